Background: an optimization exercise with open tools, aiming at small area. Do not read the settings as production practice. Function was checked by simulation only, so behaviour that the tests miss may differ from the original. Runs are listed by start time; runs that overlapped did not see each other's results, and the first one shown may already differ from the original design. Not every run is shown, and edits may drop behaviour that the tests do not exercise. Power figures rest on the tool's default switching activity, not on a simulated workload.

File: design/flow/config.mk
export PLATFORM = sky130hd
export DESIGN_NAME = alu_issue_stage
export DESIGN_NICKNAME = alu_issue_stage
export VERILOG_FILES = /design/flow/design.v
export SDC_FILE = /design/flow/constraint.sdc
export NUM_CORES = 4
export LEC_CHECK = 0
export CAP_MARGIN = 35
export CORE_MARGIN = 2
export CORE_UTILIZATION = 25
export PLACE_DENSITY = 0.35
export SLEW_MARGIN = 35
File: design/flow/constraint.sdc
create_clock -name core_clock -period 8.0 [get_ports {clk}]
set_input_delay 1.6000 -clock core_clock [delete_from_list [all_inputs] [get_ports {clk}]]
set_output_delay 1.6000 -clock core_clock [all_outputs]
set_load 0.01 [all_outputs]
File: design/flow/design.v
module alu_issue_stage #(
  parameter int N    = 32,
  parameter int NREG = 32,
  parameter int AW   = $clog2(NREG)
) (
  input  logic          clk,
  input  logic          rst,
  input  logic          cmd_valid,
  output logic          cmd_ready,
  input  logic [3:0]    cmd_op,
  input  logic [AW-1:0] cmd_rd,
  input  logic [AW-1:0] cmd_rs,
  input  logic [AW-1:0] cmd_rt,
  input  logic          ld_en,
  input  logic [AW-1:0] ld_addr,
  input  logic [N-1:0]  ld_data,
  output logic [N-1:0]  alu_X,
  output logic [N-1:0]  alu_Y,
  output logic [3:0]    alu_op,
  input  logic [N-1:0]  alu_Z,
  input  logic          alu_equal,
  input  logic          alu_overflow,
  input  logic          alu_zero,
  output logic          wb_valid,
  output logic [AW-1:0] wb_rd,
  output logic [N-1:0]  wb_data,
  output logic          flag_equal,
  output logic          flag_zero,
  output logic          flag_ovf,
  output logic          sticky_ovf,
  input  logic          flag_clr,
  output logic          bad_op,
  input  logic [AW-1:0] dbg_addr,
  output logic [N-1:0]  dbg_data,
  output logic [1:0]    dbg_state
);
  typedef enum logic [1:0] {
    S_IDLE = 2'd0,
    S_EXEC = 2'd1,
    S_WB   = 2'd2,
    S_TRAP = 2'd3
  } state_t;
  state_t        state_q, state_d;
  logic [N-1:0]  regs_q [NREG];
  logic [N-1:0]  alu_x_q, alu_y_q;
  logic [3:0]    alu_op_q;
  logic [AW-1:0] rd_q;
  logic          wb_valid_q;
  logic [AW-1:0] wb_rd_q;
  logic [N-1:0]  wb_data_q;
  logic          flag_eq_q, flag_zero_q, flag_ovf_q;
  logic          bad_op_q;
  logic          wr_en_q;
  logic          sticky_q, sticky_d;
  logic          accept;
  logic          op_reserved;
  logic          op_arith;
  logic          ovf_masked;
  logic          wr_allowed;
  always_comb begin
    op_reserved = (alu_op_q == 4'd4) || (alu_op_q >= 4'd11);
    op_arith    = (alu_op_q == 4'd5) || (alu_op_q == 4'd6);
    ovf_masked  = alu_overflow & op_arith;
    wr_allowed  = (rd_q != '0) && !op_reserved && !ovf_masked;
  end
  always_comb begin
    cmd_ready = (state_q == S_IDLE) && !ld_en;
    accept    = cmd_ready && cmd_valid;
  end
  always_comb begin
    state_d = state_q;
    case (state_q)
      S_IDLE: if (accept) state_d = S_EXEC;
      S_EXEC: state_d = S_WB;
      S_WB:   state_d = flag_ovf_q ? S_TRAP : S_IDLE;
      S_TRAP: if (flag_clr) state_d = S_IDLE;
      default: state_d = S_IDLE;
    endcase
  end
  always_ff @(posedge clk or posedge rst) begin
    if (rst) state_q <= S_IDLE;
    else     state_q <= state_d;
  end
  always_ff @(posedge clk or posedge rst) begin
    if (rst) begin
      alu_x_q  <= '0;
      alu_y_q  <= '0;
      alu_op_q <= '0;
      rd_q     <= '0;
    end else if (accept) begin
      alu_x_q  <= (cmd_rs == '0) ? '0 : regs_q[cmd_rs];
      alu_y_q  <= (cmd_rt == '0) ? '0 : regs_q[cmd_rt];
      alu_op_q <= cmd_op;
      rd_q     <= cmd_rd;
    end
  end
  always_ff @(posedge clk or posedge rst) begin
    if (rst) begin
      wb_valid_q  <= 1'b0;
      wb_rd_q     <= '0;
      wb_data_q   <= '0;
      flag_eq_q   <= 1'b0;
      flag_zero_q <= 1'b0;
      flag_ovf_q  <= 1'b0;
      bad_op_q    <= 1'b0;
      wr_en_q     <= 1'b0;
    end else if (state_q == S_EXEC) begin
      wb_valid_q  <= 1'b1;
      wb_rd_q     <= rd_q;
      wb_data_q   <= alu_Z;
      flag_eq_q   <= alu_equal & !op_reserved;
      flag_zero_q <= alu_zero  & !op_reserved;
      flag_ovf_q  <= ovf_masked;
      bad_op_q    <= op_reserved;
      wr_en_q     <= wr_allowed;
    end else begin
      wb_valid_q  <= 1'b0;
      bad_op_q    <= 1'b0;
      wr_en_q     <= 1'b0;
    end
  end
  always_comb begin
    sticky_d = sticky_q;
    if (flag_clr)                            sticky_d = 1'b0;
    else if (state_q == S_WB && flag_ovf_q)  sticky_d = 1'b1;
  end
  always_ff @(posedge clk or posedge rst) begin
    if (rst) sticky_q <= 1'b0;
    else     sticky_q <= sticky_d;
  end
  always_ff @(posedge clk or posedge rst) begin
    if (rst) begin
      for (int i = 0; i < NREG; i++) regs_q[i] <= '0;
    end else if (state_q == S_IDLE && ld_en && ld_addr != '0) begin
      regs_q[ld_addr] <= ld_data;
    end else if (state_q == S_WB && wr_en_q) begin
      regs_q[wb_rd_q] <= wb_data_q;
    end
  end
  always_comb begin
    alu_X      = alu_x_q;
    alu_Y      = alu_y_q;
    alu_op     = alu_op_q;
    wb_valid   = wb_valid_q;
    wb_rd      = wb_rd_q;
    wb_data    = wb_data_q;
    flag_equal = flag_eq_q;
    flag_zero  = flag_zero_q;
    flag_ovf   = flag_ovf_q;
    sticky_ovf = sticky_q;
    bad_op     = bad_op_q;
    dbg_data   = regs_q[dbg_addr];
    dbg_state  = state_q;
  end
endmodule
File: design/flow/run.sh
#!/bin/bash
# synth_recipe.tcl (not shown) runs the flow's synth.tcl, then flattens the netlist and writes it again
# the make line also repeats each setting of config.mk as NAME=value (left out here)
make -C /OpenROAD-flow-scripts/flow DESIGN_CONFIG=/design/flow/config.mk WORK_HOME=/design/flow/orfs CLKGATE_MAP_FILE= SYNTH_SCRIPT=/design/flow/synth_recipe.tcl finish
==> summary.txt, run 1 <==
post-synth cell types = 76
pin count of the biggest net entering global routing = 153
FFs w/ async S/R, synth = 100%
Initial Utilization = 25.1%
Seq/Total Area, Yosys = 46.5%
Final Setup Violations = 0
Post-CTS Resized = 0
Mapped Area = 0.0616 mm²
layout overhead on the synthesized area = 23.4%
Worst setup EP type = output pin
Skew-Pair Late Insertion Delay = 0.86 ns
Synth Warn # = 2
Maximum Capacitance Violations = 0
root buf cell = clkbuf_16
RR Endpoint = regs_q[21][19]$_DFFE_PP0P_
Synth top area share = 46.5%
status = timing/DRC/antenna clean
initial antenna violation count = 92
CTS Buf Count = 148
total negative slack = 0 ns
leading area contributor after synthesis = dfrtp_1
Global Route Usage Sum = 40.2%
clock transition at the registers of the reported paths = 0.06 ns
top cells by area, synth = dfrtp_1 (46%), a22oi_1 (12%), a21oi_1 (7.7%)
Final Max Slew Viols = 0
DR vias = 70,935
Die W = 500 µm
CTS Sinks = 1,143
Hold Path Depth = 2
Net Count, Synth = 7,098
number of flops mapped to enable cells by yosys = 0
top_reg_cell synth = dfrtp_1
Period minus WS final = 7.61 ns
share of layout cells above drive strength 1 = 14.4%
global-route wire length before repair = 670,000 µm
RSZ-0062 raised after global routing = no
Std-Cell Rows = 182
hpwl dp = 340,000 µm
drt initial violations = 13,068
min-delay src = alu_x_q[15]$_DFFE_PP0P_
clock skew = 0.0449 ns
core box area = 0.245 mm²
FF+latch count, synth = 1,143
CP startpoint kind = primary input
IO Count = 247
Placement Setup Slack = 0.629 ns
Leak Pwr = 32.5 nW
worst r2r src = state_q[1]$_DFFE_PP0P_
flop-to-flop setup slack = 3.93 ns
average via count per standard cell = 6.73
end-of-flow core utilization = 31.0%
fillers = 25,598
DR pass1 iterations = 11
Detailed Route WL = 520,000 µm
overall power = 27.6 mW
Setup WS post-layout = 0.388 ns
arrival time at the worst endpoint = 6.01 ns
worst-margin pin slew = 1.19 ns
Die Height = 500 µm
gp weighted congestion = 0.985
vias in the first global route = 64,503
final worst path period share = 95.2%
die area = 0.250 mm²
post-CTS setup buffers = 0
worst hold path type = flip-flop to flip-flop
Final nets = 7,231
CTS H-Tree Depth = 4
DR WL/cell = 49.3 µm
pwr dens = 363 mW/mm²
clock buffer depth = 3
slowest CP cell = nor2_4
CTS tree = built
post-route ant nets = 0
worst hold endpoint = alu_x_q[15]$_DFFE_PP0P_
WS Path Type = primary input to output pin
Synth Instances = 6,997
total gr overflow = 0
worst path bufs/invs = 4
commonest non-fill, non-tap cells in the layout = dfrtp_1 (1,143), a22oi_1 (1,005), a21oi_1 (947)
Crit path max-delay family = buffers and inverters
Residual DRC = 0
worst rel slew slack = 20.8%
crit-path cells = buf_2 > buf_4 > nand3_1 > nor2_4 > buf_12 > a32oi_1 > nand4_1 > nor3_1 > a21oi_1 > clkdlybuf4s50_1
final hold vios = 0
# hold bufs at CTS = 0
Max VDD drop = 0.240 mV
fmax = 131 MHz
worst reg2reg path depth = 7
CP peak stage delay = 0.81 ns
IO buf count = 246
commonest non-fill, non-tap cell in the layout = dfrtp_1
syn_area_per_cell = 8.80 µm²
Worst Path Required = 6.40 ns
worst-path maximum fanout = 28
-- layout make-up --
class / count / area, µm² / share of cell area (%)
repair buffers: 649 / 6650 / 8.75
well taps: 3220 / 4030 / 5.30
diodes: 69 / 173 / 0.227
multi-input cells: 5177 / 31600 / 41.6
flip-flops and latches: 1143 / 28600 / 37.6
clock inverters: 56 / 628 / 0.826
clock buffers: 208 / 4270 / 5.62
inverters: 11 / 45.0 / 0.0593
-- cells by family (layout without fill, tap and decap cells) --
family	count (synthesis)	count (layout)	synth area share, %
and+or+nand+nor	2561	2561	19.6
AOI/OAI and AO/OA	2405	2405	25.6
DFF	1143	1143	46.5
buffers and inverters	677	924	4.38
muxes	210	210	3.96
xor gates and xnor gates	1	1	0.0142
other	0	69	0
-- metrics by stage --
step	hold WS, ns	instances	area [µm²]
after global placement	0.464	10150	69700
final	0.477	10533	76000
after detailed placement	0.474	10197	70800
after CTS	0.487	10461	75700
after global routing	0.508	10477	75900
after floorplan	0.447	6997	61600
-- power breakdown --
part,internal [mW],leakage (nW),total [mW],switching (mW)
Sequential,8.43,14.4,13.3,4.84
Combinational,2.93,15.7,7.45,4.52
Clock,3.94,2.41,6.87,2.93
Total,15.3,32.5,27.6,12.3
-- how the worst max path moves through the flow --
stage / end / slack, ns / cells after the start / from
6_report: dbg_data[31] / 0.39 / 10 / dbg_addr[2]
5_1_grt: dbg_data[27] / 0.60 / 10 / dbg_addr[1]
4_1_cts: dbg_data[31] / 0.65 / 10 / dbg_addr[2]
3_5_place_dp: dbg_data[31] / 0.63 / 10 / dbg_addr[2]
3_3_place_gp: dbg_data[31] / 0.72 / 10 / dbg_addr[2]
2_1_floorplan: alu_op_q[0]$_DFFE_PP0P_ / -9.38 / 1 / rst
-- state kept, by name (all words and copies together), names as in the netlist, 2 cells and up --
signal,flops
alu_x_q,32
regs_q,1024
state_q,2
wb_rd_q,5
alu_op_q,4
rd_q,5
wb_data_q,32
alu_y_q,32
-- metal layers --
metal / wire length (µm) / GRT usage, % / share of wire (%)
met1: 207000 / 52.2 / 40
met2: 214000 / 56.6 / 41
met3: 61100 / 14.0 / 12
met4: 37600 / 25.3 / 7.2
met5: 259 / 0.328 / 0.050
-- synth_stat cells, types with 20 or more instances --
cell	instances
nand4_1	145
a2111oi_0	140
a22oi_1	1007
and3_1	427
a222oi_1	20
buf_1	31
nand2_1	529
buf_2	94
mux2i_2	32
nor3_1	57
dfrtp_1	1143
a21oi_1	952
nor4_1	79
nand2b_1	23
mux2_2	162
o21ai_0	125
nor2_1	1027
a31oi_1	24
clkbuf_1	531
nand3_1	147
a22o_1	21
-- worst register-to-register path: stages (launching register included) --
cell	delay [ns]
dfrtp_1	0.64
nand3b_1	0.44
nor2_1	0.20
nand2_1	0.49
o22ai_4	0.53
buf_4	0.59
buf_4	0.76
a21oi_1	0.26
==> run 2, diff against run 1 <==
==> design/flow/design.v (replaced) <==
module alu_issue_stage #(
  parameter int N    = 32,
  parameter int NREG = 32,
  parameter int AW   = $clog2(NREG)
) (
  input  logic          clk,
  input  logic          rst,
  input  logic          cmd_valid,
  output logic          cmd_ready,
  input  logic [3:0]    cmd_op,
  input  logic [AW-1:0] cmd_rd,
  input  logic [AW-1:0] cmd_rs,
  input  logic [AW-1:0] cmd_rt,
  input  logic          ld_en,
  input  logic [AW-1:0] ld_addr,
  input  logic [N-1:0]  ld_data,
  output logic [N-1:0]  alu_X,
  output logic [N-1:0]  alu_Y,
  output logic [3:0]    alu_op,
  input  logic [N-1:0]  alu_Z,
  input  logic          alu_equal,
  input  logic          alu_overflow,
  input  logic          alu_zero,
  output logic          wb_valid,
  output logic [AW-1:0] wb_rd,
  output logic [N-1:0]  wb_data,
  output logic          flag_equal,
  output logic          flag_zero,
  output logic          flag_ovf,
  output logic          sticky_ovf,
  input  logic          flag_clr,
  output logic          bad_op,
  input  logic [AW-1:0] dbg_addr,
  output logic [N-1:0]  dbg_data,
  output logic [1:0]    dbg_state
);
  localparam logic [1:0] S_IDLE = 2'd0;
  localparam logic [1:0] S_EXEC = 2'd1;
  localparam logic [1:0] S_WB   = 2'd2;
  localparam logic [1:0] S_TRAP = 2'd3;
  logic [1:0]    state_q, state_d;
  logic          in_idle, in_wb;
  logic [N-1:0]  regs_q [NREG];    
  logic [N-1:0]  regs_d [NREG];
  logic [NREG-1:0] vld_q;          
  logic [N-1:0]  xz_q;             
  logic [AW-1:0] rt_q;             
  logic [3:0]    op_q;             
  logic [AW-1:0] rd_q;             
  logic          eq_q, zero_q, ovf_q;
  logic          sticky_q;
  logic          op_reserved, op_arith;
  logic          accept;
  logic [AW-1:0] pa_addr;
  logic [NREG-1:0] pa_sel, pd_sel;
  logic [N-1:0]  pa_data, pd_data;
  logic          we;
  logic [AW-1:0] wa;
  logic [N-1:0]  wd;
  logic [NREG-1:0] row_we, row_nwe;
  assign in_idle = (state_q == S_IDLE);
  assign in_wb   = (state_q == S_WB);
  assign op_reserved = (op_q == 4'd4) || (op_q >= 4'd11);
  assign op_arith    = (op_q == 4'd5) || (op_q == 4'd6);
  assign cmd_ready = in_idle && !ld_en;
  assign accept    = cmd_ready && cmd_valid;
  always_comb begin
    state_d = state_q;
    case (state_q)
      S_IDLE: if (accept) state_d = S_EXEC;
      S_EXEC: state_d = S_WB;
      S_WB:   state_d = ovf_q ? S_TRAP : S_IDLE;
      S_TRAP: if (flag_clr) state_d = S_IDLE;
      default: state_d = S_IDLE;
    endcase
  end
  always_ff @(posedge clk or posedge rst) begin
    if (rst) begin
      state_q  <= S_IDLE;
      sticky_q <= 1'b0;
    end else begin
      state_q  <= state_d;
      if (flag_clr)            sticky_q <= 1'b0;
      else if (in_wb && ovf_q) sticky_q <= 1'b1;
    end
  end
  assign pa_addr = in_idle ? cmd_rs : rt_q;
  always_comb begin
    pa_sel = '0;
    pd_sel = '0;
    for (int i = 1; i < NREG; i++) begin
      pa_sel[i] = (pa_addr == i) && vld_q[i];
      pd_sel[i] = (dbg_addr == i) && vld_q[i];
    end
  end
  for (genvar b = 0; b < N; b++) begin : g_rd
    logic [NREG-1:0] col;
    for (genvar i = 0; i < NREG; i++) begin : g_col
      assign col[i] = regs_q[i][b];
    end
    ais_read31 u_pa (.sel(pa_sel[NREG-1:1]), .d(col[NREG-1:1]), .y(pa_data[b]));
    ais_read31 u_pd (.sel(pd_sel[NREG-1:1]), .d(col[NREG-1:1]), .y(pd_data[b]));
  end
  always_ff @(posedge clk) begin
    xz_q   <= in_idle ? pa_data : alu_Z;
    rt_q   <= cmd_rt;
    eq_q   <= alu_equal;
    zero_q <= alu_zero;
    ovf_q  <= alu_overflow && op_arith;
    if (in_idle) begin
      op_q <= cmd_op;
      rd_q <= cmd_rd;
    end
  end
  assign wa = in_idle ? ld_addr : rd_q;
  assign wd = in_idle ? ld_data : xz_q;
  assign we = in_idle ? ld_en : (in_wb && !op_reserved && !ovf_q);
  always_comb begin
    row_we  = '0;
    row_nwe = '1;
    for (int i = 1; i < NREG; i++) begin
      row_we[i]  = we && (wa == i);
      row_nwe[i] = !(we && (wa == i));
    end
  end
  always_ff @(posedge clk or posedge rst) begin
    if (rst) begin
      vld_q <= '0;
    end else begin
      for (int i = 1; i < NREG; i++)
        if (row_we[i]) vld_q[i] <= 1'b1;
    end
  end
  assign regs_d[0] = '0;
  for (genvar i = 1; i < NREG; i++) begin : g_row
    for (genvar b = 0; b < N; b++) begin : g_bit
      ais_wsel u_w (.q(regs_q[i][b]), .d(wd[b]), .we(row_we[i]), .nwe(row_nwe[i]),
                    .y(regs_d[i][b]));
    end
  end
  always_ff @(posedge clk) begin
    for (int i = 1; i < NREG; i++) regs_q[i] <= regs_d[i];
  end
  always_comb begin
    alu_X      = xz_q;
    alu_Y      = pa_data;
    alu_op     = op_q;
    wb_valid   = in_wb;
    wb_rd      = rd_q;
    wb_data    = xz_q;
    flag_equal = eq_q && !op_reserved;
    flag_zero  = zero_q && !op_reserved;
    flag_ovf   = ovf_q;
    sticky_ovf = sticky_q;
    bad_op     = in_wb && op_reserved;
    dbg_data   = pd_data;
    dbg_state  = state_q;
  end
endmodule
module ais_wsel (
  input  logic q,
  input  logic d,
  input  logic we,
  input  logic nwe,
  output logic y
);
  assign y = (q | we) & (d | nwe);
endmodule
module ais_read31 (
  input  logic [30:0] sel,
  input  logic [30:0] d,
  output logic        y
);
  logic [10:0] t_n;
  for (genvar g = 0; g < 10; g++) begin : g_aoi
    ais_aoi222 u_a (.a(d[3*g+2:3*g]), .s(sel[3*g+2:3*g]), .y(t_n[g]));
  end
  assign t_n[10] = !(d[30] && sel[30]);
  ais_nand11 u_n (.a(t_n), .y(y));
endmodule
module ais_aoi222 (
  input  logic [2:0] a,
  input  logic [2:0] s,
  output logic       y
);
  assign y = !((a[0] & s[0]) | (a[1] & s[1]) | (a[2] & s[2]));
endmodule
module ais_nand11 (
  input  logic [10:0] a,
  output logic        y
);
  assign y = !(&a);
endmodule
--- a/design/flow/config.mk
+++ b/design/flow/config.mk
@@ -7,6 +7,8 @@
 export LEC_CHECK = 0
-export CAP_MARGIN = 35
+export CAP_MARGIN = 10
 export CORE_MARGIN = 2
-export CORE_UTILIZATION = 25
-export PLACE_DENSITY = 0.35
-export SLEW_MARGIN = 35
+export CORE_UTILIZATION = 60
+export CTS_BUF_LIST = sky130_fd_sc_hd__clkbuf_8
+export PLACE_DENSITY = 0.7
+export SLEW_MARGIN = 10
+export SYNTH_HIERARCHICAL = 1
==> summary.txt, run 2 <==
status = timing/DRC/antenna clean
DR vias = 43,412 (-39%)
post-synth cell types = 49 (-36%)
slowest CP cell = mux2i_4
M1 GR Usage = 60.0% (+7.8 points)
syn_area_per_cell = 11.6 µm² (+32%)
layer with the highest usage = met2
CP startpoint kind = flip-flop
# hold bufs at CTS = 0 (unchanged)
Skew-Pair Late Insertion Delay = 0.84 ns (-0.02 ns)
Post-CTS Resized = 0 (unchanged)
WS Path Type = flip-flop to output pin
core box area = 0.0687 mm² (-72%)
DR pass1 iterations = 15 (+4)
Maximum Capacitance Violations = 0 (unchanged)
Die Height = 268 µm (-47%)
Std-Cell Rows = 96 (-47%)
pin count of the biggest net entering global routing = 56 (-63%)
drt initial violations = 10,276 (-21%)
Final Setup Violations = 0 (unchanged)
Initial Utilization = 60.7% (+36 points)
top cells by area, synth = dfxtp_1 (50%), o22a_1 (21%), a222oi_1 (15%)
Synth Instances = 3,582 (-49%)
Final nets = 4,183 (-42%)
clock power share = 23.4% (-1.5 points)
post-CTS setup buffers = 0 (unchanged)
arrival time at the worst endpoint = 5.90 ns (-0.11 ns)
Leak Pwr = 18.7 nW (-43%)
commonest non-fill, non-tap cell in the layout = dfxtp_1
FFs w/ async S/R, synth = 3.16% (-97 points)
commonest non-fill, non-tap cells in the layout = dfxtp_1 (1,032), o22a_1 (992), a222oi_1 (640)
FF+latch count, synth = 1,075 (-5.9%)
clock transition at the registers of the reported paths = 0.06 ns (about the same)
most frequent CP cell = buf_4
gp weighted congestion = 0.977 (-0.84%)
Synth top area share = 49.6% (+3.1 points)
final hold vios = 0 (unchanged)
pwr dens = 404 mW/mm² (+11%)
Internal = 13.3 mW (-13%)
layout overhead on the synthesized area = 20.1%
most common cell in the netlist = dfxtp_1
Die W = 268 µm (-47%)
IO buf count = 246 (unchanged)
Setup WS post-layout = 0.496 ns (+0.108 ns)
grt met3 use = 18.8% (+4.8 points)
Synth Warn # = 11 (+9)
RSZ-0062 raised after global routing = no
CTS H-Tree Depth = 4 (unchanged)
average via count per standard cell = 8.45 (+25%)
Max VDD drop = 0.276 mV (+15%)
Worst setup EP type = output pin
Top Registers = regs_q: 992 flops, xz_q: 32 flops, vld_q: 31 flops
met2 Use GR = 68.9% (+12 points)
top_reg_cell synth = dfxtp_1
Worst Path Required = 6.40 ns (about the same)
total gr overflow = 0 (unchanged)
Mapped Area = 0.0417 mm² (-32%)
total negative slack = 0 ns (unchanged)
initial antenna violation count = 4 (-96%)
DR WL/cell = 35.6 µm (-28%)
clock buffer depth = 3 (unchanged)
root buf cell = clkbuf_8
sequential power share = 49.6% (+1.5 points)
CTS tree = built
global-route wire length before repair = 265,000 µm (-60%)
number of flops mapped to enable cells by yosys = 9 (+9)
post-route ant nets = 0 (unchanged)
Seq/Total Area, Yosys = 52.3% (+5.8 points)
Gate power share = 27.0% (about the same)
flop-to-flop setup slack = 3.06 ns (-0.87 ns)
final worst path period share = 93.8% (-1.3 points)
Net Count, Synth = 3,683 (-48%)
Global Route Usage Sum = 49.2% (+9.0 points)
Placement Setup Slack = 1.24 ns (+0.607 ns)
share of layout cells above drive strength 1 = 11.9% (-2.5 points)
crit-path cells = buf_4 > or2_4 > inv_4 > mux2i_4 > nor4_2 > buf_4 > a222oi_1 > nand4_1 > or3_1 > clkdlybuf4s50_1
worst-margin pin slew = 1.29 ns (+0.105 ns)
Final Max Slew Viols = 0 (unchanged)
worst hold path type = flip-flop to flip-flop
vias in the first global route = 42,443 (-34%)
Detailed Route WL = 183,000 µm (-65%)
end-of-flow core utilization = 72.8% (+42 points)
die area = 0.0716 mm² (-71%)
CTS Buf Count = 170 (+15%)
CP peak stage delay = 1.01 ns (+0.20 ns)
IO Count = 247 (unchanged)
overall power = 20.2 mW (-27%)
hpwl dp = 104,000 µm (-69%)
Residual DRC = 0 (unchanged)
Most flops, register = regs_q
fmax = 133 MHz (+1.4%)
worst rel slew slack = 13.8% (-7.0 points)
Net Sw Frac = 34.3% (-10 points)
Period minus WS final = 7.50 ns (-0.108 ns)
clock skew = 0.0421 ns (-0.00283 ns)
Psw = 6.94 mW (-44%)
most frequent cells after synthesis = dfxtp_1 (1,032), o22a_1 (992), a222oi_1 (640), nand2_1 (261), nand4_1 (128)
worst-path maximum fanout = 36 (+29%)
number of flip-flops in the largest register = 992 (-3.1%)
leading area contributor after synthesis = dfxtp_1
CTS Sinks = 1,075 (-5.9%)
-- run 2: cell count changes after synthesis, sizes merged, moves of 140 or more --
cell / previous run / this run
nand2: 529 / 261
dfxtp: 0 / 1032
a2111oi: 140 / 0
and3: 427 / 32
o22a: 2 / 992
mux2: 173 / 0
nor2: 1027 / 8
a222oi: 20 / 640
clkbuf: 533 / 32
dfrtp: 1143 / 34
a22oi: 1007 / 2
a21oi: 953 / 2
-- run 2: through the flow --
stage / instances / hold slack (ns) / instance area [µm²]
after CTS: 5137 / 0.479 / 50000
after global placement: 4841 / 0.458 / 46600
final: 5139 / 0.483 / 50000
after floorplan: 3582 / 0.434 / 41700
after detailed placement: 4841 / 0.465 / 46600
after global routing: 5139 / 0.502 / 50000
-- run 2: power by group through the flow --
stage                     logic, mW  registers (mW)  clock network, mW
after floorplan                3.40            9.51                  0
after global placement         5.03            9.73                  0
after detailed placement       5.26            10.0                  0
after CTS                      5.29            9.93               4.74
after global routing           5.68            10.3               4.98
final                          5.46            10.0               4.74
-- run 2: final cells by class --
type | instances | area (µm²)
Sequential cell | 1075 | 21800
Multi-Input combinational cell | 2374 | 19700
Fill cell | 4956 | 18700
Timing Repair Buffer | 419 | 3760
Clock buffer | 217 | 2990
Tap cell | 931 | 1160
Clock inverter | 79 | 474
Inverter | 42 | 160
Antenna cell | 2 | 5.00
-- run 2: path summary, 6_finish.rpt --
| kind | cells after the start | end | start |
|---|---|---|---|
| max in group asynchronous | 3 | vld_q[1]$_DFFE_PP0P_ | rst |
| min reg2reg | 2 | vld_q[19]$_DFFE_PP0P_ | vld_q[19]$_DFFE_PP0P_ |
| max reg2reg | 11 | xz_q[10]$_DFF_P_ | state_q[1]$_DFFE_PP0P_ |
| min | 2 | vld_q[19]$_DFFE_PP0P_ | vld_q[19]$_DFFE_PP0P_ |
| min in group asynchronous | 3 | vld_q[15]$_DFFE_PP0P_ | rst |
| max | 10 | alu_Y[10] | state_q[1]$_DFFE_PP0P_ |
-- run 2: worst max-delay path: cells and delay by family (launching register included) --
family | cells | cell delay, ns
and+or+nand+nor | 4 | 1.43
AOI/OAI and AO/OA | 1 | 0.65
muxes | 1 | 1.01
buffers and inverters | 4 | 1.58
DFF | 1 | 0.36
-- run 2: logic make-up after synthesis --
kind of cell / after synthesis / share of synthesized area [%]
AOI/OAI and AO/OA: 1693 / 37.5
xor gates and xnor gates: 1 / 0.0210
buffers and inverters: 133 / 1.58
DFF: 1075 / 52.3
muxes: 1 / 0.0240
and+or+nand+nor: 679 / 8.63
-- run 2: metal layers --
layer / vias up / routed length (µm)
met2: 4424 / 73900
met5: - / 32
li1: 17205 / -
met4: 4 / 16300
met1: 20731 / 62000
met3: 1048 / 30900
-- run 2: modules after synthesis (local to each module, per instance) --
module           cells  flops+latches
ais_aoi222           1              0
ais_nand11           4              0
ais_read31           1              0
ais_wsel             1              0
alu_issue_stage   1630           1075
==> run 3, diff against run 2 <==
==> design/flow/flow/run.sh (new file) <==
#!/bin/bash
# Standard ORFS layout with two changes: port buffers use the smallest
# buffer, and clock tree synthesis inserts no dummy loads.
set -euo pipefail
export BUFFER_PORTS_ARGS="-buffer_cell sky130_fd_sc_hd__buf_1"
export CTS_ARGS="-sink_clustering_enable -repair_clock_nets -dont_use_dummy_load -sink_clustering_size 16 -sink_clustering_max_diameter 60 -buf_list sky130_fd_sc_hd__clkbuf_8"
bash standard.sh > flow_make.log 2>&1
==> design/flow/standard.sh (new file) <==
#!/bin/bash
# synth_recipe.tcl (not shown) runs the flow's synth.tcl, then flattens the netlist and writes it again
# the make line also repeats each setting of config.mk as NAME=value (left out here)
make -C /OpenROAD-flow-scripts/flow DESIGN_CONFIG=/design/flow/config.mk WORK_HOME=/design/flow/orfs CLKGATE_MAP_FILE= SYNTH_SCRIPT=/design/flow/synth_recipe.tcl "${@:-finish}"
--- a/design/flow/config.mk
+++ b/design/flow/config.mk
@@ -9,5 +9,7 @@
 export CORE_MARGIN = 2
-export CORE_UTILIZATION = 60
+export CORE_UTILIZATION = 50
 export CTS_BUF_LIST = sky130_fd_sc_hd__clkbuf_8
-export PLACE_DENSITY = 0.7
+export CTS_CLUSTER_DIAMETER = 60
+export CTS_CLUSTER_SIZE = 16
+export PLACE_DENSITY = 0.6
 export SLEW_MARGIN = 10
removed: design/flow/run.sh
==> summary.txt, run 3 <==
fmax = 142 MHz (+6.9%)
initial antenna violation count = 4 (unchanged)
CTS Sinks = 1,075 (unchanged)
RSZ-0062 raised after global routing = no
flop-to-flop setup slack = 3.21 ns (+0.15 ns)
syn_area_per_cell = 11.6 µm² (unchanged)
DR WL/cell = 37.5 µm (+5.2%)
final hold vios = 0 (unchanged)
final worst path period share = 87.8% (-6.0 points)
Worst Path Required = 6.40 ns (about the same)
global-route wire length before repair = 271,000 µm (+2.4%)
top cells by area, synth = dfxtp_1 (50%), o22a_1 (21%), a222oi_1 (15%)
gp weighted congestion = 0.967 (-1.0%)
Synth Instances = 3,582 (unchanged)
total negative slack = 0 ns (unchanged)
worst r2r src = state_q[0]$_DFFE_PP0P_
most common cell in the netlist = dfxtp_1
status = timing/DRC/antenna clean
total gr overflow = 0 (unchanged)
Placed Instance Area = 0.0452 mm² (-3.0%)
CTS tree = built
Std-Cell Rows = 105 (+9.4%)
root buf cell = clkbuf_8
Final Setup Violations = 0 (unchanged)
CTS H-Tree Depth = 3 (-1)
IO Count = 247 (unchanged)
Skew-Pair Late Insertion Delay = 0.75 ns (-0.09 ns)
Net Count, Synth = 3,683 (unchanged)
M1 WL = 69,800 µm (+13%)
FF+latch count, synth = 1,075 (unchanged)
CP Depth = 9 (-1)
share of layout cells above drive strength 1 = 8.66% (-3.3 points)
slowest CP cell = mux2i_4
die area = 0.0857 mm² (+20%)
worst reg2reg path depth = 10 (-1)
CP peak stage delay = 0.87 ns (-0.14 ns)
Synth top area share = 49.6% (unchanged)
Detailed Route WL = 190,000 µm (+3.8%)
FFs w/ async S/R, synth = 3.16% (unchanged)
number of flip-flops in the largest register = 992 (unchanged)
Final Max Slew Viols = 0 (unchanged)
average via count per standard cell = 8.23 (-2.5%)
DR vias = 41,763 (-3.8%)
Global Route Usage Sum = 42.5% (-6.7 points)
# hold bufs at CTS = 0 (unchanged)
met3 routed WL = 27,200 µm (-12%)
Setup WS post-layout = 0.979 ns (+0.484 ns)
Period minus WS final = 7.02 ns (-0.484 ns)
RR Endpoint = xz_q[6]$_DFF_P_
Initial Utilization = 50.7% (-10 points)
IO buf count = 246 (unchanged)
CP startpoint kind = flip-flop
drt initial violations = 8,734 (-15%)
hpwl dp = 109,000 µm (+5.4%)
Final Cell Area = 0.0465 mm² (-7.1%)
pwr dens = 381 mW/mm² (-5.7%)
CTS Buf Count = 91 (-46%)
worst path bufs/invs = 3 (-1)
commonest non-fill, non-tap cell in the layout = dfxtp_1
post-route ant nets = 0 (unchanged)
leading area contributor after synthesis = dfxtp_1
commonest non-fill, non-tap cells in the layout = dfxtp_1 (1,032), o22a_1 (992), a222oi_1 (640)
top_reg_cell synth = dfxtp_1
Worst setup EP type = output pin
Max VDD drop = 0.249 mV (-9.5%)
vias in the first global route = 40,106 (-5.5%)
post-CTS setup buffers = 0 (unchanged)
post-synth cell types = 49 (unchanged)
clock transition at the registers of the reported paths = 0.08 ns (+0.02 ns)
worst-margin pin slew = 1.31 ns (+0.0170 ns)
Seq/Total Area, Yosys = 52.3% (unchanged)
worst hold path type = flip-flop to flip-flop
clock skew = 0.0575 ns (+0.0154 ns)
pin count of the biggest net entering global routing = 58 (+3.6%)
Placement Setup Slack = 1.72 ns (+0.488 ns)
clock buffer depth = 3 (unchanged)
core box area = 0.0822 mm² (+20%)
Post-CTS Resized = 0 (unchanged)
fillers = 7,075 (+43%)
most frequent cells after synthesis = dfxtp_1 (1,032), o22a_1 (992), a222oi_1 (640), nand2_1 (261), nand4_1 (128)
uppermost layer routed = met5
Top Registers = regs_q: 992 flops, xz_q: 32 flops, vld_q: 31 flops
Die Height = 293 µm (+9.4%)
Most flops, register = regs_q
worst rel slew slack = 12.8% (-0.92 points)
number of flops mapped to enable cells by yosys = 9 (unchanged)
met2 wire len = 80,200 µm (+8.4%)
Synth Warn # = 11 (unchanged)
Crit. Startpoint = state_q[0]$_DFFE_PP0P_
arrival time at the worst endpoint = 5.42 ns (-0.48 ns)
worst-path maximum fanout = 32 (-11%)
crit-path cells = or2_4 > inv_4 > mux2i_4 > nor4_2 > buf_4 > a222oi_1 > nand4_1 > or3_1 > buf_1
Residual DRC = 0 (unchanged)
DR pass1 iterations = 15 (unchanged)
Die W = 293 µm (+9.4%)
Final nets = 4,100 (-2.0%)
Crit path max-delay family = simple AND/OR/NAND/NOR gates
critical path endpoint = alu_Y[3]
Maximum Capacitance Violations = 0 (unchanged)
WS Path Type = flip-flop to output pin
Mapped Area = 0.0417 mm² (unchanged)
layout overhead on the synthesized area = 11.5%
Leak Pwr = 16.7 nW (-11%)
## run 3: cell types whose count changed in the layout (fill, tap and decap cells not counted), moves of 4 or more
| cell | before | now |
|---|---|---|
| buf_1 | 0 | 246 |
| inv_8 | 4 | 0 |
| clkbuf_8 | 217 | 91 |
| inv_1 | 91 | 41 |
| buf_4 | 173 | 167 |
| inv_6 | 5 | 0 |
| clkinv_2 | 13 | 0 |
| clkdlybuf4s50_1 | 246 | 0 |
## run 3: per-stage QoR
stage               util [%]  power [mW]  cells  hold slack [ns]
CTS                     56.4        17.5   5065            0.481
global placement        54.9        14.4   4974            0.459
global route            56.5        18.5   5069            0.505
floorplan                  -        12.9   3582            0.434
finish                  56.5        17.7   5072            0.481
detailed placement      54.9        14.8   4974            0.463
## run 3: cell type report
| cell class | count | area, µm² | share of cell area (%) |
|---|---|---|---|
| well taps | 1070 | 1340 | 2.88 |
| inverters | 42 | 160 | 0.345 |
| clock buffers | 91 | 1250 | 2.69 |
| flip-flops and latches | 1075 | 21800 | 46.9 |
| diodes | 5 | 12.5 | 0.0269 |
| multi-input cells | 2374 | 19700 | 42.4 |
| repair buffers | 415 | 2220 | 4.78 |
## run 3: routing by layer
metal	vias to the layer above	global-route usage, %
met5	-	0.113
met4	4	26.6
met3	693	11.7
met2	3755	62.1
met1	20409	55.5
li1	16902	-
## run 3: worst min path at each step
stage | endpoint | depth (start not counted) | from | slack (ns)
2_1_floorplan | vld_q[16]$_DFFE_PP0P_ | 2 | vld_q[16]$_DFFE_PP0P_ | 0.43
3_3_place_gp | vld_q[26]$_DFFE_PP0P_ | 2 | vld_q[26]$_DFFE_PP0P_ | 0.46
3_5_place_dp | vld_q[9]$_DFFE_PP0P_ | 2 | vld_q[9]$_DFFE_PP0P_ | 0.46
4_1_cts | vld_q[9]$_DFFE_PP0P_ | 2 | vld_q[9]$_DFFE_PP0P_ | 0.48
5_1_grt | vld_q[25]$_DFFE_PP0P_ | 2 | vld_q[25]$_DFFE_PP0P_ | 0.51
6_report | vld_q[9]$_DFFE_PP0P_ | 2 | vld_q[9]$_DFFE_PP0P_ | 0.48
## run 3: per-module statistics from Yosys (local to each module, per instance)
module           flops+latches  cell area, µm²  times used  cells inside
alu_issue_stage           1075           24800           1          1630
ais_nand11                   0            23.8          64             4
ais_aoi222                   0            10.0         640             1
ais_wsel                     0            8.76         992             1
ais_read31                   0            3.75          64             1
## run 3: where the power goes
group / internal, mW / switching [mW] / leakage [nW] / total [mW]
clock network: 1.01 / 1.78 / 0.654 / 2.79
registers: 7.93 / 2.06 / 9.06 / 9.99
logic: 2.39 / 2.54 / 6.97 / 4.94
## run 3: cell families (layout without fill, tap and decap cells)
family / Yosys count / count (layout) / synth area share, %
buf+inv: 133 / 548 / 1.58
mux: 1 / 1 / 0.0240
flops: 1075 / 1075 / 52.3
other cells: 0 / 5 / 0
compound gates: 1693 / 1693 / 37.5
xor+xnor: 1 / 1 / 0.0210
simple gates: 679 / 679 / 8.63
## run 3: tightest hold or removal path, cell delays in order, from the launching register on
cell     delay (ns)
dfrtp_1        0.33
inv_1          0.06
o41ai_1        0.05
==> run 4, diff against run 3 <==
--- a/design/flow/config.mk
+++ b/design/flow/config.mk
@@ -7,5 +7,5 @@
 export LEC_CHECK = 0
-export CAP_MARGIN = 10
+export CAP_MARGIN = 0
 export CORE_MARGIN = 2
-export CORE_UTILIZATION = 50
+export CORE_UTILIZATION = 55
 export CTS_BUF_LIST = sky130_fd_sc_hd__clkbuf_8
@@ -13,4 +13,4 @@
 export CTS_CLUSTER_SIZE = 16
-export PLACE_DENSITY = 0.6
-export SLEW_MARGIN = 10
+export PLACE_DENSITY = 0.7
+export SLEW_MARGIN = 0
 export SYNTH_HIERARCHICAL = 1
==> summary.txt, run 4 <==
arrival time at the worst endpoint = 5.53 ns (+0.11 ns)
Period minus WS final = 7.13 ns (+0.108 ns)
Maximum Capacitance Violations = 0 (unchanged)
Skew-Pair Late Insertion Delay = 0.76 ns (about the same)
Final nets = 4,089 (-0.27%)
status = timing/DRC/antenna clean
Gate power share = 28.1% (+0.2 points)
most common cell in the netlist = dfxtp_1
worst-margin pin slew = 1.38 ns (+0.0757 ns)
worst r2r src = state_q[0]$_DFFE_PP0P_
Most flops, register = regs_q
gp weighted congestion = 1.06 (+9.2%)
DR vias = 42,567 (+1.9%)
worst hold path type = flip-flop to flip-flop
Die W = 279 µm (-4.6%)
global-route wire length before repair = 267,000 µm (-1.6%)
worst path bufs/invs = 3 (unchanged)
Worst Path Required = 6.40 ns (about the same)
IO Count = 247 (unchanged)
fmax = 140 MHz (-1.5%)
top_reg_cell synth = dfxtp_1
pin count of the biggest net entering global routing = 71 (+22%)
Psw = 6.34 mW (-0.65%)
Top Registers = regs_q: 992 flops, xz_q: 32 flops, vld_q: 31 flops
Leak Pwr = 16.6 nW (-0.46%)
worst-path maximum fanout = 35 (+9.4%)
Net Count, Synth = 3,683 (unchanged)
vias in the first global route = 41,082 (+2.4%)
hpwl dp = 107,000 µm (-2.2%)
Mapped Area = 0.0417 mm² (unchanged)
clock power share = 15.1% (-0.7 points)
Internal = 11.2 mW (-1.0%)
post-CTS setup buffers = 0 (unchanged)
total negative slack = 0 ns (unchanged)
CTS tree = built
initial antenna violation count = 3 (-1)
Synth Instances = 3,582 (unchanged)
XOR/XNOR Fraction of Synth Area = 0.0210% (unchanged)
final hold vios = 0 (unchanged)
Placed Instance Area = 0.0450 mm² (-0.27%)
FF+latch count, synth = 1,075 (unchanged)
Final Setup Violations = 0 (unchanged)
core box area = 0.0747 mm² (-9.2%)
worst rel slew slack = 7.37% (-5.5 points)
Residual DRC = 0 (unchanged)
number of flops mapped to enable cells by yosys = 9 (unchanged)
DR pass1 iterations = 14 (-1)
WS Path Type = flip-flop to output pin
clock buffer depth = 3 (unchanged)
post-synth cell types = 49 (unchanged)
top cells by area, synth = dfxtp_1 (50%), o22a_1 (21%), a222oi_1 (15%)
Std-Cell Rows = 100 (-4.8%)
Simple-Gate Fraction of Synth Area = 8.63% (unchanged)
RSZ-0062 raised after global routing = no
clock skew = 0.0893 ns (+0.0318 ns)
pwr dens = 380 mW/mm² (-0.24%)
Crit path max-delay family = simple AND/OR/NAND/NOR gates
Net Sw Frac = 36.1% (+0.090 points)
slowest CP cell = mux2i_4
Crit. Startpoint = state_q[0]$_DFFE_PP0P_
Worst setup EP type = output pin
commonest non-fill, non-tap cells in the layout = dfxtp_1 (1,032), o22a_1 (992), a222oi_1 (640)
compound-gate portion of the synthesized area = 37.5% (unchanged)
Max VDD drop = 0.272 mV (+9.2%)
layout overhead on the synthesized area = 10.8%
min-delay src = vld_q[4]$_DFFE_PP0P_
share of layout cells above drive strength 1 = 8.35% (-0.30 points)
root buf cell = clkbuf_8
Detailed Route WL = 186,000 µm (-2.1%)
final worst path period share = 89.1% (+1.3 points)
drt initial violations = 10,336 (+18%)
Post-CTS Resized = 0 (unchanged)
average via count per standard cell = 8.58 (+4.2%)
CP startpoint kind = flip-flop
number of flip-flops in the largest register = 992 (unchanged)
clock transition at the registers of the reported paths = 0.10 ns (+0.02 ns)
FFs w/ async S/R, synth = 3.16% (unchanged)
total gr overflow = 0 (unchanged)
die area = 0.0780 mm² (-9.0%)
DR WL/cell = 37.5 µm (about the same)
main combinational cell family by area after synthesis = compound AO/OA/AOI/OAI gates
CTS H-Tree Depth = 3 (unchanged)
post-route ant nets = 0 (unchanged)
syn_area_per_cell = 11.6 µm² (unchanged)
end-of-flow core utilization = 61.8% (+5.3 points)
crit-path cells = or2_4 > inv_4 > mux2i_4 > nor4_2 > buf_4 > a222oi_1 > nand4_1 > or3_1 > buf_1
Synth Warn # = 11 (unchanged)
commonest non-fill, non-tap cell in the layout = dfxtp_1
CTS Sinks = 1,075 (unchanged)
Initial Utilization = 55.8% (+5.1 points)
Global Route Usage Sum = 45.6% (+3.2 points)
Final Cell Area = 0.0462 mm² (-0.66%)
most frequent cells after synthesis = dfxtp_1 (1,032), o22a_1 (992), a222oi_1 (640), nand2_1 (261), nand4_1 (128)
Seq/Total Area, Yosys = 52.3% (unchanged)
adder-cell share of the synthesized area = 0% (unchanged)
leading area contributor after synthesis = dfxtp_1
Final Max Slew Viols = 0 (unchanged)
mux contribution to synthesized area = 0.0240% (unchanged)
CTS Buf Count = 82 (-9.9%)
# hold bufs at CTS = 0 (unchanged)
flop-to-flop setup slack = 3.10 ns (-0.11 ns)
Synth top area share = 49.6% (unchanged)
IO buf count = 246 (unchanged)
CP peak stage delay = 1.00 ns (+0.13 ns)
Die Height = 279 µm (-4.6%)
sequential power share = 56.8% (+0.4 points)
[run 4: cell counts after synthesis]
No cell type changed its count.
[run 4: per-layer routing]
| layer | wire length [µm] | global-route usage, % | share of wire (%) |
|---|---|---|---|
| met1 | 63600 | 58.0 | 34 |
| met2 | 74700 | 63.4 | 40 |
| met3 | 32400 | 16.3 | 17 |
| met4 | 15400 | 33.6 | 8.3 |
| met5 | 27 | 0.688 | 0.015 |
[run 4: layout make-up]
type | count | area [µm²]
inverter | 42 | 160
tap | 969 | 1210
timing repair buffer | 413 | 2180
clock buffer | 82 | 1130
sequential | 1075 | 21800
antenna | 5 | 12.5
fill | 6033 | 28500
multi-input combinational | 2374 | 19700
[run 4: final timing paths]
check | depth (start not counted) | end
min in group asynchronous | 3 | vld_q[12]$_DFFE_PP0P_
worst min register to register | 2 | vld_q[4]$_DFFE_PP0P_
worst max-delay path | 9 | alu_Y[8]
worst max register to register | 10 | xz_q[8]$_DFF_P_
worst min-delay path | 2 | vld_q[4]$_DFFE_PP0P_
max in group asynchronous | 3 | vld_q[23]$_DFFE_PP0P_
[run 4: stage by stage]
stage / power [mW] / std cells / setup slack, ns / hold WS [ns]
final: 17.6 / 4960 / 0.872 / 0.491
after CTS: 17.3 / 4955 / 1.13 / 0.485
after detailed placement: 14.8 / 4873 / 1.69 / 0.465
after floorplan: 12.9 / 3582 / 1.21 / 0.434
after global routing: 18.3 / 4956 / 0.796 / 0.502
after global placement: 14.3 / 4873 / 1.78 / 0.460
[run 4: power by group through the flow]
| stage | Clock (mW) | Sequential, mW | Combinational [mW] |
|---|---|---|---|
| 2_1_floorplan | 0 | 9.51 | 3.40 |
| 3_3_place_gp | 0 | 9.74 | 4.57 |
| 3_5_place_dp | 0 | 10.0 | 4.77 |
| 4_1_cts | 2.65 | 9.88 | 4.79 |
| 5_1_grt | 2.84 | 10.3 | 5.17 |
| 6_report | 2.65 | 9.98 | 4.93 |
[run 4: cell families (layout without fill, tap and decap cells)]
| group | count (synthesis) | count (layout) |
|---|---|---|
| AOI/OAI and AO/OA | 1693 | 1693 |
| DFF | 1075 | 1075 |
| and+or+nand+nor | 679 | 679 |
| buffers and inverters | 133 | 537 |
| xor gates and xnor gates | 1 | 1 |
| muxes | 1 | 1 |
| other | 0 | 5 |
[run 4: modules after synthesis, one instance, submodules excluded]
module / times used / flip-flops and latches / cell area [µm²] / cells inside
alu_issue_stage: 1 / 1075 / 24800 / 1630
ais_nand11: 64 / 0 / 23.8 / 4
ais_aoi222: 640 / 0 / 10.0 / 1
ais_wsel: 992 / 0 / 8.76 / 1
ais_read31: 64 / 0 / 3.75 / 1
[run 4: worst reg2reg max path, delay by kind of cell, from the launching register on]
kind | cells | cell delay (ns)
AND/OR/NAND/NOR | 6 | 1.89
multiplexers | 1 | 1.01
buffers and inverters | 2 | 0.86
AO/OA/AOI/OAI | 1 | 0.45
flip-flops | 1 | 0.63
==> run 5, diff against run 4 <==
--- a/design/flow/design.v
+++ b/design/flow/design.v
@@ -54,3 +54,3 @@
   logic [AW-1:0] pa_addr;
-  logic [NREG-1:0] pa_sel, pd_sel;
+  logic [NREG-1:0] pa_sel, pd_sel, pa_sel_n, pd_sel_n;
   logic [N-1:0]  pa_data, pd_data;
@@ -58,4 +58,4 @@
   logic [AW-1:0] wa;
-  logic [N-1:0]  wd;
-  logic [NREG-1:0] row_we, row_nwe;
+  logic [N-1:0]  wd, wd_n;
+  logic [NREG-1:0] row_hit, row_we, row_nwe;
   assign in_idle = (state_q == S_IDLE);
@@ -88,8 +88,14 @@
   always_comb begin
-    pa_sel = '0;
-    pd_sel = '0;
+    pa_sel_n = '1;
+    pd_sel_n = '1;
     for (int i = 1; i < NREG; i++) begin
-      pa_sel[i] = (pa_addr == i) && vld_q[i];
-      pd_sel[i] = (dbg_addr == i) && vld_q[i];
-    end
+      pa_sel_n[i] = !((pa_addr == i) && vld_q[i]);
+      pd_sel_n[i] = !((dbg_addr == i) && vld_q[i]);
+    end
+  end
+  assign pa_sel[0] = 1'b0;
+  assign pd_sel[0] = 1'b0;
+  for (genvar i = 1; i < NREG; i++) begin : g_rsel
+    ais_inv u_pa (.a(pa_sel_n[i]), .y(pa_sel[i]));
+    ais_inv u_pd (.a(pd_sel_n[i]), .y(pd_sel[i]));
   end
@@ -115,11 +121,16 @@
   assign wa = in_idle ? ld_addr : rd_q;
-  assign wd = in_idle ? ld_data : xz_q;
+  for (genvar b = 0; b < N; b++) begin : g_wd
+    ais_mux2i u_m (.a(xz_q[b]), .b(ld_data[b]), .s(in_idle), .y(wd_n[b]));
+    ais_inv   u_i (.a(wd_n[b]), .y(wd[b]));
+  end
   assign we = in_idle ? ld_en : (in_wb && !op_reserved && !ovf_q);
   always_comb begin
-    row_we  = '0;
-    row_nwe = '1;
-    for (int i = 1; i < NREG; i++) begin
-      row_we[i]  = we && (wa == i);
-      row_nwe[i] = !(we && (wa == i));
-    end
+    row_hit = '0;
+    for (int i = 1; i < NREG; i++) row_hit[i] = we && (wa == i);
+  end
+  assign row_nwe[0] = 1'b1;
+  assign row_we[0]  = 1'b0;
+  for (genvar i = 1; i < NREG; i++) begin : g_wen
+    ais_inv u_n (.a(row_hit[i]), .y(row_nwe[i]));
+    ais_inv u_p (.a(row_nwe[i]), .y(row_we[i]));
   end
@@ -130,3 +141,3 @@
       for (int i = 1; i < NREG; i++)
-        if (row_we[i]) vld_q[i] <= 1'b1;
+        if (row_hit[i]) vld_q[i] <= 1'b1;
     end
@@ -193 +204,15 @@
 endmodule
+module ais_inv (
+  input  logic a,
+  output logic y
+);
+  assign y = !a;
+endmodule
+module ais_mux2i (
+  input  logic a,
+  input  logic b,
+  input  logic s,
+  output logic y
+);
+  assign y = !(s ? b : a);
+endmodule
--- a/design/flow/config.mk
+++ b/design/flow/config.mk
@@ -7,5 +7,5 @@
 export LEC_CHECK = 0
-export CAP_MARGIN = 0
+export CAP_MARGIN = 10
 export CORE_MARGIN = 2
-export CORE_UTILIZATION = 55
+export CORE_UTILIZATION = 50
 export CTS_BUF_LIST = sky130_fd_sc_hd__clkbuf_8
@@ -13,4 +13,5 @@
 export CTS_CLUSTER_SIZE = 16
-export PLACE_DENSITY = 0.7
-export SLEW_MARGIN = 0
+export GPL_TIMING_DRIVEN = 0
+export PLACE_DENSITY = 0.6
+export SLEW_MARGIN = 10
 export SYNTH_HIERARCHICAL = 1
==> summary.txt, run 5 <==
status = timing/DRC/antenna clean
Psw = 6.33 mW (-0.21%)
layout overhead on the synthesized area = 13.5%
Skew-Pair Late Insertion Delay = 0.76 ns (about the same)
uppermost layer routed = met5
Placement Setup Slack = 1.76 ns (+0.0627 ns)
top_reg_cell synth = dfxtp_1
post-CTS setup buffers = 0 (unchanged)
flop-to-flop setup slack = 3.80 ns (+0.70 ns)
worst r2r src = state_q[1]$_DFFE_PP0P_
Period minus WS final = 6.43 ns (-0.696 ns)
Worst Path Required = 6.40 ns (about the same)
most frequent CP cell = buf_1
final worst path period share = 80.4% (-8.7 points)
crit-path cells = buf_1 > nor4b_1 > a31oi_1 > nor2_1 > nand3_1 > inv_2 > a222oi_1 > nand4_1 > or3_1 > buf_1
worst hold path type = flip-flop to flip-flop
Max VDD drop = 0.235 mV (-14%)
worst rel slew slack = 12.7% (+5.3 points)
leading area contributor after synthesis = dfxtp_1
DR WL/cell = 37.7 µm (+0.54%)
Crit path max-delay family = simple AND/OR/NAND/NOR gates
Final nets = 4,147 (+1.4%)
Post-CTS Resized = 0 (unchanged)
Global Route Usage Sum = 43.0% (-2.6 points)
arrival time at the worst endpoint = 4.83 ns (-0.70 ns)
Seq/Total Area, Yosys = 52.0% (-0.22 points)
DR pass1 iterations = 14 (unchanged)
IO Count = 247 (unchanged)
Synth top area share = 49.4% (-0.20 points)
WS Path Type = primary input to output pin
fmax = 155 MHz (+11%)
most frequent cells after synthesis = dfxtp_1 (1,032), o22a_1 (992), a222oi_1 (640), nand2_1 (176), inv_1 (163)
total gr overflow = 0 (unchanged)
commonest non-fill, non-tap cells in the layout = dfxtp_1 (1,032), o22a_1 (992), a222oi_1 (640)
core box area = 0.0833 mm² (+12%)
pwr dens = 379 mW/mm² (-0.30%)
drt initial violations = 8,539 (-17%)
Die Height = 293 µm (+5.0%)
Residual DRC = 0 (unchanged)
FF+latch count, synth = 1,075 (unchanged)
clock buffer depth = 3 (unchanged)
die area = 0.0860 mm² (+10%)
Worst setup EP type = output pin
global-route wire length before repair = 273,000 µm (+2.3%)
min-delay src = regs_q[31][19]$_DFF_P_
overall power = 18.0 mW (+2.6%)
Top Registers = regs_q: 992 flops, xz_q: 32 flops, vld_q: 31 flops
CTS Sinks = 1,075 (unchanged)
DR vias = 41,384 (-2.8%)
worst-path maximum fanout = 32 (-8.6%)
pin count of the biggest net entering global routing = 35 (-51%)
syn_area_per_cell = 11.6 µm² (-0.36%)
FFs w/ async S/R, synth = 3.16% (unchanged)
post-route ant nets = 0 (unchanged)
M1 WL = 69,800 µm (+9.7%)
CTS tree = built
CTS H-Tree Depth = 3 (unchanged)
gp weighted congestion = 1.05 (-0.71%)
final hold vios = 0 (unchanged)
Hold Path Depth = 1 (-1)
worst hold endpoint = regs_q[31][19]$_DFF_P_
root buf cell = clkbuf_8
Net Sw Frac = 35.1% (-0.97 points)
vias in the first global route = 40,560 (-1.3%)
CP startpoint kind = primary input
slowest CP cell = inv_2
post-synth cell types = 62 (+27%)
Final Max Slew Viols = 0 (unchanged)
met2 wire len = 81,800 µm (+9.6%)
IO buf count = 246 (unchanged)
hpwl dp = 118,000 µm (+10%)
Die W = 293 µm (+5.0%)
CTS Buf Count = 92 (+12%)
RR Endpoint = xz_q[18]$_DFF_P_
Gate power share = 27.3% (-0.8 points)
initial antenna violation count = 7 (+4)
worst-margin pin slew = 1.31 ns (-0.0749 ns)
met3 routed WL = 28,100 µm (-13%)
Synth Instances = 3,610 (+0.78%)
CP peak stage delay = 0.76 ns (-0.24 ns)
clock power share = 15.6% (+0.5 points)
Maximum Capacitance Violations = 0 (unchanged)
worst path bufs/invs = 3 (unchanged)
average via count per standard cell = 8.07 (-6.0%)
number of flops mapped to enable cells by yosys = 9 (unchanged)
Initial Utilization = 50.2% (-5.5 points)
Leak Pwr = 17.7 nW (+6.6%)
number of flip-flops in the largest register = 992 (unchanged)
worst reg2reg path depth = 11 (+1)
Setup WS post-layout = 1.57 ns (+0.696 ns)
end-of-flow core utilization = 57.0% (-4.8 points)
Net Count, Synth = 3,711 (+0.76%)
Internal = 11.7 mW (+4.1%)
Synth Warn # = 11 (unchanged)
share of layout cells above drive strength 1 = 9.94% (+1.6 points)
Final Setup Violations = 0 (unchanged)
Most flops, register = regs_q
Mapped Area = 0.0418 mm² (+0.41%)
RSZ-0062 raised after global routing = no
top cells by area, synth = dfxtp_1 (49%), o22a_1 (21%), a222oi_1 (15%)
Std-Cell Rows = 106 (+6.0%)
sequential power share = 57.1% (+0.3 points)
commonest non-fill, non-tap cell in the layout = dfxtp_1
most common cell in the netlist = dfxtp_1
# hold bufs at CTS = 0 (unchanged)
clock transition at the registers of the reported paths = 0.05 ns (-0.05 ns)
Detailed Route WL = 194,000 µm (+4.0%)
clock skew = 0.0651 ns (-0.0242 ns)
total negative slack = 0 ns (unchanged)
[run 5: changes by cell type in the layout (fill, tap and decap cells not counted), moves of 28 or more]
cell	before	now
and3_1	31	3
buf_12	0	73
buf_4	167	34
inv_2	0	124
mux2i_1	0	33
nand2_1	261	176
nand3_1	65	130
nor4_2	47	0
[run 5: per-module statistics from Yosys, one instance, submodules excluded, a selection]
module / cells inside / times used / cell area [µm²]
ais_nand11: 4 / 64 / 23.8
ais_mux2i: 1 / 32 / 10.0
ais_wsel: 1 / 992 / 8.76
ais_inv: 1 / 156 / 3.75
ais_aoi222: 1 / 640 / 10.0
alu_issue_stage: 1470 / 1 / 24100
[run 5: power groups by stage]
stage / Combinational (mW) / Sequential, mW / Clock [mW]
6_report: 4.92 / 10.3 / 2.81
5_1_grt: 5.19 / 10.6 / 3.00
4_1_cts: 4.80 / 10.2 / 2.81
3_5_place_dp: 4.79 / 10.3 / 0
3_3_place_gp: 4.50 / 9.98 / 0
2_1_floorplan: 3.37 / 9.82 / 0
[run 5: worst register-to-register path, delay by kind of cell, from the launching register on]
| kind | cells | cell delay [ns] |
|---|---|---|
| buffers and inverters | 2 | 0.89 |
| multiplexers | 1 | 0.39 |
| AND/OR/NAND/NOR | 7 | 2.05 |
| flip-flops | 1 | 0.48 |
| AO/OA/AOI/OAI | 1 | 0.29 |
[run 5: final cells by class]
type                            count  area, µm²
Fill cell                        7080      35800
Antenna cell                        5       12.5
Tap cell                         1080       1350
Inverter                          164        618
Multi-Input combinational cell   2317      19100
Buffer                             54        360
Clock buffer                       92       1270
Sequential cell                  1075      21800
Timing Repair Buffer              342       3020
[run 5: per-layer routing]
metal | track usage, % | vias to the layer above
met4 | 27.4 | 4
met2 | 64.0 | 3543
met1 | 54.1 | 20310
met3 | 13.3 | 686
li1 | - | 16841
met5 | 0 | -
[run 5: cell families (layout without fill, tap and decap cells)]
group           count (synthesis)  after routing  synth area share (%)
other cells                     0              5                     0
buf+inv                       218            652                  2.33
xor+xnor                        1              1                0.0209
mux                            38             38                 0.954
compound gates               1690           1690                  37.3
simple gates                  588            588                  7.34
flops                        1075           1075                  52.0
[run 5: how the worst max path moves through the flow]
stage / from / end / slack, ns / cells past startpoint
2_1_floorplan: cmd_rs[1] / alu_Y[0] / 3.12 / 8
3_5_place_dp: cmd_rs[0] / alu_Y[19] / 1.76 / 10
6_report: cmd_rs[0] / alu_Y[19] / 1.57 / 10
4_1_cts: cmd_rs[0] / alu_Y[19] / 1.75 / 10
5_1_grt: cmd_rs[1] / alu_Y[0] / 1.56 / 10
3_3_place_gp: dbg_addr[0] / dbg_data[28] / 1.18 / 8
[run 5: stage by stage]
stage | hold slack (ns) | area [µm²] | std cells
final | 0.496 | 47500 | 5129
after global routing | 0.507 | 47500 | 5126
after detailed placement | 0.478 | 46100 | 5029
after floorplan | 0.448 | 41800 | 3610
after global placement | 0.466 | 44100 | 4936
after CTS | 0.495 | 47400 | 5121
==> run 6, diff against run 5 <==
--- a/design/flow/config.mk
+++ b/design/flow/config.mk
@@ -7,5 +7,5 @@
 export LEC_CHECK = 0
-export CAP_MARGIN = 10
+export CAP_MARGIN = 5
 export CORE_MARGIN = 2
-export CORE_UTILIZATION = 50
+export CORE_UTILIZATION = 55
 export CTS_BUF_LIST = sky130_fd_sc_hd__clkbuf_8
@@ -14,4 +14,4 @@
 export GPL_TIMING_DRIVEN = 0
-export PLACE_DENSITY = 0.6
-export SLEW_MARGIN = 10
+export PLACE_DENSITY = 0.7
+export SLEW_MARGIN = 5
 export SYNTH_HIERARCHICAL = 1
==> summary.txt, run 6 <==
gp weighted congestion = 1.17 (+12%)
Final Setup Violations = 0 (unchanged)
Placement Setup Slack = 1.66 ns (-0.0998 ns)
overall power = 17.6 mW (-2.1%)
Detailed Route WL = 179,000 µm (-7.5%)
Setup WS post-layout = 1.18 ns (-0.392 ns)
post-synth cell types = 62 (unchanged)
syn_area_per_cell = 11.6 µm² (unchanged)
DR WL/cell = 36.2 µm (-4.1%)
number of flops mapped to enable cells by yosys = 9 (unchanged)
Top Registers = regs_q: 992 flops, xz_q: 32 flops, vld_q: 31 flops
Maximum Capacitance Violations = 2 (+2)
FF+latch count, synth = 1,075 (unchanged)
Worst Path Required = 6.40 ns (about the same)
post-CTS setup buffers = 0 (unchanged)
fmax = 147 MHz (-5.7%)
Seq/Total Area, Yosys = 52.0% (unchanged)
leading area contributor after synthesis = dfxtp_1
CTS H-Tree Depth = 3 (unchanged)
Most flops, register = regs_q
most frequent cells after synthesis = dfxtp_1 (1,032), o22a_1 (992), a222oi_1 (640), nand2_1 (176), inv_1 (163)
total negative slack = 0 ns (unchanged)
top_reg_cell synth = dfxtp_1
RSZ-0062 raised after global routing = no
average via count per standard cell = 8.23 (+1.9%)
global-route wire length before repair = 254,000 µm (-7.0%)
DR vias = 40,690 (-1.7%)
worst-path maximum fanout = 32 (unchanged)
number of flip-flops in the largest register = 992 (unchanged)
fillers = 6,540 (-7.6%)
WS Path Type = flip-flop to output pin
commonest non-fill, non-tap cell in the layout = dfxtp_1
CP startpoint kind = flip-flop
Synth Warn # = 11 (unchanged)
worst rel slew slack = -1.44% (-14 points)
share of layout cells above drive strength 1 = 7.79% (-2.2 points)
Final Max Slew Viols = 33 (+33)
Die Height = 280 µm (-4.6%)
arrival time at the worst endpoint = 5.22 ns (+0.39 ns)
Synth top area share = 49.4% (unchanged)
clock transition at the registers of the reported paths = 0.06 ns (about the same)
Global Route Usage Sum = 43.8% (+0.80 points)
IO buf count = 246 (unchanged)
most common cell in the netlist = dfxtp_1
Mapped Area = 0.0418 mm² (unchanged)
top cells by area, synth = dfxtp_1 (49%), o22a_1 (21%), a222oi_1 (15%)
FFs w/ async S/R, synth = 3.16% (unchanged)
Max VDD drop = 0.249 mV (+6.1%)
Std-Cell Rows = 101 (-4.7%)
core box area = 0.0756 mm² (-9.3%)
Post-CTS Resized = 0 (unchanged)
worst hold path type = flip-flop to flip-flop
die area = 0.0783 mm² (-9.0%)
root buf cell = clkbuf_8
Worst setup EP type = output pin
status = complete, but fails checks
commonest non-fill, non-tap cells in the layout = dfxtp_1 (1,032), o22a_1 (992), a222oi_1 (640)
post-route ant nets = 0 (unchanged)
total gr overflow = 0 (unchanged)
end-of-flow core utilization = 60.6% (+3.6 points)
vias in the first global route = 38,201 (-5.8%)
clock buffer depth = 3 (unchanged)
Leak Pwr = 17.1 nW (-3.6%)
CTS tree = built
Final Hold Slack = 0.501 ns (+0.00558 ns)
CTS Sinks = 1,075 (unchanged)
hpwl dp = 100,000 µm (-15%)
initial antenna violation count = 10 (+3)
CTS Buf Count = 84 (-8.7%)
Die W = 280 µm (-4.6%)
Synth Instances = 3,610 (unchanged)
clock skew = 0.0716 ns (+0.00656 ns)
DR pass1 iterations = 14 (unchanged)
Skew-Pair Late Insertion Delay = 0.75 ns (about the same)
Net Count, Synth = 3,711 (unchanged)
IO Count = 247 (unchanged)
Residual DRC = 0 (unchanged)
Final nets = 4,071 (-1.8%)
# hold bufs at CTS = 0 (unchanged)
Failing Checks = max-capacitance violations, max-slew violations
Initial Utilization = 55.4% (+5.1 points)
layout overhead on the synthesized area = 9.48%
final hold vios = 0 (unchanged)
pin count of the biggest net entering global routing = 35 (unchanged)
Period minus WS final = 6.82 ns (+0.392 ns)
worst-margin pin slew = 1.51 ns (+0.204 ns)
final worst path period share = 85.3% (+4.9 points)
drt initial violations = 8,469 (-0.82%)
pwr dens = 385 mW/mm² (+1.5%)
run 6: path summary, 6_finish.rpt:
| path | depth (start not counted) | to | startpoint | slack, ns |
|---|---|---|---|---|
| setup / recovery | 11 | alu_Y[31] | state_q[1]$_DFFE_PP0P_ | 1.18 |
| min in group asynchronous | 2 | vld_q[31]$_DFFE_PP0P_ | rst | 0.96 |
| max in group asynchronous | 2 | state_q[1]$_DFFE_PP0P_ | rst | 6.48 |
| hold reg to reg | 1 | regs_q[11][21]$_DFF_P_ | regs_q[11][21]$_DFF_P_ | 0.50 |
| hold / removal | 1 | regs_q[11][21]$_DFF_P_ | regs_q[11][21]$_DFF_P_ | 0.50 |
| setup reg to reg | 12 | xz_q[31]$_DFF_P_ | state_q[1]$_DFFE_PP0P_ | 3.46 |
run 6: where the power goes:
part / switching [mW] / internal [mW]
Sequential: 2.09 / 8.13
Clock: 1.75 / 0.941
Combinational: 2.27 / 2.47
run 6: area by class of cell:
type                    count  area, µm²  share of cell area, %
diodes                      1       2.50                0.00546
plain buffers              54        358                  0.781
clock buffers              84       1160                   2.52
inverters                 164        618                   1.35
multi-input cells        2317      19100                   41.7
flip-flops and latches   1075      21800                   47.5
well taps                 978       1220                   2.67
repair buffers            274       1580                   3.45
run 6: metal layers:
layer	routed length [µm]	vias to the layer above	track usage, %
met5	221	-	1.56
met4	13300	14	29.3
met3	27900	742	14.6
met2	73900	3496	63.2
met1	63700	19772	55.4
li1	-	16666	-
run 6: per-stage QoR:
step | instance area [µm²] | instances
finish | 45800 | 4947
global placement | 44000 | 4834
global route | 45800 | 4947
CTS | 45700 | 4942
floorplan | 41800 | 3610
detailed placement | 44500 | 4858
run 6: cells by family after synthesis:
logic type      synth area share, %
xor+xnor                     0.0209
buf+inv                        2.33
flops                          52.0
simple gates                   7.34
compound gates                 37.3
mux                           0.954
run 6: per-module statistics from Yosys, one instance, submodules excluded:
| module | cells inside | cell area, µm² | times used |
|---|---|---|---|
| ais_inv | 1 | 3.75 | 156 |
| ais_mux2i | 1 | 10.0 | 32 |
| ais_read31 | 1 | 3.75 | 64 |
| ais_wsel | 1 | 8.76 | 992 |
| alu_issue_stage | 1470 | 24100 | 1 |
| ais_nand11 | 4 | 23.8 | 64 |
| ais_aoi222 | 1 | 10.0 | 640 |
run 6: worst max-delay path, cell delays in order, from the launching register on:
cell and delay (ns):
dfrtp_1 0.47, or2_4 0.29, buf_6 0.15, buf_2 0.21
nand3b_1 0.12, nand2_1 0.27, nand3_1 0.20, clkinv_1 1.06
a222oi_1 0.73, nand3_1 0.31, or3_1 0.51, buf_1 0.17
==> run 7, diff against run 6 <==
==> design/flow/flow/run.sh (replaced) <==
#!/bin/bash
# Standard ORFS layout with two changes: port buffers use the smallest
# buffer, and clock tree synthesis inserts no dummy loads.
set -euo pipefail
export BUFFER_PORTS_ARGS="-buffer_cell sky130_fd_sc_hd__buf_1"
export CTS_ARGS="-sink_clustering_enable -repair_clock_nets -dont_use_dummy_load -sink_clustering_size 18 -sink_clustering_max_diameter 60 -buf_list sky130_fd_sc_hd__clkbuf_8"
bash standard.sh > flow_make.log 2>&1
==> design/flow/config.mk (replaced) <==
export PLATFORM = sky130hd
export DESIGN_NAME = alu_issue_stage
export DESIGN_NICKNAME = alu_issue_stage
export VERILOG_FILES = /design/flow/design.v
export SDC_FILE = /design/flow/constraint.sdc
export NUM_CORES = 4
export LEC_CHECK = 0
export CAP_MARGIN = 10
export CORE_MARGIN = 2
export CORE_UTILIZATION = 50
export CTS_BUF_LIST = sky130_fd_sc_hd__clkbuf_8
export CTS_CLUSTER_DIAMETER = 60
export CTS_CLUSTER_SIZE = 18
export PLACE_DENSITY = 0.6
export SLEW_MARGIN = 10
export SYNTH_HIERARCHICAL = 1
==> summary.txt, run 7 <==
share of layout cells above drive strength 1 = 7.11% (-0.67 points)
final worst path period share = 84.8% (-0.52 points)
hpwl dp = 118,000 µm (+18%)
initial antenna violation count = 8 (-2)
Detailed Route WL = 190,000 µm (+6.3%)
core box area = 0.0833 mm² (+10%)
post-CTS setup buffers = 0 (unchanged)
Placed Instance Area = 0.0448 mm² (+0.67%)
IO Count = 247 (unchanged)
Psw = 6.37 mW (+4.2%)
Synth top area share = 49.4% (unchanged)
total negative slack = 0 ns (unchanged)
Register Area = 0.0218 mm² (unchanged)
main combinational cell family by area after synthesis = compound AO/OA/AOI/OAI gates
FFs w/ async S/R, synth = 3.16% (unchanged)
clock transition at the registers of the reported paths = 0.09 ns (+0.03 ns)
Internal = 11.6 mW (+0.16%)
post-synth cell types = 62 (unchanged)
clock buffer depth = 3 (unchanged)
Final Setup Violations = 0 (unchanged)
commonest non-fill, non-tap cell in the layout = dfxtp_1
RSZ-0062 raised after global routing = no
die area = 0.0860 mm² (+9.9%)
Top Registers = regs_q: 992 flops, xz_q: 32 flops, vld_q: 31 flops
fillers = 7,351 (+12%)
mux contribution to synthesized area = 0.954% (unchanged)
drt initial violations = 9,333 (+10%)
root buf cell = clkbuf_8
Leak Pwr = 17.3 nW (+1.5%)
Final Max Slew Viols = 0 (-100%)
DR pass1 iterations = 15 (+1)
slowest CP cell = or3_1
Synth Warn # = 11 (unchanged)
Final Cell Area = 0.0462 mm² (+0.85%)
worst reg2reg path depth = 11 (-1)
CP startpoint kind = flip-flop
syn_area_per_cell = 11.6 µm² (unchanged)
DR WL/cell = 37.2 µm (+2.7%)
Max VDD drop = 0.236 mV (-5.2%)
clock skew = 0.0826 ns (+0.0110 ns)
status = timing/DRC/antenna clean
FF+latch count, synth = 1,075 (unchanged)
# hold bufs at CTS = 0 (unchanged)
vias in the first global route = 39,380 (+3.1%)
Final nets = 4,138 (+1.6%)
sequential power share = 57.9% (about the same)
Std-Cell Rows = 106 (+5.0%)
Die Height = 293 µm (+4.8%)
top cells by area, synth = dfxtp_1 (49%), o22a_1 (21%), a222oi_1 (15%)
Initial Utilization = 50.2% (-5.1 points)
Seq/Total Area, Yosys = 52.0% (unchanged)
adder-cell share of the synthesized area = 0% (unchanged)
crit-path cells = or2_4 > inv_4 > mux2i_1 > nor2_1 > nand3_1 > inv_1 > buf_4 > a222oi_1 > nand4_1 > or3_1 > buf_1
CTS H-Tree Depth = 3 (unchanged)
arrival time at the worst endpoint = 5.18 ns (-0.04 ns)
CTS tree = built
most common cell in the netlist = dfxtp_1
fmax = 147 MHz (+0.61%)
most frequent cells after synthesis = dfxtp_1 (1,032), o22a_1 (992), a222oi_1 (640), nand2_1 (176), inv_1 (163)
commonest non-fill, non-tap cells in the layout = dfxtp_1 (1,032), o22a_1 (992), a222oi_1 (640)
WS Path Type = flip-flop to output pin
CTS Sinks = 1,075 (unchanged)
Global Route Usage Sum = 42.4% (-1.4 points)
Net Count, Synth = 3,711 (unchanged)
DR vias = 41,133 (+1.1%)
global-route wire length before repair = 271,000 µm (+6.8%)
CP peak stage delay = 0.63 ns (-0.43 ns)
end-of-flow core utilization = 55.5% (-5.2 points)
worst rel slew slack = 8.70% (+10 points)
Most flops, register = regs_q
Maximum Capacitance Violations = 0 (-2)
clock power share = 15.4% (about the same)
CTS Buf Count = 88 (+4.8%)
layout overhead on the synthesized area = 10.4%
number of flip-flops in the largest register = 992 (unchanged)
total gr overflow = 0 (unchanged)
IO buf count = 246 (unchanged)
final hold vios = 0 (unchanged)
area of the multi-input gates = 0.0191 mm² (about the same)
worst-margin pin slew = 1.37 ns (-0.144 ns)
average via count per standard cell = 8.04 (-2.3%)
Synth Instances = 3,610 (unchanged)
worst-path maximum fanout = 18 (-44%)
XOR/XNOR Fraction of Synth Area = 0.0209% (unchanged)
Net Sw Frac = 35.5% (+0.91 points)
Skew-Pair Late Insertion Delay = 0.77 ns (+0.02 ns)
Residual DRC = 0 (unchanged)
Die W = 293 µm (+4.8%)
number of flops mapped to enable cells by yosys = 9 (unchanged)
pin count of the biggest net entering global routing = 47 (+34%)
Period minus WS final = 6.78 ns (-0.0413 ns)
leading area contributor after synthesis = dfxtp_1
Gate power share = 26.6% (-0.2 points)
compound-gate portion of the synthesized area = 37.3% (unchanged)
pwr dens = 388 mW/mm² (+0.72%)
gp weighted congestion = 1.06 (-9.2%)
Worst setup EP type = output pin
Hold Path Depth = 1 (unchanged)
worst hold path type = flip-flop to flip-flop
Post-CTS Resized = 0 (unchanged)
top_reg_cell synth = dfxtp_1
Mapped Area = 0.0418 mm² (unchanged)
Simple-Gate Fraction of Synth Area = 7.34% (unchanged)
Worst Path Required = 6.40 ns (about the same)
post-route ant nets = 0 (unchanged)
-- run 7: cell count changes in the layout (fill, tap and decap cells not counted), moves of 7 or more --
cell	previous run	this run
buf_12	15	0
buf_2	10	0
buf_4	34	139
buf_16	13	6
inv_1	48	124
clkinv_1	6	28
inv_2	109	11
-- run 7: layer usage --
layer | share of wire, % | track usage (%)
met4 | 6.6 | 24.8
met5 | 0.019 | 0
met3 | 14 | 11.5
met1 | 37 | 55.3
met2 | 42 | 63.1
-- run 7: modules after synthesis, one instance, submodules excluded --
module | cells | times used | flops+latches | cell area, µm²
ais_aoi222 | 1 | 640 | 0 | 10.0
ais_inv | 1 | 156 | 0 | 3.75
ais_mux2i | 1 | 32 | 0 | 10.0
ais_nand11 | 4 | 64 | 0 | 23.8
ais_read31 | 1 | 64 | 0 | 3.75
ais_wsel | 1 | 992 | 0 | 8.76
alu_issue_stage | 1470 | 1 | 1075 | 24100
-- run 7: layout make-up --
cell class              instances  share of cell area, %
inverters                     164                   1.34
repair buffers                391                   4.61
clock buffers                  88                   2.62
well taps                    1080                   2.92
multi-input cells            2317                   41.3
diodes                          4                 0.0217
flip-flops and latches       1075                   47.1
-- run 7: kinds of logic (layout without fill, tap and decap cells) --
| group | Yosys count | in the layout |
|---|---|---|
| other | 0 | 4 |
| xor gates and xnor gates | 1 | 1 |
| AOI/OAI and AO/OA | 1690 | 1690 |
| buffers and inverters | 218 | 643 |
| muxes | 38 | 38 |
| DFF | 1075 | 1075 |
| and+or+nand+nor | 588 | 588 |
-- run 7: power groups by stage --
stage | clock [mW] | combinational (mW) | sequential [mW]
floorplan | 0 | 3.37 | 9.82
global placement | 0 | 4.44 | 10.2
detailed placement | 0 | 4.64 | 10.4
CTS | 2.78 | 4.66 | 10.3
global route | 2.96 | 5.06 | 10.7
finish | 2.77 | 4.77 | 10.4
-- run 7: worst max-delay path: cells and delay by family (launching register included) --
kind / cells / cell delay (ns)
compound gates: 1 / 0.38
mux: 1 / 0.41
buf+inv: 4 / 1.20
flops: 1 / 0.58
simple gates: 5 / 1.85
-- run 7: final timing paths --
check                                  startpoint                     to  slack, ns
min reg2reg                     op_q[3]$_DFFE_PP_          ovf_q$_DFF_P_       0.49
min                             op_q[3]$_DFFE_PP_          ovf_q$_DFF_P_       0.49
max in group asynchronous                     rst  vld_q[13]$_DFFE_PP0P_       6.65
max reg2reg                state_q[1]$_DFFE_PP0P_   regs_q[6][2]$_DFF_P_       2.80
max                        state_q[1]$_DFFE_PP0P_               alu_Y[1]       1.22
min in group asynchronous                     rst  vld_q[18]$_DFFE_PP0P_       0.93
-- run 7: metrics by stage --
step | hold WS [ns] | worst slack [ns] | instances | power (mW)
5_1_grt | 0.511 | 1.15 | 5117 | 18.7
6_report | 0.492 | 1.22 | 5119 | 17.9
2_1_floorplan | 0.448 | 3.12 | 3610 | 13.2
3_5_place_dp | 0.477 | 1.61 | 5022 | 15.0
3_3_place_gp | 0.473 | 1.66 | 5021 | 14.6
4_1_cts | 0.492 | 1.41 | 5110 | 17.7
==> run 8, diff against run 7 <==
==> design/flow/flow/run.sh (replaced) <==
#!/bin/bash
# Standard ORFS layout with two changes: port buffers use the smallest
# buffer, and clock tree synthesis inserts no dummy loads.
set -euo pipefail
export BUFFER_PORTS_ARGS="-buffer_cell sky130_fd_sc_hd__buf_1"
export CTS_ARGS="-sink_clustering_enable -repair_clock_nets -dont_use_dummy_load -sink_clustering_size 16 -sink_clustering_max_diameter 60 -buf_list sky130_fd_sc_hd__clkbuf_8"
bash standard.sh > flow_make.log 2>&1
--- a/design/flow/config.mk
+++ b/design/flow/config.mk
@@ -12,3 +12,3 @@
 export CTS_CLUSTER_DIAMETER = 60
-export CTS_CLUSTER_SIZE = 18
+export CTS_CLUSTER_SIZE = 16
 export PLACE_DENSITY = 0.6
==> summary.txt, run 8 <==
FFs w/ async S/R, synth = 3.16% (unchanged)
CTS tree = built
final hold vios = 0 (unchanged)
DR vias = 41,058 (-0.18%)
status = timing/DRC/antenna clean
CTS Buf Count = 89 (+1.1%)
leading area contributor after synthesis = dfxtp_1
clock power share = 15.5% (about the same)
slowest CP cell = dfrtp_1
most common cell in the netlist = dfxtp_1
FF+latch count, synth = 1,075 (unchanged)
pwr dens = 388 mW/mm² (about the same)
most frequent cells after synthesis = dfxtp_1 (1,032), o22a_1 (992), a222oi_1 (640), nand2_1 (176), inv_1 (163)
arrival time at the worst endpoint = 5.17 ns (about the same)
Die W = 293 µm (unchanged)
Non-Filler Instances = 5,120 (+0.020%)
root buf cell = clkbuf_8
Global Route Usage Sum = 42.4% (about the same)
fillers = 7,357 (+0.082%)
Gate power share = 26.6% (about the same)
crit-path cells = or2_4 > inv_4 > mux2i_1 > nor2_1 > nand3_1 > inv_1 > buf_4 > a222oi_1 > nand4_1 > or3_1 > buf_1
post-route ant nets = 0 (unchanged)
commonest non-fill, non-tap cell in the layout = dfxtp_1
Net Count, Synth = 3,711 (unchanged)
Net Sw Frac = 35.5% (-0.056 points)
total gr overflow = 0 (unchanged)
overall power = 17.9 mW (about the same)
vias in the first global route = 39,385 (+0.013%)
core box area = 0.0833 mm² (unchanged)
die area = 0.0860 mm² (unchanged)
clock skew = 0.0706 ns (-0.0120 ns)
# hold bufs at CTS = 0 (unchanged)
Final Max Slew Viols = 0 (unchanged)
end-of-flow core utilization = 55.5% (about the same)
post-synth cell types = 62 (unchanged)
Synth Instances = 3,610 (unchanged)
Register Area = 0.0218 mm² (unchanged)
DR pass1 iterations = 14 (-1)
area of the multi-input gates = 0.0191 mm² (unchanged)
Post-CTS Resized = 0 (unchanged)
Max VDD drop = 0.207 mV (-12%)
Mapped Area = 0.0418 mm² (unchanged)
Placement Setup Slack = 1.61 ns (unchanged)
Worst Path Required = 6.40 ns (about the same)
Top Registers = regs_q: 992 flops, xz_q: 32 flops, vld_q: 31 flops
Std-Cell Rows = 106 (unchanged)
global-route wire length before repair = 270,000 µm (-0.17%)
total negative slack = 0 ns (unchanged)
worst hold path type = flip-flop to flip-flop
Synth top area share = 49.4% (unchanged)
Maximum Capacitance Violations = 0 (unchanged)
Most flops, register = regs_q
RSZ-0062 raised after global routing = no
drt initial violations = 8,712 (-6.7%)
Psw = 6.35 mW (-0.20%)
Detailed Route WL = 190,000 µm (-0.17%)
CTS H-Tree Depth = 3 (unchanged)
Final Setup Violations = 0 (unchanged)
DR WL/cell = 37.1 µm (-0.19%)
Synth Warn # = 11 (unchanged)
clock buffer depth = 3 (unchanged)
CP startpoint kind = flip-flop
CP peak stage delay = 0.59 ns (-0.04 ns)
layout overhead on the synthesized area = 10.4% (about the same)
Die Height = 293 µm (unchanged)
Leak Pwr = 17.3 nW (about the same)
fmax = 148 MHz (+0.18%)
post-CTS setup buffers = 0 (unchanged)
final worst path period share = 84.6% (-0.16 points)
gp weighted congestion = 1.06 (unchanged)
commonest non-fill, non-tap cells in the layout = dfxtp_1 (1,032), o22a_1 (992), a222oi_1 (640)
Initial Utilization = 50.2% (unchanged)
Skew-Pair Late Insertion Delay = 0.77 ns (about the same)
number of flip-flops in the largest register = 992 (unchanged)
Internal = 11.6 mW (about the same)
worst-path maximum fanout = 17 (-1)
CTS Sinks = 1,075 (unchanged)
sequential power share = 57.9% (about the same)
average via count per standard cell = 8.02 (-0.20%)
IO buf count = 246 (unchanged)
worst-margin pin slew = 1.38 ns (+0.0131 ns)
Final nets = 4,138 (unchanged)
Period minus WS final = 6.77 ns (-0.0124 ns)
Setup WS post-layout = 1.23 ns (+0.0124 ns)
share of layout cells above drive strength 1 = 7.11% (unchanged)
initial antenna violation count = 4 (-4)
WS Path Type = flip-flop to output pin
hpwl dp = 118,000 µm (unchanged)
number of flops mapped to enable cells by yosys = 9 (unchanged)
Residual DRC = 0 (unchanged)
worst rel slew slack = 7.83% (-0.88 points)
top cells by area, synth = dfxtp_1 (49%), o22a_1 (21%), a222oi_1 (15%)
top_reg_cell synth = dfxtp_1
Seq/Total Area, Yosys = 52.0% (unchanged)
IO Count = 247 (unchanged)
clock transition at the registers of the reported paths = 0.09 ns (about the same)
syn_area_per_cell = 11.6 µm² (unchanged)
pin count of the biggest net entering global routing = 47 (unchanged)
placed insts = 5,022 (unchanged)
Worst setup EP type = output pin
==> run 8: cell counts after synthesis <==
Identical to the previous run, type by type.
==> run 8: kinds of logic after synthesis <==
kind of cell           Yosys count  synth area share (%)
AO/OA/AOI/OAI                 1690                  37.3
XOR/XNOR                         1                0.0209
buffers and inverters          218                  2.33
flip-flops                    1075                  52.0
multiplexers                    38                 0.954
AND/OR/NAND/NOR                588                  7.34
==> run 8: modules after synthesis, one instance, submodules excluded <==
module | flip-flops and latches | cells | times used | area [µm²]
ais_read31 | 0 | 1 | 64 | 3.75
ais_mux2i | 0 | 1 | 32 | 10.0
ais_wsel | 0 | 1 | 992 | 8.76
ais_nand11 | 0 | 4 | 64 | 23.8
alu_issue_stage | 1075 | 1470 | 1 | 24100
ais_inv | 0 | 1 | 156 | 3.75
ais_aoi222 | 0 | 1 | 640 | 10.0
==> run 8: power by group through the flow <==
stage	Combinational, mW	Sequential [mW]	Clock, mW
2_1_floorplan	3.37	9.82	0
3_3_place_gp	4.44	10.2	0
3_5_place_dp	4.64	10.4	0
4_1_cts	4.66	10.3	2.79
5_1_grt	5.04	10.7	2.98
6_report	4.76	10.4	2.77
==> run 8: metal layers <==
layer	vias up	GRT usage, %	part of all wire [%]
met5	-	0	0.016
met4	4	25.1	6.7
met3	562	10.8	14
met2	3407	63.2	43
met1	20300	55.5	37
li1	16785	-	-
==> run 8: worst max-delay path, delay by kind of cell (launching register included) <==
| kind | cells | cell delay (ns) |
|---|---|---|
| and+or+nand+nor | 5 | 1.83 |
| AOI/OAI and AO/OA | 1 | 0.38 |
| buffers and inverters | 4 | 1.21 |
| muxes | 1 | 0.43 |
| DFF | 1 | 0.59 |
==> run 8: layout make-up <==
type,count,area share [%]
antenna,5,0.0271
clock buffer,89,2.65
inverter,164,1.34
multi-input combinational,2317,41.3
sequential,1075,47.2
tap,1080,2.93
timing repair buffer,390,4.56
==> run 8: final timing paths <==
kind | startpoint | endpoint | slack (ns) | cells past startpoint
worst max-delay path | state_q[1]$_DFFE_PP0P_ | alu_Y[25] | 1.23 | 11
worst min-delay path | op_q[3]$_DFFE_PP_ | ovf_q$_DFF_P_ | 0.49 | 1
worst max register to register | state_q[1]$_DFFE_PP0P_ | regs_q[6][21]$_DFF_P_ | 2.85 | 11
worst min register to register | op_q[3]$_DFFE_PP_ | ovf_q$_DFF_P_ | 0.49 | 1
max in group asynchronous | rst | vld_q[13]$_DFFE_PP0P_ | 6.66 | 3
min in group asynchronous | rst | vld_q[18]$_DFFE_PP0P_ | 0.93 | 3
==> run 8: per-stage QoR <==
stage	cell area, µm²	hold slack (ns)
floorplan	41800	0.448
global placement	44800	0.473
detailed placement	44800	0.477
CTS	46100	0.493
global route	46200	0.505
finish	46200	0.490
==> run 9, diff against run 8 <==
--- a/design/flow/config.mk
+++ b/design/flow/config.mk
@@ -9,3 +9,3 @@
 export CORE_MARGIN = 2
-export CORE_UTILIZATION = 50
+export CORE_UTILIZATION = 55
 export CTS_BUF_LIST = sky130_fd_sc_hd__clkbuf_8
@@ -13,3 +13,3 @@
 export CTS_CLUSTER_SIZE = 16
-export PLACE_DENSITY = 0.6
+export PLACE_DENSITY = 0.7
 export SLEW_MARGIN = 10
==> summary.txt, run 9 <==
FFs w/ async S/R, synth = 3.16% (unchanged)
Die W = 280 µm (-4.6%)
Residual DRC = 0 (unchanged)
Max VDD drop = 0.242 mV (+17%)
CP startpoint kind = flip-flop
worst reg2reg path depth = 11 (unchanged)
Global Route Usage Sum = 42.9% (+0.50 points)
post-route ant nets = 0 (unchanged)
worst-margin pin slew = 1.35 ns (-0.0319 ns)
most frequent cells after synthesis = dfxtp_1 (1,032), o22a_1 (992), a222oi_1 (640), nand2_1 (176), inv_1 (163)
worst-path maximum fanout = 46 (+29)
share of layout cells above drive strength 1 = 6.89% (-0.23 points)
CTS tree = built
area of the multi-input gates = 0.0191 mm² (unchanged)
average via count per standard cell = 8.17 (+1.9%)
Final nets = 4,140 (+0.048%)
Mapped Area = 0.0418 mm² (unchanged)
top cells by area, synth = dfxtp_1 (49%), o22a_1 (21%), a222oi_1 (15%)
pin count of the biggest net entering global routing = 47 (unchanged)
post-synth cell types = 62 (unchanged)
fillers = 6,588 (-10%)
worst hold path type = flip-flop to flip-flop
Maximum Capacitance Violations = 0 (unchanged)
die area = 0.0783 mm² (-9.0%)
drt initial violations = 9,578 (+9.9%)
Post-CTS Resized = 0 (unchanged)
Crit path max-delay family = buffers and inverters
Final Setup Violations = 0 (unchanged)
worst rel slew slack = 9.96% (+2.1 points)
DR WL/cell = 34.7 µm (-6.4%)
final hold vios = 0 (unchanged)
vias in the first global route = 37,910 (-3.7%)
hpwl dp = 105,000 µm (-11%)
# hold bufs at CTS = 0 (unchanged)
most common cell in the netlist = dfxtp_1
Leak Pwr = 17.5 nW (+1.2%)
clock skew = 0.0596 ns (-0.0110 ns)
fmax = 144 MHz (-2.7%)
Worst setup EP type = output pin
Synth Instances = 3,610 (unchanged)
DR pass1 iterations = 17 (+3)
Seq/Total Area, Yosys = 52.0% (unchanged)
Non-Filler Instances = 5,017 (-2.0%)
FF+latch count, synth = 1,075 (unchanged)
Skew-Pair Late Insertion Delay = 0.75 ns (-0.02 ns)
Register Area = 0.0218 mm² (unchanged)
Die Height = 280 µm (-4.6%)
CTS Buf Count = 84 (-5.6%)
commonest non-fill, non-tap cells in the layout = dfxtp_1 (1,032), o22a_1 (992), a222oi_1 (640)
global-route wire length before repair = 252,000 µm (-6.9%)
core box area = 0.0756 mm² (-9.3%)
Worst Path Required = 6.40 ns (about the same)
CTS H-Tree Depth = 3 (unchanged)
clock buffer depth = 3 (unchanged)
leading area contributor after synthesis = dfxtp_1
CP Depth = 10 (-1)
Initial Utilization = 55.4% (+5.1 points)
final worst path period share = 87.0% (+2.3 points)
Hold Path Depth = 1 (unchanged)
flop-to-flop setup slack = 3.06 ns (+0.21 ns)
Std-Cell Rows = 101 (-4.7%)
slowest CP cell = inv_1
clock transition at the registers of the reported paths = 0.10 ns (about the same)
Synth top area share = 49.4% (unchanged)
overall power = 17.6 mW (-1.7%)
CP peak stage delay = 0.99 ns (+0.40 ns)
initial antenna violation count = 3 (-1)
syn_area_per_cell = 11.6 µm² (unchanged)
top_reg_cell synth = dfxtp_1
Detailed Route WL = 174,000 µm (-8.2%)
Top Registers = regs_q: 992 flops, xz_q: 32 flops, vld_q: 31 flops
total negative slack = 0 ns (unchanged)
layout overhead on the synthesized area = 9.92%
Net Count, Synth = 3,711 (unchanged)
commonest non-fill, non-tap cell in the layout = dfxtp_1
post-CTS setup buffers = 0 (unchanged)
Period minus WS final = 6.96 ns (+0.187 ns)
pwr dens = 383 mW/mm² (-1.2%)
Synth Warn # = 11 (unchanged)
status = timing/DRC/antenna clean
number of flops mapped to enable cells by yosys = 9 (unchanged)
min-delay src = vld_q[26]$_DFFE_PP0P_
worst path bufs/invs = 3 (-1)
WS Path Type = flip-flop to output pin
DR vias = 41,004 (-0.13%)
number of flip-flops in the largest register = 992 (unchanged)
CTS Sinks = 1,075 (unchanged)
total gr overflow = 0 (unchanged)
worst r2r src = state_q[1]$_DFFE_PP0P_
Final Max Slew Viols = 0 (unchanged)
Most flops, register = regs_q
Final Cell Area = 0.0460 mm² (-0.41%)
crit-path cells = or2_4 > buf_4 > a31oi_1 > nor2_1 > nand3_1 > inv_1 > a222oi_1 > nand4_1 > or3_1 > buf_1
RR Endpoint = regs_q[30][20]$_DFF_P_
Placed Instance Area = 0.0448 mm² (-0.20%)
placed insts = 4,928 (-1.9%)
IO buf count = 246 (unchanged)
arrival time at the worst endpoint = 5.36 ns (+0.19 ns)
IO Count = 247 (unchanged)
root buf cell = clkbuf_8
gp weighted congestion = 1.07 (+0.19%)
worst hold endpoint = vld_q[26]$_DFFE_PP0P_
RSZ-0062 raised after global routing = no
-- run 9: cell counts after synthesis --
No cell type changed its count.
-- run 9: cell families after synthesis --
| group | share of synthesized area, % |
|---|---|
| AOI/OAI and AO/OA | 37.3 |
| xor gates and xnor gates | 0.0209 |
| buffers and inverters | 2.33 |
| DFF | 52.0 |
| muxes | 0.954 |
| and+or+nand+nor | 7.34 |
-- run 9: how the worst max path moves through the flow --
stage / slack, ns / from / to
global placement: 1.76 / dbg_addr[0] / dbg_data[12]
floorplan: 3.12 / cmd_rs[1] / alu_Y[0]
global route: 0.95 / state_q[1]$_DFFE_PP0P_ / alu_Y[16]
CTS: 1.23 / state_q[1]$_DFFE_PP0P_ / alu_Y[23]
detailed placement: 1.72 / cmd_rs[1] / alu_Y[23]
finish: 1.04 / state_q[1]$_DFFE_PP0P_ / alu_Y[16]
-- run 9: final cells by class --
| class | count | share of cell area (%) |
|---|---|---|
| sequential | 1075 | 47.4 |
| tap | 978 | 2.66 |
| multi-input combinational | 2317 | 41.5 |
| clock buffer | 84 | 2.51 |
| antenna | 2 | 0.0109 |
| inverter | 164 | 1.34 |
| timing repair buffer | 397 | 4.60 |
-- run 9: per-module statistics from Yosys, one instance, submodules excluded --
module / area, µm² / cells / times used
ais_nand11: 23.8 / 4 / 64
ais_mux2i: 10.0 / 1 / 32
ais_aoi222: 10.0 / 1 / 640
ais_wsel: 8.76 / 1 / 992
ais_inv: 3.75 / 1 / 156
alu_issue_stage: 24100 / 1470 / 1
ais_read31: 3.75 / 1 / 64
-- run 9: report_power, final --
group          leakage [nW]  switching (mW)  internal [mW]  total, mW
Combinational          7.74            2.19           2.41       4.61
Clock                 0.604            1.76          0.941       2.70
Sequential             9.17            2.18           8.13       10.3
Total                  17.5            6.13           11.5       17.6
-- run 9: per-stage QoR --
| step | hold WS (ns) | util (%) | setup WS (ns) |
|---|---|---|---|
| after global placement | 0.476 | 59.2 | 1.76 |
| after global routing | 0.514 | 60.9 | 0.945 |
| after detailed placement | 0.478 | 59.2 | 1.72 |
| final | 0.503 | 60.9 | 1.04 |
| after floorplan | 0.448 | - | 3.12 |
| after CTS | 0.501 | 60.8 | 1.23 |
-- run 9: layer usage --
metal / global-route usage, % / vias to the layer above / wire, µm
met2: 62.0 / 3524 / 72200
li1: - / 16811 / -
met3: 11.9 / 622 / 25100
met4: 25.8 / 4 / 12400
met1: 57.0 / 20043 / 64700
met5: 0.250 / - / 27
==> run 10, diff against run 9 <==
--- a/design/flow/design.v
+++ b/design/flow/design.v
@@ -54,3 +54,4 @@
   logic [AW-1:0] pa_addr;
-  logic [NREG-1:0] pa_sel, pd_sel, pa_sel_n, pd_sel_n;
+  logic [NREG-1:0] pa_sel_n, pd_sel_n;
+  logic [NREG-1:0] pa_sel [2], pd_sel [2];    
   logic [N-1:0]  pa_data, pd_data;
@@ -58,4 +59,6 @@
   logic [AW-1:0] wa;
-  logic [N-1:0]  wd, wd_n;
-  logic [NREG-1:0] row_hit, row_we, row_nwe;
+  logic [N-1:0]  wd_n;
+  logic [N-1:0]  wd [2];                      
+  logic [NREG-1:0] row_hit;
+  logic [NREG-1:0] row_we [2], row_nwe [2];   
   assign in_idle = (state_q == S_IDLE);
@@ -95,7 +98,9 @@
   end
-  assign pa_sel[0] = 1'b0;
-  assign pd_sel[0] = 1'b0;
-  for (genvar i = 1; i < NREG; i++) begin : g_rsel
-    ais_inv u_pa (.a(pa_sel_n[i]), .y(pa_sel[i]));
-    ais_inv u_pd (.a(pd_sel_n[i]), .y(pd_sel[i]));
+  for (genvar h = 0; h < 2; h++) begin : g_rsel
+    assign pa_sel[h][0] = 1'b0;
+    assign pd_sel[h][0] = 1'b0;
+    for (genvar i = 1; i < NREG; i++) begin : g_row
+      ais_inv u_pa (.a(pa_sel_n[i]), .y(pa_sel[h][i]));
+      ais_inv u_pd (.a(pd_sel_n[i]), .y(pd_sel[h][i]));
+    end
   end
@@ -106,4 +111,4 @@
     end
-    ais_read31 u_pa (.sel(pa_sel[NREG-1:1]), .d(col[NREG-1:1]), .y(pa_data[b]));
-    ais_read31 u_pd (.sel(pd_sel[NREG-1:1]), .d(col[NREG-1:1]), .y(pd_data[b]));
+    ais_read31 u_pa (.sel(pa_sel[b/16][NREG-1:1]), .d(col[NREG-1:1]), .y(pa_data[b]));
+    ais_read31 u_pd (.sel(pd_sel[b/16][NREG-1:1]), .d(col[NREG-1:1]), .y(pd_data[b]));
   end
@@ -123,3 +128,4 @@
     ais_mux2i u_m (.a(xz_q[b]), .b(ld_data[b]), .s(in_idle), .y(wd_n[b]));
-    ais_inv   u_i (.a(wd_n[b]), .y(wd[b]));
+    ais_inv   u_lo (.a(wd_n[b]), .y(wd[0][b]));
+    ais_inv   u_hi (.a(wd_n[b]), .y(wd[1][b]));
   end
@@ -130,7 +136,9 @@
   end
-  assign row_nwe[0] = 1'b1;
-  assign row_we[0]  = 1'b0;
-  for (genvar i = 1; i < NREG; i++) begin : g_wen
-    ais_inv u_n (.a(row_hit[i]), .y(row_nwe[i]));
-    ais_inv u_p (.a(row_nwe[i]), .y(row_we[i]));
+  for (genvar h = 0; h < 2; h++) begin : g_wen
+    assign row_nwe[h][0] = 1'b1;
+    assign row_we[h][0]  = 1'b0;
+    for (genvar i = 1; i < NREG; i++) begin : g_row
+      ais_inv u_n (.a(row_hit[i]), .y(row_nwe[h][i]));
+      ais_inv u_p (.a(row_nwe[h][i]), .y(row_we[h][i]));
+    end
   end
@@ -147,3 +155,3 @@
     for (genvar b = 0; b < N; b++) begin : g_bit
-      ais_wsel u_w (.q(regs_q[i][b]), .d(wd[b]), .we(row_we[i]), .nwe(row_nwe[i]),
+      ais_wsel u_w (.q(regs_q[i][b]), .d(wd[i/16][b]), .we(row_we[b/16][i]), .nwe(row_nwe[b/16][i]),
                     .y(regs_d[i][b]));
--- a/design/flow/config.mk
+++ b/design/flow/config.mk
@@ -9,3 +9,3 @@
 export CORE_MARGIN = 2
-export CORE_UTILIZATION = 55
+export CORE_UTILIZATION = 50
 export CTS_BUF_LIST = sky130_fd_sc_hd__clkbuf_8
@@ -13,3 +13,3 @@
 export CTS_CLUSTER_SIZE = 16
-export PLACE_DENSITY = 0.7
+export PLACE_DENSITY = 0.6
 export SLEW_MARGIN = 10
==> summary.txt, run 10 <==
status = timing/DRC/antenna clean
post-synth cell types = 62 (unchanged)
min-delay src = regs_q[17][28]$_DFF_P_
Mapped Area = 0.0424 mm² (+1.4%)
final worst path period share = 95.1% (+8.2 points)
Gate power share = 26.8% (+0.6 points)
Final Max Slew Viols = 0 (unchanged)
leading area contributor after synthesis = dfxtp_1
Skew-Pair Late Insertion Delay = 0.77 ns (+0.02 ns)
global-route wire length before repair = 279,000 µm (+11%)
worst rel slew slack = 20.1% (+10 points)
fmax = 131 MHz (-8.6%)
Crit. Startpoint = state_q[1]$_DFFE_PP0P_
Maximum Capacitance Violations = 0 (unchanged)
Die W = 295 µm (+5.5%)
die area = 0.0872 mm² (+11%)
CP startpoint kind = flip-flop
post-route ant nets = 0 (unchanged)
number of flops mapped to enable cells by yosys = 9 (unchanged)
Die Height = 295 µm (+5.5%)
worst path bufs/invs = 3 (unchanged)
DR WL/cell = 37.9 µm (+9.2%)
top cells by area, synth = dfxtp_1 (49%), o22a_1 (20%), a222oi_1 (15%)
Max VDD drop = 0.199 mV (-18%)
# hold bufs at CTS = 0 (unchanged)
sequential power share = 57.8% (-0.7 points)
pwr dens = 393 mW/mm² (+2.7%)
Crit path max-delay family = simple AND/OR/NAND/NOR gates
Post-CTS Resized = 0 (unchanged)
Top Registers = regs_q: 992 flops, xz_q: 32 flops, vld_q: 31 flops
CTS Sinks = 1,075 (unchanged)
post-CTS setup buffers = 0 (unchanged)
most common cell in the netlist = dfxtp_1
Std-Cell Rows = 106 (+5.0%)
Residual DRC = 0 (unchanged)
Period minus WS final = 7.61 ns (+0.655 ns)
FFs w/ async S/R, synth = 3.16% (unchanged)
number of flip-flops in the largest register = 992 (unchanged)
slowest CP cell = or2_4
FF+latch count, synth = 1,075 (unchanged)
syn_area_per_cell = 11.3 µm² (-2.8%)
gp weighted congestion = 0.989 (-7.2%)
Internal = 11.5 mW (+0.27%)
total negative slack = 0 ns (unchanged)
root buf cell = clkbuf_8
Net Count, Synth = 3,867 (+4.2%)
Seq/Total Area, Yosys = 51.3% (-0.72 points)
Synth Warn # = 20 (+9)
worst-path maximum fanout = 47 (+2.2%)
crit-path cells = or2_4 > inv_4 > mux2i_1 > nor2_1 > nand3_1 > inv_1 > a222oi_1 > nand4_1 > or3_1 > buf_1
commonest non-fill, non-tap cells in the layout = dfxtp_1 (1,032), o22a_1 (992), a222oi_1 (640)
commonest non-fill, non-tap cell in the layout = dfxtp_1
Detailed Route WL = 199,000 µm (+14%)
DR vias = 42,198 (+2.9%)
layout overhead on the synthesized area = 8.52%
Leak Pwr = 18.2 nW (+3.7%)
clock skew = 0.0931 ns (+0.0335 ns)
IO Count = 247 (unchanged)
Net Sw Frac = 36.4% (+1.6 points)
IO buf count = 246 (unchanged)
Hold Path Depth = 1 (unchanged)
Placed Instance Area = 0.0448 mm² (+0.10%)
DR pass1 iterations = 15 (-2)
share of layout cells above drive strength 1 = 4.47% (-2.4 points)
Synth Instances = 3,766 (+4.3%)
placed insts = 5,142 (+4.3%)
Final Cell Area = 0.0460 mm² (+0.10%)
top_reg_cell synth = dfxtp_1
clock power share = 15.3% (about the same)
core box area = 0.0838 mm² (+11%)
worst hold path type = flip-flop to flip-flop
drt initial violations = 9,780 (+2.1%)
most frequent cells after synthesis = dfxtp_1 (1,032), o22a_1 (992), a222oi_1 (640), inv_1 (319), nand2_1 (176)
initial antenna violation count = 10 (+7)
Final nets = 4,201 (+1.5%)
arrival time at the worst endpoint = 6.01 ns (+0.65 ns)
Most flops, register = regs_q
worst r2r src = state_q[1]$_DFFE_PP0P_
final hold vios = 0 (unchanged)
worst-margin pin slew = 1.20 ns (-0.151 ns)
CTS tree = built
CP peak stage delay = 0.81 ns (-0.18 ns)
clock buffer depth = 3 (unchanged)
pin count of the biggest net entering global routing = 48 (+2.1%)
CTS Buf Count = 90 (+7.1%)
CTS H-Tree Depth = 3 (unchanged)
clock transition at the registers of the reported paths = 0.10 ns (about the same)
average via count per standard cell = 8.06 (-1.4%)
hpwl dp = 130,000 µm (+24%)
RR Endpoint = xz_q[4]$_DFF_P_
WS Path Type = flip-flop to output pin
worst reg2reg path depth = 11 (unchanged)
Global Route Usage Sum = 43.7% (+0.85 points)
RSZ-0062 raised after global routing = no
Synth top area share = 48.7% (-0.68 points)
vias in the first global route = 39,541 (+4.3%)
Psw = 6.60 mW (+7.7%)
Non-Filler Instances = 5,235 (+4.3%)
Initial Utilization = 50.6% (-4.8 points)
Worst setup EP type = output pin
Worst Path Required = 6.40 ns (about the same)
flop-to-flop setup slack = 2.48 ns (-0.58 ns)
total gr overflow = 0 (unchanged)
Final Setup Violations = 0 (unchanged)
worst hold endpoint = regs_q[17][28]$_DFF_P_
==> run 10: cell count changes after synthesis <==
cell and delta:
inv_1 +156
==> run 10: final cells by class <==
type                    instances  area (µm²)
diodes                          3        7.51
clock buffers                  90        1240
fillers                      7392       37800
inverters                     320        1200
multi-input cells            2317       19100
flip-flops and latches       1075       21800
well taps                    1134        1420
repair buffers                296        1300
==> run 10: cells by family (layout without fill, tap and decap cells) <==
kind of cell | count (synthesis) | after routing | synth area share [%]
DFF | 1075 | 1075 | 51.3
AOI/OAI and AO/OA | 1690 | 1690 | 36.8
xor gates and xnor gates | 1 | 1 | 0.0206
muxes | 38 | 38 | 0.941
buffers and inverters | 374 | 706 | 3.67
other | 0 | 3 | 0
and+or+nand+nor | 588 | 588 | 7.24
==> run 10: modules after synthesis, one instance, submodules excluded <==
module,cells,copies in the design
alu_issue_stage,1470,1
ais_nand11,4,64
ais_aoi222,1,640
ais_mux2i,1,32
ais_wsel,1,992
ais_inv,1,312
ais_read31,1,64
==> run 10: worst register-to-register path, delay by kind of cell, from the launching register on <==
| family | cells | cell delay, ns |
|---|---|---|
| muxes | 1 | 0.46 |
| buffers and inverters | 2 | 0.88 |
| DFF | 1 | 0.70 |
| and+or+nand+nor | 7 | 2.60 |
| AOI/OAI and AO/OA | 1 | 0.74 |
==> run 10: metal layers <==
layer | track usage, % | part of all wire (%) | vias to the layer above
met1 | 55.4 | 35 | 20508
met2 | 64.2 | 41 | 3986
met5 | 0 | 0.043 | -
li1 | - | - | 16910
met3 | 11.8 | 14 | 782
met4 | 31.8 | 8.8 | 12
==> run 10: worst max-delay path by stage <==
stage          endpoint  slack (ns)  cells after the start
2_1_floorplan  alu_Y[0]        3.27                      8
3_3_place_gp   alu_Y[8]        1.55                     10
3_5_place_dp   alu_Y[4]        1.56                     10
4_1_cts        alu_Y[4]        0.74                     10
5_1_grt        alu_Y[4]        0.30                     10
6_report       alu_Y[4]        0.39                     10
==> run 10: stage by stage <==
step	setup slack, ns	hold WS (ns)	total power [mW]	util [%]
floorplan	3.27	0.448	13.2	-
global placement	1.55	0.474	14.8	53.4
detailed placement	1.56	0.476	15.2	53.4
CTS	0.736	0.499	17.9	54.9
global route	0.302	0.510	18.8	54.9
finish	0.388	0.504	18.1	54.9
==> run 10: power groups by stage <==
stage | sequential (mW) | clock [mW] | combinational (mW)
6_report | 10.5 | 2.78 | 4.86
5_1_grt | 10.8 | 2.98 | 5.08
3_5_place_dp | 10.5 | 0 | 4.71
2_1_floorplan | 9.82 | 0 | 3.39
3_3_place_gp | 10.3 | 0 | 4.53
4_1_cts | 10.4 | 2.80 | 4.72
==> run 11, diff against run 10 <==
--- a/design/flow/design.v
+++ b/design/flow/design.v
@@ -61,3 +61,3 @@
   logic [N-1:0]  wd [2];                      
-  logic [NREG-1:0] row_hit;
+  logic [NREG-1:0] row_hit, row_hit_n;
   logic [NREG-1:0] row_we [2], row_nwe [2];   
@@ -136,2 +136,6 @@
   end
+  assign row_hit_n[0] = 1'b1;
+  for (genvar i = 1; i < NREG; i++) begin : g_hitn
+    ais_inv u_x (.a(row_hit[i]), .y(row_hit_n[i]));
+  end
   for (genvar h = 0; h < 2; h++) begin : g_wen
@@ -141,3 +145,3 @@
       ais_inv u_n (.a(row_hit[i]), .y(row_nwe[h][i]));
-      ais_inv u_p (.a(row_nwe[h][i]), .y(row_we[h][i]));
+      ais_inv u_p (.a(row_hit_n[i]), .y(row_we[h][i]));
     end
==> summary.txt, run 11 <==
status = timing/DRC/antenna clean
CP startpoint kind = flip-flop
Final Max Slew Viols = 0 (unchanged)
worst hold path type = flip-flop to flip-flop
die area = 0.0874 mm² (+0.27%)
fmax = 136 MHz (+3.7%)
worst-path maximum fanout = 47 (unchanged)
Placed Instance Area = 0.0446 mm² (-0.51%)
Synth top area share = 48.6% (-0.13 points)
Worst setup EP type = output pin
Worst Path Required = 6.40 ns (about the same)
FF+latch count, synth = 1,075 (unchanged)
layout overhead on the synthesized area = 7.62%
Std-Cell Rows = 106 (unchanged)
CTS tree = built
Seq/Total Area, Yosys = 51.2% (-0.14 points)
global-route wire length before repair = 281,000 µm (+0.60%)
DR WL/cell = 37.9 µm (about the same)
number of flops mapped to enable cells by yosys = 9 (unchanged)
vias in the first global route = 40,582 (+2.6%)
Post-CTS Resized = 0 (unchanged)
Initial Utilization = 50.7% (+0.059 points)
Final Hold Slack = 0.503 ns (-0.00145 ns)
most frequent cells after synthesis = dfxtp_1 (1,032), o22a_1 (992), a222oi_1 (640), inv_1 (350), nand2_1 (176)
Top Registers = regs_q: 992 flops, xz_q: 32 flops, vld_q: 31 flops
Skew-Pair Late Insertion Delay = 0.76 ns (about the same)
Synth Instances = 3,797 (+0.82%)
Die Height = 296 µm (+0.14%)
gp weighted congestion = 1.02 (+3.5%)
worst rel slew slack = 29.6% (+9.5 points)
Final Setup Violations = 0 (unchanged)
end-of-flow core utilization = 54.5% (-0.39 points)
post-synth cell types = 62 (unchanged)
IO buf count = 246 (unchanged)
Max VDD drop = 0.305 mV (+53%)
arrival time at the worst endpoint = 5.74 ns (-0.27 ns)
pwr dens = 395 mW/mm² (+0.42%)
Final nets = 4,184 (-0.40%)
clock buffer depth = 3 (unchanged)
Mapped Area = 0.0425 mm² (+0.27%)
DR vias = 41,855 (-0.81%)
WS Path Type = flip-flop to output pin
worst-margin pin slew = 1.05 ns (-0.143 ns)
final worst path period share = 91.8% (-3.4 points)
placed insts = 5,127 (-0.29%)
total gr overflow = 0 (unchanged)
average via count per standard cell = 8.02 (-0.49%)
Residual DRC = 0 (unchanged)
Maximum Capacitance Violations = 0 (unchanged)
syn_area_per_cell = 11.2 µm² (-0.54%)
Setup WS post-layout = 0.658 ns (+0.270 ns)
Final Cell Area = 0.0458 mm² (-0.56%)
Net Count, Synth = 3,898 (+0.80%)
commonest non-fill, non-tap cells in the layout = dfxtp_1 (1,032), o22a_1 (992), a222oi_1 (640)
CTS Buf Count = 88 (-2.2%)
DR pass1 iterations = 21 (+6)
post-route ant nets = 0 (unchanged)
clock skew = 0.0687 ns (-0.0244 ns)
root buf cell = clkbuf_8
Die W = 296 µm (+0.14%)
most common cell in the netlist = dfxtp_1
FFs w/ async S/R, synth = 3.16% (unchanged)
total negative slack = 0 ns (unchanged)
pin count of the biggest net entering global routing = 52 (+8.3%)
share of layout cells above drive strength 1 = 3.31% (-1.2 points)
RSZ-0062 raised after global routing = no
fillers = 7,400 (+0.11%)
final hold vios = 0 (unchanged)
Placement Setup Slack = 1.80 ns (+0.236 ns)
IO Count = 247 (unchanged)
Global Route Usage Sum = 43.7% (-0.062 points)
drt initial violations = 9,955 (+1.8%)
CTS H-Tree Depth = 3 (unchanged)
Non-Filler Instances = 5,218 (-0.32%)
number of flip-flops in the largest register = 992 (unchanged)
Detailed Route WL = 198,000 µm (-0.40%)
Most flops, register = regs_q
# hold bufs at CTS = 0 (unchanged)
hpwl dp = 132,000 µm (+1.7%)
post-CTS setup buffers = 0 (unchanged)
leading area contributor after synthesis = dfxtp_1
Period minus WS final = 7.34 ns (-0.270 ns)
initial antenna violation count = 7 (-3)
Leak Pwr = 18.0 nW (-1.2%)
top cells by area, synth = dfxtp_1 (49%), o22a_1 (20%), a222oi_1 (15%)
top_reg_cell synth = dfxtp_1
commonest non-fill, non-tap cell in the layout = dfxtp_1
CTS Sinks = 1,075 (unchanged)
overall power = 18.1 mW (-0.14%)
clock transition at the registers of the reported paths = 0.08 ns (-0.02 ns)
Synth Warn # = 20 (unchanged)
core box area = 0.0840 mm² (+0.16%)
## run 11: cell families (layout without fill, tap and decap cells)
family,count (synthesis),after routing,synth area share [%]
compound gates,1690,1690,36.7
flops,1075,1075,51.2
simple gates,588,588,7.22
buf+inv,405,689,3.94
mux,38,38,0.938
xor+xnor,1,1,0.0206
other cells,0,3,0
## run 11: per-layer routing
metal / routed length (µm) / global-route usage [%] / vias to the layer above
met5: 61 / 0.166 / -
met4: 18900 / 33.9 / 10
met3: 25400 / 10.6 / 917
met2: 86100 / 67.6 / 3721
met1: 67300 / 52.3 / 20313
li1: - / - / 16894
## run 11: per-module statistics from Yosys (local to each module, per instance)
module | cells | flip-flops and latches
alu_issue_stage | 1470 | 1075
ais_nand11 | 4 | 0
ais_aoi222 | 1 | 0
ais_mux2i | 1 | 0
ais_wsel | 1 | 0
ais_inv | 1 | 0
ais_read31 | 1 | 0
## run 11: final cells by class
| cell class | count | area (µm²) | area share [%] |
|---|---|---|---|
| diodes | 3 | 7.51 | 0.0164 |
| clock buffers | 88 | 1210 | 2.65 |
| inverters | 351 | 1320 | 2.88 |
| multi-input cells | 2317 | 19100 | 41.7 |
| flip-flops and latches | 1075 | 21800 | 47.6 |
| well taps | 1134 | 1420 | 3.10 |
| repair buffers | 250 | 953 | 2.08 |
## run 11: where the power goes
group	internal, mW	leakage (nW)	switching, mW
Clock	0.983	0.633	1.78
Combinational	2.37	8.15	2.45
Sequential	8.13	9.17	2.37
## run 11: final timing paths
kind	start	endpoint	slack, ns	cells after the start
worst max-delay path	state_q[1]$_DFFE_PP0P_	alu_Y[21]	0.66	10
max in group asynchronous	rst	vld_q[16]$_DFFE_PP0P_	6.58	3
worst min-delay path	regs_q[31][19]$_DFF_P_	regs_q[31][19]$_DFF_P_	0.50	1
worst min register to register	regs_q[31][19]$_DFF_P_	regs_q[31][19]$_DFF_P_	0.50	1
worst max register to register	state_q[1]$_DFFE_PP0P_	xz_q[21]$_DFF_P_	2.89	11
min in group asynchronous	rst	vld_q[6]$_DFFE_PP0P_	0.97	3
## run 11: critical path, stage by stage (launching register included)
cell      delay (ns)
dfrtp_1         0.66
or2_4           0.73
inv_4           0.46
mux2i_1         0.41
nor2_1          0.23
nand3_1         0.21
inv_1           0.45
a222oi_1        0.50
nand4_1         0.56
or3_1           0.62
buf_1           0.16

[separate check: timing with driven ports]
In the flow no input, the clock included, has a driving cell. The finished layouts below were timed again as built, in two steps.
Step 1 sets driving cells, clkbuf_16 on the clock port and buf_2 on the other inputs (assumed; they add their load-dependent delay and slew).
Step 2 moves the port delays by t, midway between the first and last clock arrival at a register: inputs arrive t later, outputs are due t later. That takes back most of the time a late clock gives input paths.
Three values: no drivers, after step 1, after step 2; two values: the first two.
run | t (ns) | slack for setup (ns) | worst setup path at the end | pins driven straight from the clock port
run 1 | 0.932 | 0.388 / 0.207 / 0.207 | input to output | 1
run 2 | 0.891 | 0.496 / 0.426 / 0.887 | input to output | 1
run 3 | 0.793 | 0.979 / 0.911 / 1.500 | input to output | 1
run 4 | 0.787 | 0.872 / 0.802 / 1.322 | input to output | 1
run 5 | 0.796 | 1.568 / 1.532 / 1.532 | input to output | 1
run 6 | 0.788 | 1.176 / 1.103 / 1.158 | input to output | 1
run 7 | 0.804 | 1.218 / 1.148 / 1.295 | input to output | 1
run 8 | 0.807 | 1.230 / 1.160 / 1.318 | input to output | 1
run 9 | 0.788 | 1.043 / 0.972 / 1.428 | input to output | 1
run 10 | 0.803 | 0.388 / 0.313 / 1.069 | input to output | 1
run 11 | 0.807 | 0.658 / 0.581 / 1.388 | register to output | 1
The setup slack of run 1, which loses most, moves by -0.181 ns with the drivers and by -0.181 ns with both steps.
